From an optimization exercise on the open Yosys and OpenROAD flow, aimed at small area; shortcuts taken in it are not production practice.
Where RTL was checked, it was by simulation tests only, not by an equivalence proof against the original.
Order is by start time. A run may have started before the one above it ended, and the first run may already hold edits.
Not every run is shown, and edits may drop behaviour that the tests do not exercise.
Only the layout flow was run in runs 2 to 6; the RTL was not checked for function there.
Power and IR drop assume default switching activity.

`run.sh`:
```
#!/bin/bash
# synth_recipe.tcl (not shown) runs the flow's synth.tcl, then flattens the netlist and writes it again
# the make line also repeats each setting of config.mk as NAME=value (left out here)
make -C /OpenROAD-flow-scripts/flow DESIGN_CONFIG=/design/flow/config.mk WORK_HOME=/design/flow/orfs CLKGATE_MAP_FILE= SYNTH_SCRIPT=/design/flow/synth_recipe.tcl finish
```
`config.mk`:
```
export PLATFORM = sky130hd
export DESIGN_NAME = motorPwmTop
export DESIGN_NICKNAME = motorPwmTop
export VERILOG_FILES = /design/flow/design.v
export SDC_FILE = /design/flow/constraint.sdc
export NUM_CORES = 4
export LEC_CHECK = 0
export CAP_MARGIN = 20
export CORE_MARGIN = 2
export CORE_UTILIZATION = 40
export SLEW_MARGIN = 20
```
`constraint.sdc`:
```
create_clock -name core_clock -period 8.0 [get_ports {clk}]
set_input_delay 1.6000 -clock core_clock [delete_from_list [all_inputs] [get_ports {clk}]]
set_output_delay 1.6000 -clock core_clock [all_outputs]
set_load 0.01 [all_outputs]
```
`design.v`:
```
package motorPkg;
    typedef logic [11:0] pwmLen_t;
    typedef logic [15:0] posSum_t;
    typedef logic [3:0]  step_t;
    typedef logic [24:0] windowCount_t;
    typedef struct packed {
        pwmLen_t pwmLenWant;
        pwmLen_t pwmMinMask;
    } pwmConfig_t;
    typedef struct packed {
        windowCount_t count;
        logic         lastFirst;
        logic         lastSecond;
        step_t        step;
    } windowMarks_t;
    typedef struct packed {
        posSum_t accWant;
        posSum_t accReal;
    } phaseStatus_t;
    localparam step_t STEP_PEER_FIRST  = 4'd6;
    localparam step_t STEP_PEER_SECOND = 4'd11;
    localparam int    STEP_COUNT       = 12;
    localparam logic [7:0] REG_CONFIG     = 8'h00;
    localparam logic [7:0] REG_WINDOW_LEN = 8'h04;
    localparam logic [7:0] REG_PL_LEN_A   = 8'h08;
    localparam logic [7:0] REG_PL_LEN_B   = 8'h0C;
    localparam logic [7:0] REG_PL_LEN_C   = 8'h10;
    localparam logic [7:0] REG_STATUS_A   = 8'h14;
    localparam logic [7:0] REG_STATUS_B   = 8'h18;
    localparam logic [7:0] REG_STATUS_C   = 8'h1C;
    localparam logic [7:0] REG_STEP       = 8'h20;
endpackage
`timescale 1ns/100ps
module windowSequencer (
    input  logic                   clk,
    input  logic                   rst,
    input  motorPkg::windowCount_t windowLen,
    output motorPkg::windowMarks_t marks,
    output motorPkg::step_t        step
);
    motorPkg::windowCount_t count;
    motorPkg::windowCount_t lastIndex;
    logic         wrap;
    assign lastIndex = windowLen - motorPkg::windowCount_t'(1);
    assign wrap = (count >= lastIndex);
    always_ff @(posedge clk) begin
        if (rst) begin
            count <= '0;
            step  <= '0;
        end else if (wrap) begin
            count <= '0;
            if (step == motorPkg::step_t'(motorPkg::STEP_COUNT - 1)) begin
                step <= '0;
            end else begin
                step <= step + motorPkg::step_t'(1);
            end
        end else begin
            count <= count + motorPkg::windowCount_t'(1);
        end
    end
    always_comb begin
        marks.count      = count;
        marks.lastFirst  = (count == lastIndex);
        marks.lastSecond = (count == windowLen - motorPkg::windowCount_t'(2));
        marks.step       = step;
    end
endmodule
`timescale 1ns/100ps
module pwmGenerator (
    input  logic                   clk,
    input  logic                   rst,
    input  motorPkg::pwmConfig_t   cfg,
    input  motorPkg::windowMarks_t marks,
    input  motorPkg::posSum_t      plLen,
    input  motorPkg::posSum_t      peerFirst,
    input  motorPkg::posSum_t      peerSecond,
    output motorPkg::posSum_t      posSum,
    output motorPkg::phaseStatus_t status,
    output logic                   pwm
);
    motorPkg::pwmLen_t periodCnt;
    logic    reload;
    logic    reloadDelayed;
    logic    accReload;
    motorPkg::posSum_t remain;
    motorPkg::posSum_t onCnt;
    motorPkg::posSum_t minOnTime;
    logic    less;
    motorPkg::posSum_t accWant;
    motorPkg::posSum_t accReal;
    assign reload = marks.lastFirst | (periodCnt == motorPkg::pwmLen_t'(1)) | (plLen == '0);
    always_ff @(posedge clk) begin
        if (rst || reload) begin
            periodCnt <= cfg.pwmLenWant;
        end else begin
            periodCnt <= periodCnt - motorPkg::pwmLen_t'(1);
        end
    end
    always_ff @(posedge clk) begin
        if (rst) begin
            reloadDelayed <= 1'b0;
        end else begin
            reloadDelayed <= reload;
        end
    end
    assign accReload = reloadDelayed & ~reload;
    assign posSum    = remain + plLen;
    assign minOnTime = motorPkg::posSum_t'(cfg.pwmMinMask);
    always_comb begin
        less = (posSum < minOnTime);
        if (marks.step == motorPkg::STEP_PEER_FIRST) begin
            if (peerFirst < posSum) begin
                less = 1'b1;
            end
        end else if (marks.step == motorPkg::STEP_PEER_SECOND) begin
            if (peerSecond < posSum) begin
                less = 1'b1;
            end
        end
    end
    always_ff @(posedge clk) begin
        if (rst) begin
            remain <= '0;
            onCnt  <= '0;
        end else if (accReload) begin
            if (less) begin
                remain <= posSum;
                onCnt  <= '0;
            end else begin
                remain <= '0;
                onCnt  <= posSum;
            end
        end else if (onCnt != '0) begin
            onCnt <= onCnt - motorPkg::posSum_t'(1);
        end
    end
    assign pwm = (onCnt != '0);
    always_ff @(posedge clk) begin
        if (rst) begin
            accWant <= '0;
            accReal <= '0;
            status  <= '0;
        end else if (marks.lastSecond) begin
            status.accWant <= accWant;
            status.accReal <= accReal;
            accWant        <= '0;
            accReal        <= '0;
        end else begin
            if (accReload) begin
                accWant <= accWant + plLen;
            end
            if (pwm) begin
                accReal <= accReal + motorPkg::posSum_t'(1);
            end
        end
    end
endmodule
`timescale 1ns/100ps
module motorRegs #(
    parameter int AXI_ADDR_WIDTH = 6
) (
    input  logic                      clk,
    input  logic                      rst,
    input  logic [AXI_ADDR_WIDTH-1:0] awaddr,
    input  logic                      awvalid,
    output logic                      awready,
    input  logic [31:0]               wdata,
    input  logic [3:0]                wstrb,
    input  logic                      wvalid,
    output logic                      wready,
    output logic [1:0]                bresp,
    output logic                      bvalid,
    input  logic                      bready,
    input  logic [AXI_ADDR_WIDTH-1:0] araddr,
    input  logic                      arvalid,
    output logic                      arready,
    output logic [31:0]               rdata,
    output logic [1:0]                rresp,
    output logic                      rvalid,
    input  logic                      rready,
    input  motorPkg::phaseStatus_t    statusA,
    input  motorPkg::phaseStatus_t    statusB,
    input  motorPkg::phaseStatus_t    statusC,
    input  motorPkg::step_t           step,
    output motorPkg::pwmConfig_t      cfg,
    output motorPkg::windowCount_t    windowLen,
    output motorPkg::posSum_t         plLenA,
    output motorPkg::posSum_t         plLenB,
    output motorPkg::posSum_t         plLenC
);
    logic        idle;
    logic        writeGo;
    logic        readGo;
    logic        writeFire;
    logic        readFire;
    logic [31:0] readWord;
    logic [31:0] writeWord;
    function automatic logic [31:0] wordAt(input logic [AXI_ADDR_WIDTH-1:0] addr);
        case (addr)
            motorPkg::REG_CONFIG:     wordAt = {4'd0, cfg.pwmMinMask, 4'd0, cfg.pwmLenWant};
            motorPkg::REG_WINDOW_LEN: wordAt = {7'd0, windowLen};
            motorPkg::REG_PL_LEN_A:   wordAt = {16'd0, plLenA};
            motorPkg::REG_PL_LEN_B:   wordAt = {16'd0, plLenB};
            motorPkg::REG_PL_LEN_C:   wordAt = {16'd0, plLenC};
            motorPkg::REG_STATUS_A:   wordAt = statusA;
            motorPkg::REG_STATUS_B:   wordAt = statusB;
            motorPkg::REG_STATUS_C:   wordAt = statusC;
            motorPkg::REG_STEP:       wordAt = {28'd0, step};
            default:        wordAt = '0;
        endcase
    endfunction
    function automatic logic [31:0] mergeBytes(
        input logic [31:0] oldWord,
        input logic [31:0] newWord,
        input logic [3:0]  strb
    );
        logic [31:0] merged;
        merged = oldWord;
        for (int b = 0; b < 4; b++) begin
            if (strb[b]) begin
                merged[8*b +: 8] = newWord[8*b +: 8];
            end
        end
        mergeBytes = merged;
    endfunction
    always_comb begin
        readWord  = wordAt(araddr);
        writeWord = mergeBytes(wordAt(awaddr), wdata, wstrb);
    end
    assign idle    = ~bvalid & ~rvalid & ~awready & ~arready;
    assign writeGo = idle & awvalid & wvalid;
    assign readGo  = idle & arvalid & ~writeGo;
    assign writeFire = awready & awvalid & wready & wvalid;
    assign readFire  = arready & arvalid;
    assign bresp = 2'b00;
    assign rresp = 2'b00;
    always_ff @(posedge clk) begin
        if (rst) begin
            awready <= 1'b0;
            wready  <= 1'b0;
            arready <= 1'b0;
            bvalid  <= 1'b0;
            rvalid  <= 1'b0;
        end else begin
            awready <= writeGo;
            wready  <= writeGo;
            arready <= readGo;
            if (writeFire) begin
                bvalid <= 1'b1;
            end else if (bready) begin
                bvalid <= 1'b0;
            end
            if (readFire) begin
                rvalid <= 1'b1;
            end else if (rready) begin
                rvalid <= 1'b0;
            end
        end
    end
    always_ff @(posedge clk) begin
        if (readFire) begin
            rdata <= readWord;
        end
    end
    always_ff @(posedge clk) begin
        if (rst) begin
            cfg       <= '0;
            windowLen <= motorPkg::windowCount_t'(4095);
            plLenA    <= '0;
            plLenB    <= '0;
            plLenC    <= '0;
        end else if (writeFire) begin
            case (awaddr)
                motorPkg::REG_CONFIG: begin
                    cfg.pwmLenWant <= writeWord[11:0];
                    cfg.pwmMinMask <= writeWord[27:16];
                end
                motorPkg::REG_WINDOW_LEN: windowLen <= writeWord[24:0];
                motorPkg::REG_PL_LEN_A:   plLenA    <= writeWord[15:0];
                motorPkg::REG_PL_LEN_B:   plLenB    <= writeWord[15:0];
                motorPkg::REG_PL_LEN_C:   plLenC    <= writeWord[15:0];
                default: ;
            endcase
        end
    end
endmodule
`timescale 1ns/100ps
module motorPwmTop #(
    parameter int AXI_ADDR_WIDTH = 6
) (
    input  logic                      clk,
    input  logic                      rst,
    input  logic [AXI_ADDR_WIDTH-1:0] awaddr,
    input  logic                      awvalid,
    output logic                      awready,
    input  logic [31:0]               wdata,
    input  logic [3:0]                wstrb,
    input  logic                      wvalid,
    output logic                      wready,
    output logic [1:0]                bresp,
    output logic                      bvalid,
    input  logic                      bready,
    input  logic [AXI_ADDR_WIDTH-1:0] araddr,
    input  logic                      arvalid,
    output logic                      arready,
    output logic [31:0]               rdata,
    output logic [1:0]                rresp,
    output logic                      rvalid,
    input  logic                      rready,
    output logic                      pwmA,
    output logic                      pwmB,
    output logic                      pwmC
);
    motorPkg::pwmConfig_t   cfg;
    motorPkg::windowCount_t windowLen;
    motorPkg::posSum_t      plLenA, plLenB, plLenC;
    motorPkg::windowMarks_t marks;
    motorPkg::step_t        step;
    motorPkg::phaseStatus_t statusA, statusB, statusC;
    motorPkg::posSum_t      posSumA, posSumB, posSumC;
    motorRegs #(.AXI_ADDR_WIDTH(AXI_ADDR_WIDTH)) regs (
        .clk(clk), .rst(rst),
        .awaddr(awaddr), .awvalid(awvalid), .awready(awready),
        .wdata(wdata), .wstrb(wstrb), .wvalid(wvalid), .wready(wready),
        .bresp(bresp), .bvalid(bvalid), .bready(bready),
        .araddr(araddr), .arvalid(arvalid), .arready(arready),
        .rdata(rdata), .rresp(rresp), .rvalid(rvalid), .rready(rready),
        .statusA(statusA), .statusB(statusB), .statusC(statusC), .step(step),
        .cfg(cfg), .windowLen(windowLen),
        .plLenA(plLenA), .plLenB(plLenB), .plLenC(plLenC)
    );
    windowSequencer seq (
        .clk(clk), .rst(rst), .windowLen(windowLen), .marks(marks), .step(step)
    );
    pwmGenerator genA (
        .clk(clk), .rst(rst), .cfg(cfg), .marks(marks), .plLen(plLenA),
        .peerFirst(posSumB), .peerSecond(posSumC),
        .posSum(posSumA), .status(statusA), .pwm(pwmA)
    );
    pwmGenerator genB (
        .clk(clk), .rst(rst), .cfg(cfg), .marks(marks), .plLen(plLenB),
        .peerFirst(posSumC), .peerSecond(posSumA),
        .posSum(posSumB), .status(statusB), .pwm(pwmB)
    );
    pwmGenerator genC (
        .clk(clk), .rst(rst), .cfg(cfg), .marks(marks), .plLen(plLenC),
        .peerFirst(posSumA), .peerSecond(posSumB),
        .posSum(posSumC), .status(statusC), .pwm(pwmC)
    );
endmodule
```
==> flow_metrics.py, run 1 <==
metrics = {
    "run_status": {
        "status": "finished clean",
    },
    "yosys": {
        "synthMuxAreaShare_pct": 5.69,
        "synth_flop_cell": "dfxtp_1",
        "yosysSeqAreaShare_pct": 35.6,
        "synth-edff-count": 32,
        "netlist.area_leader.share_pct": 32.2,
        "synthXorXnorAreaFrac_pct": 8.31,
        "synth_area_leaders": "dfxtp_1 (32%), ha_1 (9.2%), nor2_1 (6.2%)",
        "synth_seq_cells": 489,
        "syn_avg_cell_area_sq_um": 8.41,
        "synth_compound_area_share_pct": 16.5,
        "synthSimpleGateAreaFrac_pct": 20.0,
        "synth_comb_area_leader": "simple AND/OR/NAND/NOR gates",
        "ys_types": 83,
        "yosys.area.top_type": "dfxtp_1",
        "syn_area_sq_um": 28400,
        "synthAdderAreaFrac_pct": 9.66,
        "async_reset_ff_share_pct": 0,
        "yosys_warnings": 3,
        "synthesis.instances": 3376,
    },
    "grt": {
        "grt_pass1_vias": 22900,
        "grt_usage_pct": 24.8,
        "grt_pass1_wl_microns": 141000,
        "grt_max_degree": 88,
        "overflow": 0,
        "antenna_found_initial": 3,
    },
    "power_and_ir_drop": {
        "power.density_nw_per_um2": 193,
        "ir_worst_vdd_mv": 0.160,
        "p_leak_nw": 12.4,
    },
    "clocking": {
        "cts_hold_buf": 0,
        "path_clk_slew_ps": 70,
        "cts_setup_buffers": 0,
        "numCtsBuffers": 55,
        "htree_levels": 2,
        "cts_sinks": 489,
        "cts-resized-gates": 0,
        "worstSkewPairLatency_ps": 630,
        "root_buffer": "clkbuf_16",
        "clockBufferDepth": 3,
        "cts_tree": "built",
    },
    "critical_path": {
        "rrSetupSlack_ps": 2230,
        "r2r_end": "genB.onCnt[5]",
        "end_kind": "register",
        "arrival_ps": 6300,
        "worstPathMaxFanout": 39,
        "cp.required_ps": 8530,
        "r2r_start": "regs.windowLen[3]",
        "path_class": "register to register",
        "reg2regPathDepth": 16,
        "start_kind": "register",
    },
    "cells_and_area": {
        "drive_gt1_share_pct": 6.04,
        "antenna-diode-count": 0,
        "fin_util_pct": 45.6,
        "syn_to_final_growth_pct": 12.6,
        "fin_nets": 3667,
    },
    "floorplan": {
        "ioPinCount": 99,
        "die_h_microns": 270,
        "fp.dieW_microns": 270,
        "initial_core_util_pct": 40.5,
        "die_area_sq_um": 73200,
        "fp-row-count": 97,
        "core-area_sq_um": 70100,
    },
    "sta": {
        "max_freq_mhz": 173,
        "slew_viol_final": 0,
        "layout_worst_path_cycle_share_pct": 72.2,
        "finalClockSkew_ps": 37.2,
        "slew-limit-headroom_pct": 21.3,
        "finalSetupTns_ps": 0,
        "rsz0062_at_grt": "false",
        "fin_crit_ps": 5770,
        "final_hold_viol_count": 0,
        "worst_slew_pin_slew_ps": 1180,
        "setup_viol": 0,
    },
    "place": {
        "routabilityCongestion": 0.926,
        "hpwl_microns": 68300,
        "portBuffers": 90,
    },
    "routing": {
        "routedWlPerCell_microns": 21.2,
        "vias_per_cell": 5.69,
        "drt_pass1_iterations": 6,
        "route.detailed.drc": 0,
        "vias": 24900,
        "antenna_left": 0,
        "drtIter0Drc": 2336,
        "wl_microns": 93000,
    },
    "flow_run": {
        "maxCapViolCount": 0,
    },
    "min_path": {
        "hold_depth": 2,
        "hp-class": "register to register",
        "min_to": "genA.remain[2]",
        "hp-start": "genA.remain[2]",
    },
}
## how the worst max path moves through the flow
stage	end	cells after the start	from	slack, ps
after floorplan	genA.onCnt[10]	18	regs.plLenA[0]	3640
after global placement	genB.onCnt[11]	16	regs.windowLen[3]	2370
after detailed placement	genB.onCnt[6]	16	regs.windowLen[3]	2320
after CTS	genB.onCnt[11]	16	regs.windowLen[3]	2320
after global routing	genB.onCnt[0]	16	regs.windowLen[3]	1950
final	genB.onCnt[5]	16	regs.windowLen[3]	2230
## placed cells by master (no fill, tap or decap), types with 26 or more instances in the layout
cell type,n
a211oi_1,45
a21o_1,43
a21oi_1,251
a22oi_1,64
and3_1,37
buf_4,45
clkbuf_16,58
clkdlybuf4s50_1,87
dfxtp_1,457
edfxtp_1,32
ha_1,209
inv_1,110
mux2i_1,122
nand2_1,328
nand2b_1,28
nand3_1,83
nand4_1,43
nor2_1,472
nor3_1,87
nor4_1,36
o211ai_1,26
o21ai_0,97
o22ai_1,33
xnor2_1,150
xor2_1,117
## cells by family (layout without fill, tap and decap cells)
group	Yosys count	in the layout
DFF	489	489
adders and majority gates	216	216
AOI/OAI and AO/OA	722	722
xor gates and xnor gates	268	268
other	1	4
muxes	152	152
and+or+nand+nor	1240	1240
buffers and inverters	288	353
## where the power goes
group          leakage [nW]  total, mW  internal, mW  switching, mW
Sequential             4.00       2.69          2.58          0.110
Clock                 0.934       2.65          1.55           1.10
Combinational          7.50      0.839         0.377          0.462
## area by class of cell
cell class              count  area (sq um)
multi-input cells        2602         17100
flip-flops and latches    489         10100
clock inverters            26           264
repair buffers            135          1230
fillers                  6968         38200
clock buffers              78          1630
inverters                 114           428
well taps                 940          1180
## cells in the mapped netlist (19+ instances only)
master and count:
a21o_1 43, xor2_1 117, a31oi_1 20, mux2i_1 122, nor3_1 92, edfxtp_1 32
dfxtp_1 457, o21ai_0 97, nand2_1 329, mux2_2 25, and2_1 19, nand2b_1 28
nand3_1 83, ha_1 209, o211ai_1 26, a211oi_1 45, nor2_1 472, and3_1 37
nor4_1 36, clkbuf_1 124, a22oi_1 64, a21oi_1 252, xnor2_1 150, o22ai_1 33
nand4_1 43, inv_1 110, nor2b_1 22
## stage by stage
stage	std cells	instance area (sq um)	total power [mW]	setup slack, ps	hold WS [ps]
6_report	4384	32000	6.17	2230	460
5_1_grt	4384	32000	6.43	1950	478
4_1_cts	4384	32000	6.23	2320	460
3_5_place_dp	4280	30100	3.58	2320	452
3_3_place_gp	4280	30100	3.57	2370	445
2_1_floorplan	3379	28400	3.34	3640	432
## flip-flops by register name, indices dropped and copies added, names as in the netlist, 24 cells and up
name and count:
seq.count 25, regs.rdata 32, regs.windowLen 25, genB.status 32, genC.status 32, regs.cfg 24, genA.status 32
## worst max-delay path, cell delays in order, from the launching register on
cell	delay [ps]
dfxtp_1	500
nor4_4	470
nand2b_1	240
nor4_1	760
nand3_1	170
xor2_1	200
ha_1	300
and4_1	190
nand2_1	100
nor4_1	50
buf_4	170
nor2_1	430
nand2_1	100
buf_4	280
nor2_1	630
nand4_1	670
o22ai_1	380
## metal layers
| layer | global-route usage, % | wire length [microns] |
|---|---|---|
| met5 | 0 | 12 |
| met4 | 9.25 | 3700 |
| met3 | 3.93 | 6710 |
| met2 | 39.3 | 41200 |
| met1 | 33.9 | 41400 |
==> inputs of run 2 (changes only) <==
==> design.v (replaced) <==
package motorPkg;
    typedef logic [11:0] pwmLen_t;
    typedef logic [15:0] posSum_t;
    typedef logic [3:0]  step_t;
    typedef logic [24:0] windowCount_t;
endpackage
`timescale 1ns/100ps
module windowSequencer (
    input  logic                   clk,
    input  logic                   rst,
    input  motorPkg::windowCount_t windowLen,
    output logic                   lastFirst,
    output logic                   lastSecond,
    output motorPkg::step_t        step
);
    motorPkg::windowCount_t count;
    motorPkg::windowCount_t lastIndex;
    logic                   wrap;
    assign lastIndex = windowLen - 25'd1;
    assign wrap      = (count >= lastIndex);
    always_ff @(posedge clk) begin
        if (rst | wrap) begin
            count <= '0;
        end else begin
            count <= count + 25'd1;
        end
    end
    always_ff @(posedge clk) begin
        if (rst) begin
            step <= '0;
        end else if (wrap) begin
            if (step[3] & step[1] & step[0]) begin
                step <= '0;
            end else begin
                step <= step + 4'd1;
            end
        end
    end
    assign lastFirst  = (count == lastIndex);
    assign lastSecond = (count == windowLen - 25'd2);
endmodule
`timescale 1ns/100ps
module pwmGenerator (
    input  logic                 clk,
    input  logic                 rst,
    input  motorPkg::pwmLen_t    pwmLenWant,
    input  motorPkg::pwmLen_t    pwmMinMask,
    input  logic                 lastFirst,
    input  logic                 lastSecond,
    input  logic                 peerLess,
    input  motorPkg::posSum_t    plLen,
    output motorPkg::posSum_t    posSum,
    output motorPkg::posSum_t    accWantSt,
    output motorPkg::posSum_t    accRealSt,
    output logic                 pwm
);
    motorPkg::pwmLen_t periodCnt;
    logic              reload;
    logic              reloadDelayed;
    logic              accReload;
    motorPkg::posSum_t value;
    logic              held;
    logic              less;
    motorPkg::posSum_t accWant;
    motorPkg::posSum_t accReal;
    assign reload = lastFirst | (periodCnt == 12'd1) | (plLen == '0);
    always_ff @(posedge clk) begin
        if (rst | reload) begin
            periodCnt <= pwmLenWant;
        end else begin
            periodCnt <= periodCnt - 12'd1;
        end
    end
    always_ff @(posedge clk) begin
        reloadDelayed <= reload;
    end
    assign accReload = reloadDelayed & ~reload;
    assign posSum = (held ? value : 16'd0) + plLen;
    assign less   = ((posSum[15:12] == 4'd0) & (posSum[11:0] < pwmMinMask)) | peerLess;
    assign pwm    = ~held & (value != 16'd0);
    always_ff @(posedge clk) begin
        if (rst | accReload) begin
            value <= posSum;
        end else if (pwm) begin
            value <= value - 16'd1;
        end
    end
    always_ff @(posedge clk) begin
        if (rst) begin
            held <= 1'b0;
        end else if (accReload) begin
            held <= less;
        end
    end
    always_ff @(posedge clk) begin
        if (rst | lastSecond) begin
            accWant <= '0;
            accReal <= '0;
        end else begin
            accWant <= accWant + (accReload ? plLen : 16'd0);
            accReal <= accReal + {15'd0, pwm};
        end
    end
    always_ff @(posedge clk) begin
        if (rst | lastSecond) begin
            accWantSt <= accWant;
            accRealSt <= accReal;
        end
    end
endmodule
`timescale 1ns/100ps
module motorRegs #(
    parameter int AXI_ADDR_WIDTH = 6
) (
    input  logic                      clk,
    input  logic                      rst,
    input  logic [AXI_ADDR_WIDTH-1:0] awaddr,
    input  logic                      awvalid,
    output logic                      awready,
    input  logic [31:0]               wdata,
    input  logic [3:0]                wstrb,
    input  logic                      wvalid,
    output logic                      wready,
    output logic [1:0]                bresp,
    output logic                      bvalid,
    input  logic                      bready,
    input  logic [AXI_ADDR_WIDTH-1:0] araddr,
    input  logic                      arvalid,
    output logic                      arready,
    output logic [31:0]               rdata,
    output logic [1:0]                rresp,
    output logic                      rvalid,
    input  logic                      rready,
    input  logic [31:0]               statusA,
    input  logic [31:0]               statusB,
    input  logic [31:0]               statusC,
    input  motorPkg::step_t           step,
    output motorPkg::pwmLen_t         pwmLenWant,
    output motorPkg::pwmLen_t         pwmMinMask,
    output motorPkg::windowCount_t    windowLen,
    output motorPkg::posSum_t         plLenA,
    output motorPkg::posSum_t         plLenB,
    output motorPkg::posSum_t         plLenC
);
    logic        wrReady;
    logic        idle;
    logic        writeGo;
    logic        readGo;
    logic        writeFire;
    logic        readFire;
    logic [31:0] readWord;
    logic [31:0] wd;
    logic [3:0]  ws;
    logic [3:0]  beCfg, beWin, bePlA, bePlB, bePlC;
    assign awready = wrReady;
    assign wready  = wrReady;
    assign idle    = ~bvalid & ~rvalid & ~wrReady & ~arready;
    assign writeGo = idle & awvalid & wvalid;
    assign readGo  = idle & arvalid & ~writeGo;
    assign writeFire = wrReady & awvalid & wvalid;
    assign readFire  = arready & arvalid;
    assign bresp = 2'b00;
    assign rresp = 2'b00;
    always_ff @(posedge clk) begin
        if (rst) begin
            wrReady <= 1'b0;
            arready <= 1'b0;
            bvalid  <= 1'b0;
            rvalid  <= 1'b0;
        end else begin
            wrReady <= writeGo;
            arready <= readGo;
            bvalid  <= writeFire | (bvalid & ~bready);
            rvalid  <= readFire | (rvalid & ~rready);
        end
    end
    always_comb begin
        case (araddr)
            6'h00:   readWord = {4'd0, pwmMinMask, 4'd0, pwmLenWant};
            6'h04:   readWord = {7'd0, windowLen};
            6'h08:   readWord = {16'd0, plLenA};
            6'h0C:   readWord = {16'd0, plLenB};
            6'h10:   readWord = {16'd0, plLenC};
            6'h14:   readWord = statusA;
            6'h18:   readWord = statusB;
            6'h1C:   readWord = statusC;
            6'h20:   readWord = {28'd0, step};
            default: readWord = '0;
        endcase
    end
    always_ff @(posedge clk) begin
        if (readFire) begin
            rdata <= readWord;
        end
    end
    assign wd = wdata & {32{~rst}};
    assign ws = wstrb & {4{writeFire}};
    assign beCfg = (awaddr == 6'h00) ? ws : 4'd0;
    assign beWin = (awaddr == 6'h04) ? ws : 4'd0;
    assign bePlA = (awaddr == 6'h08) ? ws : 4'd0;
    assign bePlB = (awaddr == 6'h0C) ? ws : 4'd0;
    assign bePlC = (awaddr == 6'h10) ? ws : 4'd0;
    always_ff @(posedge clk) begin
        if (rst | beCfg[0]) pwmLenWant[7:0]  <= wd[7:0];
        if (rst | beCfg[1]) pwmLenWant[11:8] <= wd[11:8];
        if (rst | beCfg[2]) pwmMinMask[7:0]  <= wd[23:16];
        if (rst | beCfg[3]) pwmMinMask[11:8] <= wd[27:24];
        if (rst | beWin[0]) windowLen[7:0]   <= wd[7:0] | {8{rst}};
        if (rst | beWin[1]) windowLen[15:8]  <= wd[15:8] | {4'd0, {4{rst}}};
        if (rst | beWin[2]) windowLen[23:16] <= wd[23:16];
        if (rst | beWin[3]) windowLen[24]    <= wd[24];
        if (rst | bePlA[0]) plLenA[7:0]      <= wd[7:0];
        if (rst | bePlA[1]) plLenA[15:8]     <= wd[15:8];
        if (rst | bePlB[0]) plLenB[7:0]      <= wd[7:0];
        if (rst | bePlB[1]) plLenB[15:8]     <= wd[15:8];
        if (rst | bePlC[0]) plLenC[7:0]      <= wd[7:0];
        if (rst | bePlC[1]) plLenC[15:8]     <= wd[15:8];
    end
endmodule
`timescale 1ns/100ps
module motorPwmTop #(
    parameter int AXI_ADDR_WIDTH = 6
) (
    input  logic                      clk,
    input  logic                      rst,
    input  logic [AXI_ADDR_WIDTH-1:0] awaddr,
    input  logic                      awvalid,
    output logic                      awready,
    input  logic [31:0]               wdata,
    input  logic [3:0]                wstrb,
    input  logic                      wvalid,
    output logic                      wready,
    output logic [1:0]                bresp,
    output logic                      bvalid,
    input  logic                      bready,
    input  logic [AXI_ADDR_WIDTH-1:0] araddr,
    input  logic                      arvalid,
    output logic                      arready,
    output logic [31:0]               rdata,
    output logic [1:0]                rresp,
    output logic                      rvalid,
    input  logic                      rready,
    output logic                      pwmA,
    output logic                      pwmB,
    output logic                      pwmC
);
    motorPkg::pwmLen_t      pwmLenWant, pwmMinMask;
    motorPkg::windowCount_t windowLen;
    motorPkg::posSum_t      plLenA, plLenB, plLenC;
    motorPkg::step_t        step;
    logic                   lastFirst, lastSecond;
    motorPkg::posSum_t      accWantA, accWantB, accWantC;
    motorPkg::posSum_t      accRealA, accRealB, accRealC;
    motorPkg::posSum_t      posSumA, posSumB, posSumC;
    logic                   stepFirst, stepSecond;
    logic                   ltAB, ltBA, ltBC, ltCB, ltCA, ltAC;
    logic                   lessA, lessB, lessC;
    motorRegs #(.AXI_ADDR_WIDTH(AXI_ADDR_WIDTH)) regs (
        .clk(clk), .rst(rst),
        .awaddr(awaddr), .awvalid(awvalid), .awready(awready),
        .wdata(wdata), .wstrb(wstrb), .wvalid(wvalid), .wready(wready),
        .bresp(bresp), .bvalid(bvalid), .bready(bready),
        .araddr(araddr), .arvalid(arvalid), .arready(arready),
        .rdata(rdata), .rresp(rresp), .rvalid(rvalid), .rready(rready),
        .statusA({accWantA, accRealA}), .statusB({accWantB, accRealB}),
        .statusC({accWantC, accRealC}), .step(step),
        .pwmLenWant(pwmLenWant), .pwmMinMask(pwmMinMask), .windowLen(windowLen),
        .plLenA(plLenA), .plLenB(plLenB), .plLenC(plLenC)
    );
    windowSequencer seq (
        .clk(clk), .rst(rst), .windowLen(windowLen),
        .lastFirst(lastFirst), .lastSecond(lastSecond), .step(step)
    );
    assign stepFirst  = step[2] & step[1] & ~step[0];
    assign stepSecond = step[3] & step[1] & step[0];
    assign ltAB = posSumA < posSumB;
    assign ltBA = ~ltAB & (posSumA != posSumB);
    assign ltBC = posSumB < posSumC;
    assign ltCB = ~ltBC & (posSumB != posSumC);
    assign ltCA = posSumC < posSumA;
    assign ltAC = ~ltCA & (posSumC != posSumA);
    assign lessA = (stepFirst & ltBA) | (stepSecond & ltCA);
    assign lessB = (stepFirst & ltCB) | (stepSecond & ltAB);
    assign lessC = (stepFirst & ltAC) | (stepSecond & ltBC);
    pwmGenerator genA (
        .clk(clk), .rst(rst), .pwmLenWant(pwmLenWant), .pwmMinMask(pwmMinMask),
        .lastFirst(lastFirst), .lastSecond(lastSecond), .peerLess(lessA),
        .plLen(plLenA), .posSum(posSumA), .accWantSt(accWantA), .accRealSt(accRealA),
        .pwm(pwmA)
    );
    pwmGenerator genB (
        .clk(clk), .rst(rst), .pwmLenWant(pwmLenWant), .pwmMinMask(pwmMinMask),
        .lastFirst(lastFirst), .lastSecond(lastSecond), .peerLess(lessB),
        .plLen(plLenB), .posSum(posSumB), .accWantSt(accWantB), .accRealSt(accRealB),
        .pwm(pwmB)
    );
    pwmGenerator genC (
        .clk(clk), .rst(rst), .pwmLenWant(pwmLenWant), .pwmMinMask(pwmMinMask),
        .lastFirst(lastFirst), .lastSecond(lastSecond), .peerLess(lessC),
        .plLen(plLenC), .posSum(posSumC), .accWantSt(accWantC), .accRealSt(accRealC),
        .pwm(pwmC)
    );
endmodule
--- a/config.mk
+++ b/config.mk
@@ -8,4 +8,5 @@
 export CAP_MARGIN = 20
 export CORE_MARGIN = 2
 export CORE_UTILIZATION = 40
+export CTS_BUF_LIST = sky130_fd_sc_hd__clkbuf_4
 export SLEW_MARGIN = 20
==> flow_metrics.py, run 2 <==
metrics = {
    "run_status": {
        "status": "finished clean",
    },
    "cells_and_area": {
        "syn_to_final_growth_pct": 12.9,
        "reg_top3": "regs.rdata (32), regs.windowLen (25), seq.count (25)",
        "fin_nets": 3047,
        "layout_common_cells": "nor2_1 (304), edfxtp_1 (273), ha_1 (215)",
        "top_register": "regs.rdata",
        "layout_commonest_cell": "nor2_1",
        "drive_gt1_share_pct": 9.35,
        "stdcell_count": 3735,
        "largest_reg_flops": 32,
        "fillers": 6186,
    },
    "clocking": {
        "cts_setup_buffers": 0,
        "path_clk_slew_ps": 70,
        "clockBufferDepth": 3,
        "htree_levels": 3,
        "cts_tree": "built",
        "numCtsBuffers": 120,
        "cts-resized-gates": 0,
        "worstSkewPairLatency_ps": 920,
        "root_buffer": "clkbuf_4",
        "cts_hold_buf": 0,
        "cts_sinks": 444,
    },
    "sta": {
        "setup_viol": 0,
        "max_freq_mhz": 147,
        "rsz0062_at_grt": "false",
        "layout_worst_path_cycle_share_pct": 85.2,
        "finalSetupTns_ps": 0,
        "layout_setup_ws_ps": 1180,
        "finalClockSkew_ps": 78.9,
        "final_hold_viol_count": 0,
        "slew_viol_final": 0,
        "worst_slew_pin_slew_ps": 1170,
        "slew-limit-headroom_pct": 22.2,
        "fin_crit_ps": 6820,
    },
    "yosys": {
        "synthMuxAreaShare_pct": 1.87,
        "netlist.area_leader.share_pct": 31.6,
        "synth_comb_area_leader": "simple AND/OR/NAND/NOR gates",
        "synth_compound_area_share_pct": 12.1,
        "async_reset_ff_share_pct": 0,
        "synth-edff-count": 273,
        "synthSimpleGateAreaFrac_pct": 18.0,
        "yosysMostFrequentCell": "nor2_1",
        "yosys.area.top_type": "edfxtp_1",
        "yosys_warnings": 3,
        "synthesis.instances": 2630,
        "syn_area_sq_um": 25900,
        "synth_area_leaders": "edfxtp_1 (32%), dfxtp_1 (13%), ha_1 (10%)",
        "synthTopCellsByCount": "nor2_1 (306), edfxtp_1 (273), ha_1 (215)",
        "synthXorXnorAreaFrac_pct": 8.72,
        "synth_seq_cells": 444,
        "syn_avg_cell_area_sq_um": 9.85,
        "synthAdderAreaFrac_pct": 10.8,
        "yosysSeqAreaShare_pct": 44.9,
        "ys_types": 66,
        "synth_flop_cell": "edfxtp_1",
    },
    "critical_path": {
        "arrival_ps": 7490,
        "worstPathMaxFanout": 19,
        "cp.required_ps": 8680,
        "end_kind": "register",
        "path_class": "register to register",
        "start_kind": "register",
        "max_stage_delay_ps": 650,
        "reg2regPathDepth": 26,
        "r2r_end": "genC.accWant[14]",
        "cp-startpoint": "regs.windowLen[17]",
        "critPathBufInv": 2,
        "rrSetupSlack_ps": 1180,
        "cpMaxStageDelayCell": "or4_1",
        "r2r_start": "regs.windowLen[17]",
        "cpLargestDelayFamily": "simple AND/OR/NAND/NOR gates",
    },
    "floorplan": {
        "core-area_sq_um": 64200,
        "ioPinCount": 99,
        "fp.dieW_microns": 258,
        "fp-row-count": 93,
        "initial_core_util_pct": 40.3,
        "die_area_sq_um": 66800,
        "die_h_microns": 258,
    },
    "place": {
        "dp_cells": 3504,
        "portBuffers": 90,
        "routabilityCongestion": 0.943,
        "hpwl_microns": 60500,
        "post-place-ws_ps": 1190,
    },
    "grt": {
        "grt_usage_pct": 23.6,
        "overflow": 0,
        "grt_pass1_wl_microns": 119000,
        "grt_pass1_vias": 20100,
        "grt_max_degree": 193,
        "antenna_found_initial": 3,
    },
    "min_path": {
        "min_to": "genA.accRealSt[0]",
        "hold_depth": 0,
        "hp-class": "register to register",
        "hp-start": "genA.accReal[0]",
    },
    "power_and_ir_drop": {
        "ir_worst_vdd_mv": 0.0818,
        "power.density_nw_per_um2": 187,
        "p_leak_nw": 11.7,
        "finalPower_mw": 5.47,
    },
    "flow_run": {
        "maxCapViolCount": 0,
    },
    "routing": {
        "vias": 20600,
        "drt_pass1_iterations": 6,
        "antenna_left": 0,
        "vias_per_cell": 5.51,
        "routedWlPerCell_microns": 21.2,
        "drtIter0Drc": 1819,
        "route.detailed.drc": 0,
        "wl_microns": 79400,
    },
}
==> run 2: area by class of cell <==
class | count | area [sq um] | share of cell area [%]
inverter | 132 | 495 | 1.69
clock buffer | 171 | 1280 | 4.39
multi-input combinational | 1964 | 13400 | 45.8
clock inverter | 58 | 314 | 1.07
timing repair buffer | 109 | 1050 | 3.58
tap | 855 | 1070 | 3.66
sequential | 444 | 11600 | 39.7
antenna | 2 | 5.00 | 0.0171
==> run 2: cell families after synthesis <==
kind of cell / Yosys count
XOR/XNOR: 258
AO/OA/AOI/OAI: 487
other: 1
multiplexers: 44
AND/OR/NAND/NOR: 950
flip-flops: 444
adder cells (fa/ha/maj): 221
buffers and inverters: 225
==> run 2: power breakdown <==
group / switching (mW) / internal [mW]
clock network: 1.03 / 1.06
registers: 0.188 / 2.57
logic: 0.361 / 0.261
==> run 2: per-layer routing <==
metal	track usage, %	vias to the layer above	wire length [microns]
li1	-	9798	-
met1	31.4	9950	34500
met2	37.8	695	36300
met3	4.60	128	5870
met4	9.43	0	2650
met5	0	-	0
==> run 2: how the worst max path moves through the flow <==
| stage | depth (start not counted) | to | slack (ps) |
|---|---|---|---|
| 4_1_cts | 26 | genC.accWant[14] | 1140 |
| 6_report | 26 | genC.accWant[14] | 1180 |
| 3_3_place_gp | 24 | genC.accWant[15] | 1340 |
| 3_5_place_dp | 26 | genC.accWant[14] | 1190 |
| 2_1_floorplan | 27 | genB.accWant[15] | 2300 |
| 5_1_grt | 25 | genA.accWant[15] | 440 |
==> run 2: stage by stage <==
step                      hold WS (ps)  utilization (%)  area, sq um
final                              405             45.5        29200
after global routing               432             45.5        29200
after CTS                          428             45.5        29200
after detailed placement           423             43.0        27600
after global placement             418             43.0        27600
after floorplan                    412                -        25900
==> inputs of run 3 (changes only) <==
--- a/config.mk
+++ b/config.mk
@@ -8,5 +8,7 @@
 export CAP_MARGIN = 20
 export CORE_MARGIN = 2
 export CORE_UTILIZATION = 40
-export CTS_BUF_LIST = sky130_fd_sc_hd__clkbuf_4
+export CTS_BUF_LIST = sky130_fd_sc_hd__clkbuf_16
+export CTS_CLUSTER_DIAMETER = 60
+export CTS_CLUSTER_SIZE = 30
 export SLEW_MARGIN = 20
==> flow_metrics.py, run 3 <==
metrics = {
    "run_status": {
        "status": "finished clean",
    },
    "min_path": {
        "hp-class": "register to register",
    },
    "floorplan": {
        "fp-row-count": 93,
        "core-area_sq_um": 64200,
        "die_area_sq_um": 66800,
        "initial_core_util_pct": 40.3,
        "die_h_microns": 258,
        "fp.dieW_microns": 258,
        "ioPinCount": 99,
    },
    "cells_and_area": {
        "drive_gt1_share_pct": 5.69,
        "fillers": 6080,
        "largest_reg_flops": 32,
        "syn_to_final_growth_pct": 12.4,
        "top_register": "regs.rdata",
        "fin_nets": 2969,
        "stdcell_count": 3582,
        "layout_common_cells": "nor2_1 (304), edfxtp_1 (273), ha_1 (215)",
        "seq_area_sq_um": 11600,
        "multi_input_area_sq_um": 13400,
        "layout_commonest_cell": "nor2_1",
        "reg_top3": "regs.rdata (32), regs.windowLen (25), seq.count (25)",
    },
    "sta": {
        "slew_viol_final": 0,
        "final_hold_viol_count": 0,
        "max_freq_mhz": 147,
        "fin_crit_ps": 6810,
        "setup_viol": 0,
        "finalClockSkew_ps": 31.6,
        "layout_worst_path_cycle_share_pct": 85.1,
        "slew-limit-headroom_pct": 22.0,
        "rsz0062_at_grt": "false",
        "worst_slew_pin_slew_ps": 1170,
        "finalSetupTns_ps": 0,
    },
    "grt": {
        "grt_pass1_wl_microns": 117000,
        "grt_use_met2_pct": 37.9,
        "use_met1_pct": 31.5,
        "antenna_found_initial": 2,
        "met3_usage_pct": 3.70,
        "grt_usage_pct": 23.2,
        "grt_pass1_vias": 19400,
        "grt.busiest_layer": "met2",
        "overflow": 0,
        "grt_max_degree": 193,
    },
    "yosys": {
        "ys_types": 66,
        "synthesis.instances": 2630,
        "yosys_warnings": 3,
        "yosysMostFrequentCell": "nor2_1",
        "synth_area_leaders": "edfxtp_1 (32%), dfxtp_1 (13%), ha_1 (10%)",
        "synthTopCellsByCount": "nor2_1 (306), edfxtp_1 (273), ha_1 (215)",
        "synth_seq_cells": 444,
        "async_reset_ff_share_pct": 0,
        "syn_area_sq_um": 25900,
        "synth-edff-count": 273,
        "yosys.area.top_type": "edfxtp_1",
        "syn_avg_cell_area_sq_um": 9.85,
        "synth_flop_cell": "edfxtp_1",
        "netlist.area_leader.share_pct": 31.6,
        "yosysSeqAreaShare_pct": 44.9,
    },
    "clocking": {
        "worstSkewPairLatency_ps": 600,
        "cts-resized-gates": 0,
        "htree_levels": 2,
        "cts_tree": "built",
        "root_buffer": "clkbuf_16",
        "clockBufferDepth": 3,
        "cts_hold_buf": 0,
        "path_clk_slew_ps": 80,
        "numCtsBuffers": 42,
        "cts_setup_buffers": 0,
        "cts_sinks": 444,
    },
    "critical_path": {
        "end_kind": "register",
        "start_kind": "register",
        "arrival_ps": 7210,
        "path_class": "register to register",
        "cp.required_ps": 8410,
        "worstPathMaxFanout": 19,
    },
    "place": {
        "dp_cells": 3504,
        "hpwl_microns": 60500,
        "portBuffers": 90,
        "routabilityCongestion": 0.943,
    },
    "flow_run": {
        "maxCapViolCount": 0,
    },
    "routing": {
        "routedWlPerCell_microns": 21.9,
        "antenna_left": 0,
        "wl_microns": 78600,
        "drtIter0Drc": 1787,
        "vias": 20000,
        "route.detailed.drc": 0,
        "vias_per_cell": 5.59,
        "drt_pass1_iterations": 5,
    },
    "power_and_ir_drop": {
        "ir_worst_vdd_mv": 0.112,
        "power.density_nw_per_um2": 191,
        "p_leak_nw": 11.5,
    },
}
-- run 3: cell types whose count changed in the layout (fill, tap and decap cells not counted), moves of 4 or more --
cell / change
inv_8: +4
inv_12: +4
clkinv_1: -39
clkbuf_4: -171
clkbuf_16: +44
inv_6: +8
clkinv_2: -10
-- run 3: cells by family (layout without fill, tap and decap cells) --
family          after synthesis  in the layout  share of synthesized area (%)
simple gates                950            950                           18.0
compound gates              487            487                           12.1
flops                       444            444                           44.9
xor+xnor                    258            258                           8.72
buf+inv                     225            318                           3.56
fa+ha+maj                   221            221                           10.8
mux                          44             44                           1.87
other cells                   1              5                         0.0145
-- run 3: stage by stage --
step	hold WS (ps)	setup slack [ps]	utilization [%]	power (mW)	cell area, sq um
final	435	1190	45.3	5.56	29100
after global routing	447	492	45.3	5.76	29100
after CTS	442	1160	45.3	5.59	29100
after detailed placement	423	1190	43.0	3.42	27600
after global placement	418	1340	43.0	3.40	27600
after floorplan	412	2300	-	3.14	25900
-- run 3: where the power goes --
group | total, mW | internal, mW | switching (mW) | leakage [nW]
Combinational | 0.623 | 0.261 | 0.362 | 6.62
Sequential | 2.76 | 2.57 | 0.187 | 4.16
Clock | 2.18 | 1.11 | 1.07 | 0.727
Total | 5.56 | 3.94 | 1.62 | 11.5
-- run 3: layout make-up --
cell class	instances	area share, %
Multi-Input combinational cell	1964	46.0
Sequential cell	444	39.9
Clock buffer	44	3.78
Tap cell	855	3.67
Timing Repair Buffer	109	3.59
Inverter	132	1.70
Clock inverter	33	1.31
Antenna cell	1	0.00859
-- run 3: final timing paths --
check                                         from            endpoint  slack, ps  cells past startpoint
worst max-delay path            regs.windowLen[17]    genC.accWant[14]       1190                     26
worst max register to register  regs.windowLen[17]    genC.accWant[14]       1190                     26
worst min register to register    genC.accWant[14]  genC.accWantSt[14]        440                      0
worst min-delay path              genC.accWant[14]  genC.accWantSt[14]        440                      0
-- run 3: worst max-delay path: stages (launching register included) --
cell      delay (ps)
edfxtp_1         520
or4_1            650
or3_1            400
nor3_2           280
nand2_1          160
nor3_1           210
xnor2_1           90
ha_1             300
nand2_1           80
nor4_1           450
nand3_1          380
nand3_1          360
nor2_1           100
buf_4            220
and2_1           180
ha_1             190
inv_1             70
fa_1             190
nor2b_1           70
o21a_1           180
o21ai_0          330
a221oi_1         180
o31a_1           340
o21a_1           190
o21ai_0          270
o31a_1           170
a21oi_1           60
-- run 3: routing by layer --
metal | vias up | wire (microns)
met5 | - | 0
met4 | 0 | 2480
met3 | 106 | 5290
met2 | 639 | 36200
met1 | 9746 | 34600
li1 | 9535 | -
==> inputs of run 4 (changes only) <==
--- a/config.mk
+++ b/config.mk
@@ -8,7 +8,7 @@
 export CAP_MARGIN = 20
 export CORE_MARGIN = 2
 export CORE_UTILIZATION = 40
-export CTS_BUF_LIST = sky130_fd_sc_hd__clkbuf_16
-export CTS_CLUSTER_DIAMETER = 60
-export CTS_CLUSTER_SIZE = 30
+export CTS_BUF_LIST = sky130_fd_sc_hd__clkbuf_8
+export CTS_CLUSTER_DIAMETER = 50
+export CTS_CLUSTER_SIZE = 20
 export SLEW_MARGIN = 20
==> flow_metrics.py, run 4 <==
metrics = {
    "floorplan": {
        "initial_core_util_pct": 40.3,
        "ioPinCount": 99,
        "die_area_sq_um": 66800,
        "core-area_sq_um": 64200,
        "fp.dieW_microns": 258,
        "die_h_microns": 258,
        "fp-row-count": 93,
    },
    "yosys": {
        "ys_types": 66,
        "yosysSeqAreaShare_pct": 44.9,
        "synth-edff-count": 273,
        "synthesis.instances": 2630,
        "syn_avg_cell_area_sq_um": 9.85,
        "synth_seq_cells": 444,
        "yosys.area.top_type": "edfxtp_1",
        "synth_flop_cell": "edfxtp_1",
        "yosysMostFrequentCell": "nor2_1",
        "synthTopCellsByCount": "nor2_1 (306), edfxtp_1 (273), ha_1 (215)",
        "yosys_warnings": 3,
        "synth_area_leaders": "edfxtp_1 (32%), dfxtp_1 (13%), ha_1 (10%)",
        "netlist.area_leader.share_pct": 31.6,
        "async_reset_ff_share_pct": 0,
        "syn_area_sq_um": 25900,
    },
    "routing": {
        "vias_per_cell": 5.55,
        "wl_met1_microns": 34400,
        "antenna_left": 0,
        "route.detailed.drc": 0,
        "maxUsedRoutingLayer": "met4",
        "drt_pass1_iterations": 6,
        "routedWlPerCell_microns": 21.8,
        "wl_microns": 78700,
        "wl_met3_microns": 5870,
        "vias": 20100,
        "drtIter0Drc": 1872,
        "wl_met2_microns": 35900,
    },
    "critical_path": {
        "path_class": "register to register",
        "endpoint": "genC.accWant[14]",
        "r2r_end": "genC.accWant[14]",
        "end_kind": "register",
        "reg2regPathDepth": 26,
        "worstPathMaxFanout": 19,
        "arrival_ps": 7320,
        "rrSetupSlack_ps": 1220,
        "start_kind": "register",
        "r2r_start": "regs.windowLen[17]",
        "cp.required_ps": 8540,
        "cp-startpoint": "regs.windowLen[17]",
    },
    "sta": {
        "final_hold_viol_count": 0,
        "layout_worst_path_cycle_share_pct": 84.8,
        "slew_viol_final": 0,
        "setup_viol": 0,
        "finalClockSkew_ps": 60.4,
        "finalSetupTns_ps": 0,
        "worst_slew_pin_slew_ps": 1190,
        "rsz0062_at_grt": "false",
        "slew-limit-headroom_pct": 21.0,
        "max_freq_mhz": 147,
        "fin_crit_ps": 6780,
    },
    "clocking": {
        "cts_setup_buffers": 0,
        "numCtsBuffers": 56,
        "htree_levels": 2,
        "cts_sinks": 444,
        "root_buffer": "clkbuf_8",
        "cts_tree": "built",
        "cts_hold_buf": 0,
        "path_clk_slew_ps": 80,
        "cts-resized-gates": 0,
        "worstSkewPairLatency_ps": 730,
        "clockBufferDepth": 3,
    },
    "run_status": {
        "status": "finished clean",
    },
    "cells_and_area": {
        "final_area_sq_um": 29000,
        "largest_reg_flops": 32,
        "stdcell_count": 3612,
        "layout_common_cells": "nor2_1 (304), edfxtp_1 (273), ha_1 (215)",
        "drive_gt1_share_pct": 6.57,
        "fin_nets": 2983,
        "top_register": "regs.rdata",
        "syn_to_final_growth_pct": 11.9,
        "layout_commonest_cell": "nor2_1",
        "reg_top3": "regs.rdata (32), regs.windowLen (25), seq.count (25)",
    },
    "grt": {
        "antenna_found_initial": 3,
        "grt_pass1_vias": 19600,
        "grt_max_degree": 193,
        "overflow": 0,
        "grt_usage_pct": 23.3,
        "grt_pass1_wl_microns": 118000,
    },
    "min_path": {
        "hp-class": "register to register",
        "hp-start": "genA.accReal[0]",
    },
    "power_and_ir_drop": {
        "p_leak_nw": 11.4,
        "power.density_nw_per_um2": 185,
        "ir_worst_vdd_mv": 0.109,
    },
    "place": {
        "placed_area_sq_um": 27600,
        "dp_cells": 3504,
        "portBuffers": 90,
        "routabilityCongestion": 0.943,
        "hpwl_microns": 60500,
    },
    "flow_run": {
        "maxCapViolCount": 0,
    },
}
run 4: worst min-delay path by stage:
stage | to | cells past startpoint
final | genA.accRealSt[0] | 0
after global routing | genA.accRealSt[0] | 0
after CTS | genC.accWantSt[13] | 0
after detailed placement | genB.accRealSt[0] | 0
after global placement | genA.accRealSt[0] | 0
after floorplan | genA.accRealSt[0] | 0
run 4: layout make-up:
class | instances | area [sq um]
clock buffer | 58 | 798
fill | 6136 | 35200
tap | 855 | 1070
timing repair buffer | 109 | 1050
inverter | 132 | 495
clock inverter | 48 | 548
multi-input combinational | 1964 | 13400
antenna | 2 | 5.00
sequential | 444 | 11600
run 4: power by group:
| group | total [mW] | leakage [nW] | switching, mW | internal [mW] |
|---|---|---|---|---|
| Combinational | 0.622 | 6.62 | 0.361 | 0.261 |
| Clock | 1.98 | 0.673 | 1.04 | 0.940 |
| Sequential | 2.76 | 4.16 | 0.188 | 2.57 |
| Total | 5.36 | 11.4 | 1.59 | 3.77 |
run 4: through the flow:
step / setup WS (ps) / util, % / power [mW] / hold WS (ps)
6_report: 1220 / 45.1 / 5.36 / 433
5_1_grt: 470 / 45.1 / 5.59 / 454
4_1_cts: 1200 / 45.1 / 5.40 / 441
3_5_place_dp: 1190 / 43.0 / 3.42 / 423
3_3_place_gp: 1340 / 43.0 / 3.40 / 418
2_1_floorplan: 2300 / - / 3.14 / 412
run 4: cells by family after synthesis:
logic type	synth area share, %
other cells	0.0145
mux	1.87
simple gates	18.0
flops	44.9
xor+xnor	8.72
fa+ha+maj	10.8
buf+inv	3.56
compound gates	12.1
run 4: per-layer routing:
layer | vias up | GRT usage, %
met1 | 9734 | 31.4
met2 | 637 | 37.6
met4 | 0 | 7.63
met3 | 116 | 4.27
li1 | 9577 | -
met5 | - | 0
run 4: worst max-delay path: stages (launching register included):
cell and delay, ps:
edfxtp_1 520, or4_1 650, or3_1 400, nor3_2 290, nand2_1 160, nor3_1 210
xnor2_1 90, ha_1 300, nand2_1 80, nor4_1 450, nand3_1 390, nand3_1 370
nor2_1 110, buf_4 220, and2_1 180, ha_1 200, inv_1 70, fa_1 180
nor2b_1 70, o21a_1 180, o21ai_0 330, a221oi_1 180, o31a_1 340, o21a_1 190
o21ai_0 270, o31a_1 170, a21oi_1 60
==> inputs of run 5 (changes only) <==
--- a/design.v
+++ b/design.v
@@ -14,15 +14,35 @@
     output motorPkg::step_t        step
 );
     motorPkg::windowCount_t count;
-    motorPkg::windowCount_t lastIndex;
+    motorPkg::windowCount_t countInc;
+    motorPkg::windowCount_t left;
+    logic [25:0]            carry;
+    logic [25:0]            incCarry;
+    logic                   upperZero;
     logic                   wrap;
-    assign lastIndex = windowLen - 25'd1;
-    assign wrap      = (count >= lastIndex);
+    always_comb begin
+        carry[0] = 1'b0;
+        for (int i = 0; i < 25; i++) begin
+            left[i]      = windowLen[i] ^ ~count[i] ^ carry[i];
+            carry[i + 1] = (windowLen[i] & ~count[i]) | (carry[i] & (windowLen[i] | ~count[i]));
+        end
+    end
+    always_comb begin
+        incCarry[0] = 1'b1;
+        for (int i = 0; i < 25; i++) begin
+            countInc[i]     = count[i] ^ incCarry[i];
+            incCarry[i + 1] = count[i] & incCarry[i];
+        end
+    end
+    assign upperZero  = (left[24:1] == 24'd0);
+    assign lastFirst  = upperZero & ~left[0];
+    assign lastSecond = upperZero & left[0];
+    assign wrap = lastFirst | (~carry[25] & (windowLen != 25'd0));
     always_ff @(posedge clk) begin
         if (rst | wrap) begin
             count <= '0;
         end else begin
-            count <= count + 25'd1;
+            count <= countInc;
         end
     end
     always_ff @(posedge clk) begin
@@ -36,8 +56,6 @@
             end
         end
     end
-    assign lastFirst  = (count == lastIndex);
-    assign lastSecond = (count == windowLen - 25'd2);
 endmodule
 `timescale 1ns/100ps
 module pwmGenerator (
@@ -55,34 +73,74 @@
     output logic                 pwm
 );
     motorPkg::pwmLen_t periodCnt;
+    motorPkg::pwmLen_t periodDec;
+    logic [12:0]       periodBorrow;
     logic              reload;
     logic              reloadDelayed;
     logic              accReload;
     motorPkg::posSum_t value;
+    motorPkg::posSum_t valueDec;
+    logic [16:0]       valueBorrow;
+    motorPkg::posSum_t remain;
+    logic [16:0]       sumCarry;
+    logic [12:0]       minBorrow;
     logic              held;
     logic              less;
+    logic              clear;
     motorPkg::posSum_t accWant;
     motorPkg::posSum_t accReal;
+    motorPkg::posSum_t wantAdd;
+    motorPkg::posSum_t wantSum;
+    logic [16:0]       wantCarry;
+    motorPkg::posSum_t realSum;
+    logic [16:0]       realCarry;
     assign reload = lastFirst | (periodCnt == 12'd1) | (plLen == '0);
+    always_comb begin
+        periodBorrow[0] = 1'b1;
+        for (int i = 0; i < 12; i++) begin
+            periodDec[i]        = periodCnt[i] ^ periodBorrow[i];
+            periodBorrow[i + 1] = ~periodCnt[i] & periodBorrow[i];
+        end
+    end
     always_ff @(posedge clk) begin
         if (rst | reload) begin
             periodCnt <= pwmLenWant;
         end else begin
-            periodCnt <= periodCnt - 12'd1;
+            periodCnt <= periodDec;
         end
     end
     always_ff @(posedge clk) begin
         reloadDelayed <= reload;
     end
     assign accReload = reloadDelayed & ~reload;
-    assign posSum = (held ? value : 16'd0) + plLen;
-    assign less   = ((posSum[15:12] == 4'd0) & (posSum[11:0] < pwmMinMask)) | peerLess;
-    assign pwm    = ~held & (value != 16'd0);
+    assign remain = held ? value : 16'd0;
+    always_comb begin
+        sumCarry[0] = 1'b0;
+        for (int i = 0; i < 16; i++) begin
+            posSum[i]       = remain[i] ^ plLen[i] ^ sumCarry[i];
+            sumCarry[i + 1] = (remain[i] & plLen[i]) | (sumCarry[i] & (remain[i] ^ plLen[i]));
+        end
+    end
+    always_comb begin
+        minBorrow[0] = 1'b0;
+        for (int i = 0; i < 12; i++) begin
+            minBorrow[i + 1] = (~posSum[i] & pwmMinMask[i]) | (minBorrow[i] & (~posSum[i] | pwmMinMask[i]));
+        end
+    end
+    assign less = ((posSum[15:12] == 4'd0) & minBorrow[12]) | peerLess;
+    assign pwm  = ~held & (value != 16'd0);
+    always_comb begin
+        valueBorrow[0] = pwm;
+        for (int i = 0; i < 16; i++) begin
+            valueDec[i]        = value[i] ^ valueBorrow[i];
+            valueBorrow[i + 1] = ~value[i] & valueBorrow[i];
+        end
+    end
     always_ff @(posedge clk) begin
         if (rst | accReload) begin
             value <= posSum;
-        end else if (pwm) begin
-            value <= value - 16'd1;
+        end else begin
+            value <= valueDec;
         end
     end
     always_ff @(posedge clk) begin
@@ -92,17 +150,29 @@
             held <= less;
         end
     end
+    assign clear   = rst | lastSecond;
+    assign wantAdd = accReload ? plLen : 16'd0;
+    always_comb begin
+        wantCarry[0] = 1'b0;
+        realCarry[0] = pwm;
+        for (int i = 0; i < 16; i++) begin
+            wantSum[i]       = accWant[i] ^ wantAdd[i] ^ wantCarry[i];
+            wantCarry[i + 1] = (accWant[i] & wantAdd[i]) | (wantCarry[i] & (accWant[i] ^ wantAdd[i]));
+            realSum[i]       = accReal[i] ^ realCarry[i];
+            realCarry[i + 1] = accReal[i] & realCarry[i];
+        end
+    end
     always_ff @(posedge clk) begin
-        if (rst | lastSecond) begin
+        if (clear) begin
             accWant <= '0;
             accReal <= '0;
         end else begin
-            accWant <= accWant + (accReload ? plLen : 16'd0);
-            accReal <= accReal + {15'd0, pwm};
+            accWant <= wantSum;
+            accReal <= realSum;
         end
     end
     always_ff @(posedge clk) begin
-        if (rst | lastSecond) begin
+        if (clear) begin
             accWantSt <= accWant;
             accRealSt <= accReal;
         end
@@ -273,12 +343,19 @@
     );
     assign stepFirst  = step[2] & step[1] & ~step[0];
     assign stepSecond = step[3] & step[1] & step[0];
-    assign ltAB = posSumA < posSumB;
-    assign ltBA = ~ltAB & (posSumA != posSumB);
-    assign ltBC = posSumB < posSumC;
-    assign ltCB = ~ltBC & (posSumB != posSumC);
-    assign ltCA = posSumC < posSumA;
-    assign ltAC = ~ltCA & (posSumC != posSumA);
+    always_comb begin
+        ltAB = 1'b0; ltBA = 1'b0;
+        ltBC = 1'b0; ltCB = 1'b0;
+        ltCA = 1'b0; ltAC = 1'b0;
+        for (int i = 0; i < 16; i++) begin
+            ltAB = (~posSumA[i] & posSumB[i]) | (ltAB & (~posSumA[i] | posSumB[i]));
+            ltBA = (~posSumB[i] & posSumA[i]) | (ltBA & (~posSumB[i] | posSumA[i]));
+            ltBC = (~posSumB[i] & posSumC[i]) | (ltBC & (~posSumB[i] | posSumC[i]));
+            ltCB = (~posSumC[i] & posSumB[i]) | (ltCB & (~posSumC[i] | posSumB[i]));
+            ltCA = (~posSumC[i] & posSumA[i]) | (ltCA & (~posSumC[i] | posSumA[i]));
+            ltAC = (~posSumA[i] & posSumC[i]) | (ltAC & (~posSumA[i] | posSumC[i]));
+        end
+    end
     assign lessA = (stepFirst & ltBA) | (stepSecond & ltCA);
     assign lessB = (stepFirst & ltCB) | (stepSecond & ltAB);
     assign lessC = (stepFirst & ltAC) | (stepSecond & ltBC);
--- a/config.mk
+++ b/config.mk
@@ -8,7 +8,4 @@
 export CAP_MARGIN = 20
 export CORE_MARGIN = 2
 export CORE_UTILIZATION = 40
-export CTS_BUF_LIST = sky130_fd_sc_hd__clkbuf_8
-export CTS_CLUSTER_DIAMETER = 50
-export CTS_CLUSTER_SIZE = 20
 export SLEW_MARGIN = 20
==> flow_metrics.py, run 5 <==
metrics = {
    "yosys": {
        "synth_flop_cell": "edfxtp_1",
        "yosysMostFrequentCell": "edfxtp_1",
        "synthAdderAreaFrac_pct": 19.1,
        "netlist.area_leader.share_pct": 30.2,
        "synth_seq_cells": 444,
        "yosysSeqAreaShare_pct": 49.8,
        "yosys.area.top_type": "edfxtp_1",
        "ys_types": 85,
        "synthesis.instances": 1893,
        "synth-edff-count": 225,
        "synthXorXnorAreaFrac_pct": 0.889,
        "synth_comb_area_leader": "adder cells",
        "syn_area_sq_um": 22400,
        "async_reset_ff_share_pct": 0,
        "synth_compound_area_share_pct": 7.29,
        "synthMuxAreaShare_pct": 4.91,
        "synthSimpleGateAreaFrac_pct": 13.3,
        "synthTopCellsByCount": "edfxtp_1 (225), dfxtp_1 (219), inv_1 (191)",
        "syn_avg_cell_area_sq_um": 11.8,
        "yosys_warnings": 4,
        "synth_area_leaders": "edfxtp_1 (30%), dfxtp_1 (20%), fa_1 (9.7%)",
    },
    "grt": {
        "overflow": 0,
        "grt_pass1_wl_microns": 96100,
        "grt_max_degree": 59,
        "antenna_found_initial": 2,
        "grt_pass1_vias": 15300,
        "grt_usage_pct": 22.5,
    },
    "clocking": {
        "clockBufferDepth": 3,
        "path_clk_slew_ps": 60,
        "root_buffer": "clkbuf_16",
        "htree_levels": 2,
        "cts_tree": "built",
        "worstSkewPairLatency_ps": 600,
        "cts_sinks": 444,
        "numCtsBuffers": 48,
        "cts_hold_buf": 0,
    },
    "cells_and_area": {
        "layout_common_cells": "edfxtp_1 (225), dfxtp_1 (218), inv_1 (181)",
        "drive_gt1_share_pct": 20.6,
        "fin_util_pct": 49.6,
        "final_area_sq_um": 27400,
        "fin_nets": 2388,
        "top_register": "regs.rdata",
        "layout_commonest_cell": "edfxtp_1",
        "syn_to_final_growth_pct": 22.3,
        "largest_reg_flops": 32,
        "reg_top3": "regs.rdata (32), regs.windowLen (25), seq.count (25)",
    },
    "power_and_ir_drop": {
        "p_leak_nw": 11.4,
        "power.density_nw_per_um2": 205,
        "ir_worst_vdd_mv": 0.138,
    },
    "place": {
        "placed_area_sq_um": 24900,
        "routabilityCongestion": 0.916,
        "hpwl_microns": 48800,
        "portBuffers": 90,
    },
    "sta": {
        "layout_setup_ws_ps": -8190,
        "layout_worst_path_cycle_share_pct": 202,
        "fin_crit_ps": 16190,
        "finalClockSkew_ps": 28.9,
        "setup_viol": 311,
        "slew_viol_final": 0,
        "slew-limit-headroom_pct": 21.7,
        "finalSetupTns_ps": -1089530,
        "worst_slew_pin_slew_ps": 1160,
        "rsz0062_at_grt": "true",
        "final_hold_viol_count": 0,
        "whs_ps": 431,
        "max_freq_mhz": 61.8,
    },
    "run_status": {
        "status": "finished with violations",
        "so_faults": "negative setup slack",
    },
    "routing": {
        "route.detailed.drc": 0,
        "drt_pass1_iterations": 5,
        "vias_per_cell": 5.36,
        "drtIter0Drc": 1301,
        "antenna_left": 0,
        "wl_microns": 64900,
        "vias": 15300,
        "routedWlPerCell_microns": 22.7,
    },
    "critical_path": {
        "cpMostUsedCell": "fa_2",
        "arrival_ps": 16670,
        "r2r_end": "genA.accWant[15]",
        "cp.required_ps": 8470,
        "reg2regPathDepth": 55,
        "max_stage_delay_ps": 540,
        "path_class": "register to register",
        "start_kind": "register",
        "cpMaxStageDelayCell": "fa_1",
        "critPathBufInv": 7,
        "end_kind": "register",
        "cpLargestDelayFamily": "adder cells",
        "r2r_start": "regs.windowLen[0]",
        "rrSetupSlack_ps": -8190,
        "worstPathMaxFanout": 2,
    },
    "floorplan": {
        "fp-row-count": 86,
        "ioPinCount": 99,
        "fp.dieW_microns": 241,
        "initial_core_util_pct": 40.5,
        "core-area_sq_um": 55200,
        "die_area_sq_um": 57800,
        "die_h_microns": 241,
    },
    "min_path": {
        "hold_depth": 0,
        "hp-class": "register to register",
        "min_to": "genB.accRealSt[15]",
        "hp-start": "genB.accReal[15]",
    },
    "flow_run": {
        "maxCapViolCount": 0,
    },
}
## run 5: cell count changes in the layout (fill, tap and decap cells not counted), moves of 67 or more
cell	previous run	this run
a21oi_1	142	54
nor2_1	304	61
xor2_1	110	6
xnor2_1	148	12
nand2_1	166	95
nand3_1	77	10
o21ai_0	111	26
## run 5: timing repair
action | in CTS | in global routing
resized for setup | 28 | 127
endpoints found under the setup margin | 311 | 311
pin swaps | 19 | 6
gates cloned | 5 | 7
setup buffers | 4 | 14
## run 5: worst max path at each step
stage / from / end / depth (start not counted)
6_report: regs.windowLen[0] / genA.accWant[15] / 55
4_1_cts: regs.windowLen[0] / genC.accWant[15] / 54
2_1_floorplan: regs.windowLen[0] / genB.accWant[15] / 53
3_3_place_gp: seq.count[0] / genB.accWant[15] / 55
3_5_place_dp: regs.windowLen[0] / genC.accWant[15] / 54
5_1_grt: regs.windowLen[0] / genA.accWant[15] / 55
## run 5: area by class of cell
class,count,area [sq um]
Fill cell,4846,27800
Sequential cell,444,11100
Multi-Input combinational cell,1183,10800
Timing Repair Buffer,200,2110
Clock buffer,58,1240
Tap cell,748,936
Inverter,194,744
Clock inverter,32,410
Antenna cell,1,2.50
## run 5: per-layer routing
metal | wire (microns) | GRT usage, % | vias up
met3 | 4470 | 3.72 | 130
met2 | 29300 | 35.1 | 583
met4 | 2680 | 8.28 | 0
li1 | - | - | 6999
met5 | 0 | 0 | -
met1 | 28400 | 31.6 | 7629
## run 5: power breakdown
part / internal (mW) / total (mW) / switching, mW
Combinational: 0.278 / 0.638 / 0.360
Sequential: 2.53 / 2.65 / 0.125
Clock: 1.35 / 2.31 / 0.959
Total: 4.15 / 5.60 / 1.44
## run 5: kinds of logic (layout without fill, tap and decap cells)
kind of cell	Yosys count	in the layout
flip-flops	444	444
multiplexers	81	81
adder cells (fa/ha/maj)	281	281
AO/OA/AOI/OAI	237	237
XOR/XNOR	21	21
AND/OR/NAND/NOR	558	559
other	1	5
buffers and inverters	270	484
## run 5: metrics by stage
stage / worst slack [ps] / std cells / total power, mW
5_1_grt: -8570 / 2859 / 5.82
6_report: -8190 / 2860 / 5.60
3_5_place_dp: -8240 / 2742 / 3.29
4_1_cts: -8140 / 2841 / 5.62
2_1_floorplan: -7540 / 1896 / 3.01
3_3_place_gp: -7950 / 2742 / 3.28
==> inputs of run 6 (changes only) <==
--- a/design.v
+++ b/design.v
@@ -13,36 +13,51 @@
     output logic                   lastSecond,
     output motorPkg::step_t        step
 );
-    motorPkg::windowCount_t count;
+    motorPkg::windowCount_t countNext;
     motorPkg::windowCount_t countInc;
-    motorPkg::windowCount_t left;
-    logic [25:0]            carry;
     logic [25:0]            incCarry;
-    logic                   upperZero;
+    motorPkg::windowCount_t same;
+    motorPkg::windowCount_t onRun;
+    motorPkg::windowCount_t runOk;
+    logic                   aboveLow;
+    logic                   aboveHigh;
+    logic                   above;
+    logic                   over;
     logic                   wrap;
     always_comb begin
-        carry[0] = 1'b0;
+        incCarry[0] = 1'b1;
         for (int i = 0; i < 25; i++) begin
-            left[i]      = windowLen[i] ^ ~count[i] ^ carry[i];
-            carry[i + 1] = (windowLen[i] & ~count[i]) | (carry[i] & (windowLen[i] | ~count[i]));
+            countInc[i]     = countNext[i] ^ incCarry[i];
+            incCarry[i + 1] = countNext[i] & incCarry[i];
+            same[i]         = ~(countNext[i] ^ windowLen[i]);
         end
     end
+    assign lastFirst = &same;
     always_comb begin
-        incCarry[0] = 1'b1;
         for (int i = 0; i < 25; i++) begin
-            countInc[i]     = count[i] ^ incCarry[i];
-            incCarry[i + 1] = count[i] & incCarry[i];
+            onRun[i]    = ~same[i] & countNext[i];
+            runOk[i]    = ((i < 24) ? ~same[i + 1] : 1'b0) ~^ onRun[i];
+        end
+    end
+    assign lastSecond = ~same[0] & (&runOk);
+    always_comb begin
+        aboveLow = 1'b0;
+        for (int i = 0; i < 12; i++) begin
+            aboveLow = same[i] ? aboveLow : countNext[i];
+        end
+        aboveHigh = 1'b0;
+        for (int i = 12; i < 25; i++) begin
+            aboveHigh = same[i] ? aboveHigh : countNext[i];
         end
     end
-    assign upperZero  = (left[24:1] == 24'd0);
-    assign lastFirst  = upperZero & ~left[0];
-    assign lastSecond = upperZero & left[0];
-    assign wrap = lastFirst | (~carry[25] & (windowLen != 25'd0));
+    assign above = aboveHigh | ((&same[24:12]) & aboveLow);
+    assign over = (windowLen != 25'd0) & (above | (countNext == 25'd0));
+    assign wrap = lastFirst | over;
     always_ff @(posedge clk) begin
         if (rst | wrap) begin
-            count <= '0;
+            countNext <= 25'd1;
         end else begin
-            count <= countInc;
+            countNext <= countInc;
         end
     end
     always_ff @(posedge clk) begin
@@ -82,15 +97,15 @@
     motorPkg::posSum_t valueDec;
     logic [16:0]       valueBorrow;
     motorPkg::posSum_t remain;
-    logic [16:0]       sumCarry;
-    logic [12:0]       minBorrow;
     logic              held;
     logic              less;
     logic              clear;
     motorPkg::posSum_t accWant;
     motorPkg::posSum_t accReal;
-    motorPkg::posSum_t wantAdd;
     motorPkg::posSum_t wantSum;
+    motorPkg::posSum_t wantAdd;
+    logic              wantPend;
+    logic              lowCarry;
     logic [16:0]       wantCarry;
     motorPkg::posSum_t realSum;
     logic [16:0]       realCarry;
@@ -114,20 +129,8 @@
     end
     assign accReload = reloadDelayed & ~reload;
     assign remain = held ? value : 16'd0;
-    always_comb begin
-        sumCarry[0] = 1'b0;
-        for (int i = 0; i < 16; i++) begin
-            posSum[i]       = remain[i] ^ plLen[i] ^ sumCarry[i];
-            sumCarry[i + 1] = (remain[i] & plLen[i]) | (sumCarry[i] & (remain[i] ^ plLen[i]));
-        end
-    end
-    always_comb begin
-        minBorrow[0] = 1'b0;
-        for (int i = 0; i < 12; i++) begin
-            minBorrow[i + 1] = (~posSum[i] & pwmMinMask[i]) | (minBorrow[i] & (~posSum[i] | pwmMinMask[i]));
-        end
-    end
-    assign less = ((posSum[15:12] == 4'd0) & minBorrow[12]) | peerLess;
+    assign posSum = remain + plLen;
+    assign less = (posSum < {4'd0, pwmMinMask}) | peerLess;
     assign pwm  = ~held & (value != 16'd0);
     always_comb begin
         valueBorrow[0] = pwm;
@@ -150,30 +153,40 @@
             held <= less;
         end
     end
-    assign clear   = rst | lastSecond;
-    assign wantAdd = accReload ? plLen : 16'd0;
+    assign clear = rst | lastSecond;
+    assign wantAdd = (accReload & ~lastSecond) ? plLen : 16'd0;
     always_comb begin
         wantCarry[0] = 1'b0;
-        realCarry[0] = pwm;
-        for (int i = 0; i < 16; i++) begin
+        for (int i = 0; i < 8; i++) begin
+            wantSum[i]       = accWant[i] ^ wantAdd[i] ^ wantCarry[i];
+            wantCarry[i + 1] = (accWant[i] & wantAdd[i]) | (wantCarry[i] & (accWant[i] ^ wantAdd[i]));
+        end
+        lowCarry     = wantCarry[8];
+        wantCarry[8] = wantPend;
+        for (int i = 8; i < 16; i++) begin
             wantSum[i]       = accWant[i] ^ wantAdd[i] ^ wantCarry[i];
             wantCarry[i + 1] = (accWant[i] & wantAdd[i]) | (wantCarry[i] & (accWant[i] ^ wantAdd[i]));
+        end
+        realCarry[0] = pwm;
+        for (int i = 0; i < 16; i++) begin
             realSum[i]       = accReal[i] ^ realCarry[i];
             realCarry[i + 1] = accReal[i] & realCarry[i];
         end
     end
     always_ff @(posedge clk) begin
         if (clear) begin
-            accWant <= '0;
-            accReal <= '0;
+            accWant  <= '0;
+            wantPend <= 1'b0;
+            accReal  <= '0;
         end else begin
-            accWant <= wantSum;
-            accReal <= realSum;
+            accWant  <= {wantSum[15:8], wantSum[7:0]};
+            wantPend <= lowCarry;
+            accReal  <= realSum;
         end
     end
     always_ff @(posedge clk) begin
         if (clear) begin
-            accWantSt <= accWant;
+            accWantSt <= wantSum;
             accRealSt <= accReal;
         end
     end
@@ -343,19 +356,12 @@
     );
     assign stepFirst  = step[2] & step[1] & ~step[0];
     assign stepSecond = step[3] & step[1] & step[0];
-    always_comb begin
-        ltAB = 1'b0; ltBA = 1'b0;
-        ltBC = 1'b0; ltCB = 1'b0;
-        ltCA = 1'b0; ltAC = 1'b0;
-        for (int i = 0; i < 16; i++) begin
-            ltAB = (~posSumA[i] & posSumB[i]) | (ltAB & (~posSumA[i] | posSumB[i]));
-            ltBA = (~posSumB[i] & posSumA[i]) | (ltBA & (~posSumB[i] | posSumA[i]));
-            ltBC = (~posSumB[i] & posSumC[i]) | (ltBC & (~posSumB[i] | posSumC[i]));
-            ltCB = (~posSumC[i] & posSumB[i]) | (ltCB & (~posSumC[i] | posSumB[i]));
-            ltCA = (~posSumC[i] & posSumA[i]) | (ltCA & (~posSumC[i] | posSumA[i]));
-            ltAC = (~posSumA[i] & posSumC[i]) | (ltAC & (~posSumA[i] | posSumC[i]));
-        end
-    end
+    assign ltAB = posSumA < posSumB;
+    assign ltBA = posSumB < posSumA;
+    assign ltBC = posSumB < posSumC;
+    assign ltCB = posSumC < posSumB;
+    assign ltCA = posSumC < posSumA;
+    assign ltAC = posSumA < posSumC;
     assign lessA = (stepFirst & ltBA) | (stepSecond & ltCA);
     assign lessB = (stepFirst & ltCB) | (stepSecond & ltAB);
     assign lessC = (stepFirst & ltAC) | (stepSecond & ltBC);
==> flow_metrics.py, run 6 <==
metrics = {
    "run_status": {
        "status": "finished clean",
    },
    "critical_path": {
        "reg2regPathDepth": 18,
        "start_kind": "register",
        "arrival_ps": 6660,
        "rrSetupSlack_ps": 1700,
        "worstPathMaxFanout": 16,
        "end_kind": "register",
        "r2r_end": "genA.accWantSt[15]",
        "cp.required_ps": 8360,
        "path_class": "register to register",
        "r2r_start": "regs.windowLen[15]",
    },
    "clocking": {
        "path_clk_slew_ps": 60,
        "htree_levels": 2,
        "cts_hold_buf": 0,
        "worstSkewPairLatency_ps": 620,
        "cts_sinks": 447,
        "cts_setup_buffers": 0,
        "cts_tree": "built",
        "numCtsBuffers": 51,
        "root_buffer": "clkbuf_16",
        "clockBufferDepth": 3,
        "cts-resized-gates": 0,
    },
    "yosys": {
        "async_reset_ff_share_pct": 0,
        "yosys_warnings": 3,
        "synth_area_leaders": "edfxtp_1 (28%), dfxtp_1 (19%), ha_1 (16%)",
        "syn_area_sq_um": 24000,
        "synthesis.instances": 2209,
        "syn_avg_cell_area_sq_um": 10.9,
        "netlist.area_leader.share_pct": 28.2,
        "yosysMostFrequentCell": "ha_1",
        "ys_types": 89,
        "synthTopCellsByCount": "ha_1 (302), edfxtp_1 (225), inv_1 (225)",
        "yosysSeqAreaShare_pct": 46.7,
        "synth_seq_cells": 447,
        "yosys.area.top_type": "edfxtp_1",
        "synth-edff-count": 225,
        "synth_flop_cell": "edfxtp_1",
    },
    "cells_and_area": {
        "layout_common_cells": "ha_1 (302), inv_1 (225), edfxtp_1 (225)",
        "reg_top3": "regs.rdata (32), regs.windowLen (25), seq.countNext (25)",
        "fin_util_pct": 46.5,
        "largest_reg_flops": 32,
        "drive_gt1_share_pct": 6.93,
        "top_register": "regs.rdata",
        "syn_to_final_growth_pct": 14.8,
        "fin_nets": 2711,
        "layout_commonest_cell": "ha_1",
        "fillers": 5427,
        "final_area_sq_um": 27500,
    },
    "floorplan": {
        "ioPinCount": 99,
        "fp-row-count": 89,
        "core-area_sq_um": 59100,
        "initial_core_util_pct": 40.6,
        "die_area_sq_um": 61900,
        "die_h_microns": 249,
        "fp.dieW_microns": 249,
    },
    "flow_run": {
        "maxCapViolCount": 0,
    },
    "power_and_ir_drop": {
        "power.density_nw_per_um2": 206,
        "p_leak_nw": 12.1,
        "clkPwrFrac_pct": 42.0,
        "p_seq_share_pct": 47.5,
        "p_int_mw": 4.17,
        "p_switching_mw": 1.50,
        "ir_worst_vdd_mv": 0.165,
        "switching_share_pct": 26.4,
        "p_comb_share_pct": 10.4,
    },
    "sta": {
        "layout_worst_path_cycle_share_pct": 78.8,
        "slew-limit-headroom_pct": 30.8,
        "worst_slew_pin_slew_ps": 1040,
        "final_hold_viol_count": 0,
        "setup_viol": 0,
        "slew_viol_final": 0,
        "rsz0062_at_grt": "false",
        "max_freq_mhz": 159,
        "finalSetupTns_ps": 0,
        "finalClockSkew_ps": 41.1,
        "fin_crit_ps": 6300,
    },
    "min_path": {
        "hp-class": "register to register",
        "hp-start": "genB.accReal[12]",
        "hold_depth": 0,
        "min_to": "genB.accRealSt[12]",
    },
    "routing": {
        "drtIter0Drc": 1256,
        "route.detailed.drc": 0,
        "drt_pass1_iterations": 6,
        "antenna_left": 0,
        "routedWlPerCell_microns": 21.6,
        "vias": 16800,
        "wl_microns": 67500,
        "vias_per_cell": 5.36,
    },
    "grt": {
        "antenna_found_initial": 2,
        "grt_usage_pct": 21.7,
        "overflow": 0,
        "grt_pass1_vias": 17000,
        "grt_pass1_wl_microns": 102000,
        "grt_max_degree": 77,
    },
    "place": {
        "routabilityCongestion": 0.910,
        "portBuffers": 90,
        "placed_area_sq_um": 25800,
        "hpwl_microns": 51600,
    },
}
run 6: cell count changes after synthesis, sizes merged, moves of 20 or more:
cell   before  now
a21o        0   20
a22oi      33   58
and2      132  160
fa        108   46
ha        154  302
inv       194  226
mux4       21    0
nand3      13   45
nor2      105  130
nor3       50   24
o21ai      36   69
xnor2      13   57
run 6: how the worst max path moves through the flow:
stage | startpoint | end | depth (start not counted)
global placement | regs.windowLen[7] | genB.accWantSt[15] | 19
detailed placement | regs.windowLen[11] | genA.accWantSt[15] | 18
global route | regs.windowLen[15] | genC.accWant[15] | 19
floorplan | regs.windowLen[0] | genC.accWantSt[15] | 19
finish | regs.windowLen[15] | genA.accWantSt[15] | 18
CTS | regs.windowLen[11] | genA.accWantSt[15] | 18
run 6: cell families after synthesis:
logic type      synth area share (%)
simple gates                    14.3
flops                           46.7
compound gates                  10.6
fa+ha+maj                       19.6
buf+inv                         4.82
xor+xnor                        3.09
mux                            0.923
other cells                   0.0156
run 6: through the flow:
stage                     power (mW)  hold slack, ps  std cells  setup slack, ps
after floorplan                 3.06             391       2212             2310
after global placement          3.29             414       3028             1840
after detailed placement        3.32             419       3028             1780
after CTS                       5.71             433       3124             1790
after global routing            5.90             442       3125             1400
final                           5.66             432       3126             1700
run 6: power by group through the flow:
| stage | logic, mW | clock network [mW] | registers, mW |
|---|---|---|---|
| 6_report | 0.591 | 2.38 | 2.69 |
| 5_1_grt | 0.668 | 2.53 | 2.70 |
| 4_1_cts | 0.591 | 2.43 | 2.69 |
| 3_5_place_dp | 0.585 | 0 | 2.74 |
| 3_3_place_gp | 0.561 | 0 | 2.73 |
| 2_1_floorplan | 0.403 | 0 | 2.66 |
run 6: final cells by class:
type                       instances  area, sq um  area share, %
clock buffer                      65         1390           5.05
inverter                         228          860           3.12
clock inverter                    31          345           1.25
timing repair buffer             109         1040           3.78
sequential                       447        11200           40.7
antenna                            2         5.00         0.0182
tap                              773          967           3.51
multi-input combinational       1471        11700           42.6
run 6: worst max-delay path, stage by stage, from the launching register on:
cell	delay [ps]
edfxtp_1	630
inv_1	100
ha_1	370
nand3_1	110
nor4_2	380
nand2_1	310
and4_4	300
nor2b_1	130
buf_4	190
and2_1	190
fa_1	440
fa_1	420
fa_1	430
fa_1	430
fa_1	430
fa_1	420
fa_1	410
xor2_1	180
xnor2_1	140
run 6: per-layer routing:
metal | up-vias | track usage, % | part of all wire, %
met5 | - | 0 | 0.031
met4 | 2 | 7.22 | 3.1
li1 | 8034 | - | -
met2 | 525 | 36.2 | 47
met1 | 8088 | 27.8 | 43
met3 | 102 | 4.86 | 6.9

-- what the ideal ports hide --
Ports are ideal in the flow. The routed layouts listed here were re-timed in OpenROAD.
Step 1, drivers: a clkbuf_16 drives clk and a buf_2 each remaining input, both assumed.
Step 2 also shifts input and output timing later by t, the mid clock arrival at the registers, as if the neighbouring blocks saw the same clock.
Three values: ideal, step 1, step 2; two values: the first two.
| run | t, ns | setup WS [ns] | worst setup path at the end | worst slew at a driven data input, ns |
|---|---|---|---|---|
| run 1 | 0.675 | 2.225 / 2.225 / 2.225 | register to register | 0.05 |
| run 2 | 0.930 | 1.185 / 1.185 / 1.185 | register to register | 0.04 |
| run 3 | 0.641 | 1.195 / 1.195 / 1.195 | register to register | 0.04 |
| run 4 | 0.755 | 1.219 / 1.219 / 1.219 | register to register | 0.04 |
| run 5 | 0.647 | -8.193 / -8.193 / -8.193 | register to register | 0.05 |
| run 6 | 0.661 | 1.697 / 1.697 / 1.697 | register to register | 0.06 |
